Source: an optimization exercise on an open RTL-to-GDS flow (aim: small area and a short achievable clock period). Production flows keep margins and buffers that such runs may drop.
At most, simulation tests tie the RTL to the original design; equivalence was not proved.
Runs are listed by start time; runs that overlapped did not see each other's results, and the first one shown may already differ from the original design.
The series may have gaps, and a smaller design here may also do less where the tests do not look.
For run 4, only the layout was checked, not whether the RTL still works.
No activity file was given, so power comes from the tool's default toggle rates.

File: flow/run.sh
#!/bin/bash
# synth_recipe.tcl (not shown) runs the flow's synth.tcl, then flattens the netlist and writes it again
# the make line also repeats each setting of config.mk as NAME=value (left out here)
make -C /OpenROAD-flow-scripts/flow DESIGN_CONFIG=/design/flow/config.mk WORK_HOME=/design/flow/orfs CLKGATE_MAP_FILE= SYNTH_SCRIPT=/design/flow/synth_recipe.tcl finish
File: flow/config.mk
export PLATFORM = sky130hd
export DESIGN_NAME = rob_top
export DESIGN_NICKNAME = rob_top
export VERILOG_FILES = /design/flow/design.v
export SDC_FILE = /design/flow/constraint.sdc
export NUM_CORES = 4
export LEC_CHECK = 0
export CAP_MARGIN = 20
export CORE_MARGIN = 2
export CORE_UTILIZATION = 40
export SLEW_MARGIN = 20
File: flow/constraint.sdc
create_clock -name core_clock -period 4.5 [get_ports {clk}]
set_input_delay 0.9000 -clock core_clock [delete_from_list [all_inputs] [get_ports {clk}]]
set_output_delay 0.9000 -clock core_clock [all_outputs]
set_load 0.01 [all_outputs]
File: flow/design.v
package isa_pkg;
    typedef logic [32-1:0] word_t;
    typedef logic [5-1:0] areg_t;
    typedef enum logic [1:0] {
        KIND_ALU    = 2'd0,
        KIND_BRANCH = 2'd1,
        KIND_JAL    = 2'd2
    } inst_kind_e;
endpackage
package rob_pkg;
    typedef logic [4-1:0] rob_idx_t;
    typedef logic [6-1:0] preg_t;
    typedef struct packed {
        logic [32-1:0]   pc;
        logic [1:0]         kind;
        logic               predicted_taken;
        logic [32-1:0]   branch_target;
        logic [5-1:0] dest_areg;
        preg_t              dest_preg;
    } rob_entry_t;
    localparam int ROB_ENTRY_W = 2*32 + 3 + 5 + 6;
endpackage
module rob_top (
    input  logic                clk,
    input  logic                rst,
    input  logic                dispatch_valid,
    output logic                dispatch_ready,
    output rob_pkg::rob_idx_t   dispatch_idx,
    input  isa_pkg::word_t      dispatch_pc,
    input  isa_pkg::inst_kind_e dispatch_kind,
    input  logic                dispatch_predicted_taken,
    input  isa_pkg::word_t      dispatch_branch_target,
    input  isa_pkg::areg_t      dispatch_dest_areg,
    input  rob_pkg::preg_t      dispatch_dest_preg,
    input  logic                cdb_valid,
    input  rob_pkg::rob_idx_t   cdb_rob_idx,
    input  isa_pkg::word_t      cdb_data,
    output logic                commit_valid,
    input  logic                commit_ready,
    output isa_pkg::word_t      commit_pc,
    output isa_pkg::word_t      commit_result,
    output isa_pkg::areg_t      commit_dest_areg,
    output rob_pkg::preg_t      commit_dest_preg,
    output logic                redirect_valid,
    output isa_pkg::word_t      redirect_target
);
    localparam int D  = 16;
    localparam int XW = 32;
    localparam int AW = 5;
    localparam int PW = 6;
    localparam int IW = 4;
    logic [IW-1:0]  hp;         
    logic [IW-1:0]  tail;
    logic [IW:0]    count;
    logic           jal_pend;   
    logic [XW-1:0]  jal_tgt;    
    logic [D-1:0][XW-1:0] s_pc;
    logic [D-1:0][XW-1:0] s_res;
    logic [D-1:0][AW-1:0] s_areg;
    logic [D-1:0][PW-1:0] s_preg;
    logic [D-1:0][1:0]    s_mc;
    logic [D-1:0]         s_done;
    logic           full, empty;
    logic [D-1:0]   hsel, wsel, csel;
    logic [XW-1:0]  h_pc, h_res;
    logic [AW-1:0]  h_areg;
    logic [PW-1:0]  h_preg;
    logic [1:0]     h_mc;
    logic           h_done;
    logic           mispredict, commit_fire, flush, dispatch_fire;
    logic           d_jal0;
    logic [1:0]     d_mc;
    assign full  = count[IW];
    assign empty = (count == '0);
    always_comb begin
        h_pc   = '0;
        h_res  = '0;
        h_areg = '0;
        h_preg = '0;
        h_mc   = '0;
        h_done = 1'b0;
        for (int i = 0; i < D; i++) begin
            hsel[i] = (hp == IW'(i));
            h_pc   = h_pc   | ({XW{hsel[i]}} & s_pc[i]);
            h_res  = h_res  | ({XW{hsel[i]}} & s_res[i]);
            h_areg = h_areg | ({AW{hsel[i]}} & s_areg[i]);
            h_preg = h_preg | ({PW{hsel[i]}} & s_preg[i]);
            h_mc   = h_mc   | ({2{hsel[i]}}  & s_mc[i]);
            h_done = h_done | (hsel[i] & s_done[i]);
        end
    end
    assign commit_valid     = h_done && !empty;
    assign commit_pc        = h_pc;
    assign commit_result    = h_res;
    assign commit_dest_areg = h_areg;
    assign commit_dest_preg = h_preg;
    assign mispredict    = h_res[0] ? h_mc[1] : h_mc[0];
    assign commit_fire   = commit_valid && commit_ready;
    assign flush         = commit_fire && mispredict;
    assign dispatch_ready = !full && !flush;
    assign dispatch_fire = dispatch_valid && dispatch_ready;
    assign dispatch_idx  = tail;
    assign redirect_target = (h_mc == 2'b11) ? jal_tgt :
                             h_res[0]        ? {h_res[XW-1:1], 1'b0} :
                                               h_pc + XW'(4);
    assign d_jal0 = (dispatch_kind == isa_pkg::KIND_JAL) && !dispatch_predicted_taken;
    assign d_mc   = {((dispatch_kind == isa_pkg::KIND_BRANCH) && !dispatch_predicted_taken) || d_jal0,
                     ((dispatch_kind == isa_pkg::KIND_BRANCH) &&  dispatch_predicted_taken) || d_jal0};
    always_ff @(posedge clk) begin
        if (rst) begin
            hp             <= '0;
            tail           <= '0;
            count          <= '0;
            redirect_valid <= 1'b0;
            jal_pend       <= 1'b0;
        end else begin
            redirect_valid <= flush;
            if (flush) begin
                tail     <= hp + 1'b1;
                count    <= '0;
                jal_pend <= 1'b0;
            end else begin
                if (redirect_valid || commit_fire) begin
                    hp <= hp + 1'b1;
                end
                if (dispatch_fire) begin
                    tail <= tail + 1'b1;
                end
                case ({dispatch_fire, commit_fire})
                    2'b10:   count <= count + 1'b1;
                    2'b01:   count <= count - 1'b1;
                    default: count <= count;
                endcase
                if (dispatch_fire && d_jal0) begin
                    jal_pend <= 1'b1;
                end
            end
        end
    end
    always_ff @(posedge clk) begin
        if (dispatch_valid && !full && d_jal0 && !jal_pend) begin
            jal_tgt <= dispatch_branch_target;
        end
    end
    always_comb begin
        for (int i = 0; i < D; i++) begin
            wsel[i] = (tail == IW'(i)) && !full;
            csel[i] = cdb_valid && (cdb_rob_idx == IW'(i));
        end
    end
    always_ff @(posedge clk) begin
        for (int i = 0; i < D; i++) begin
            if (wsel[i]) begin
                s_pc[i]   <= dispatch_pc;
                s_areg[i] <= dispatch_dest_areg;
                s_preg[i] <= dispatch_dest_preg;
                s_mc[i]   <= d_mc;
                s_done[i] <= 1'b0;
            end else if (csel[i]) begin
                s_done[i] <= 1'b1;
            end
            if (csel[i] && !s_done[i]) begin
                s_res[i] <= cdb_data;
            end
        end
    end
endmodule
==> results of run 1 <==
-- metal layers --
layer	part of all wire, %	wire length (um)
met1	38	66000
met5	0.053	91
met2	46	80000
met4	3.9	6710
met3	11	19600
-- power groups by stage --
| stage | Clock, mW | Sequential, mW | Combinational, mW |
|---|---|---|---|
| after floorplan | 0 | 13.8 | 0.483 |
| after CTS | 11.1 | 13.6 | 1.55 |
| after global routing | 11.6 | 13.6 | 1.78 |
| final | 11.1 | 13.6 | 1.70 |
| after detailed placement | 0 | 13.8 | 1.50 |
| after global placement | 0 | 13.8 | 1.48 |
-- worst max path at each step --
stage / startpoint / depth (start not counted) / slack (ns) / endpoint
CTS: hp[1] / 15 / -0.61 / redirect_target[8]
floorplan: cdb_rob_idx[0] / 2 / -0.28 / s_res[384]
global route: hp[0] / 14 / -0.54 / redirect_target[26]
detailed placement: hp[1] / 14 / -0.52 / redirect_target[10]
global placement: hp[0] / 14 / -0.49 / redirect_target[10]
finish: hp[1] / 15 / -0.49 / redirect_target[26]
-- timing repair --
| action | 4_1_cts | 5_1_grt |
|---|---|---|
| pin swaps | 57 | 135 |
| resized for setup | 300 | 309 |
| endpoints found under the setup margin | 86 | 70 |
| cloned | 6 | 5 |
| setup buffers | 65 | 120 |
-- area by class of cell --
| cell class | instances | area [um^2] | share of cell area (%) |
|---|---|---|---|
| clock inverter | 80 | 783 | 1.22 |
| multi-input combinational | 1292 | 11000 | 17.1 |
| timing repair buffer | 814 | 8140 | 12.7 |
| inverter | 24 | 111 | 0.173 |
| clock buffer | 173 | 3630 | 5.64 |
| antenna | 7 | 17.5 | 0.0272 |
| sequential | 1295 | 38600 | 60.0 |
| tap | 1625 | 2030 | 3.16 |
-- cells in the mapped netlist, types with 21 or more instances --
cell type / count
a22oi_1: 166
nand3_1: 35
a221oi_1: 179
nand2_1: 81
o21ai_0: 31
and3_1: 35
edfxtp_1: 1264
clkbuf_1: 65
buf_6: 28
nand4_1: 47
a222oi_1: 33
buf_1: 21
a21oi_1: 62
mux2i_1: 26
dfxtp_1: 31
buf_2: 56
nor3_1: 38
nor2_1: 85
a22o_1: 159
-- kinds of logic after synthesis --
logic type               share of synthesized area [%]
AND/OR/NAND/NOR                                   5.04
XOR/XNOR                                         0.373
AO/OA/AOI/OAI                                     12.6
adder cells (fa/ha/maj)                          0.371
multiplexers                                     0.967
flip-flops                                        78.3
buffers and inverters                             2.39
-- worst max-delay path, delay by kind of cell (launching register included) --
kind | cells | cell delay [ns]
and+or+nand+nor | 1 | 0.39
DFF | 1 | 0.38
AOI/OAI and AO/OA | 6 | 1.32
adders and majority gates | 1 | 0.16
buffers and inverters | 7 | 1.09
-- state kept, by name (all words and copies together), names as in the netlist --
register        count
count               5
hp                  4
jal_pend            1
jal_tgt            32
redirect_valid      1
s_areg             80
s_done             16
s_mc               32
s_pc              512
s_preg             96
s_res             512
tail                4
-- per-stage QoR --
stage	total power [mW]	TNS [ns]	instance area (um^2)	utilization, %
floorplan	14.3	-18.20	49300	-
global placement	15.3	-5.40	56300	46.2
detailed placement	15.3	-5.92	56300	46.2
CTS	26.2	-14.89	62200	50.9
global route	27.0	-13.56	64300	52.7
finish	26.3	-9.89	64300	52.7
==> flow_metrics.tcl, run 1 <==
set metrics [dict create \
    slew_viol_final 0 \
    maxCapViolations 0 \
    setup_viol 33 \
    ff2ff_path_depth 22 \
    seq_power_share_pct 51.5 \
    cpMostUsedCell "buf_4" \
    yosysUniqueCellTypes 94 \
    crit_path_start_kind "flip-flop" \
    whs_endpoint "s_done[1]" \
    timing.rr.end "count[4]" \
    end_kind "primary output" \
    synth_seq_cells 1295 \
    cts_made_buffers 137 \
    drive_gt1_share_pct 30.8 \
    status "failed layout checks" \
    pwr-share-clk_pct 42.0 \
    cts-hold-fix-buffers 0 \
    yosysTopAreaCell "edfxtp_1" \
    synth_enable_flop_cells 1264 \
    pin_count 233 \
    met1_usage_pct 35.8 \
    hold_viol_final 0 \
    nets 3697 \
    p_per_area_nw_per_um2 409 \
    antenna_found_initial 17 \
    grt_use_met3_pct 6.05 \
    synth.area.top_cells "edfxtp_1, a221oi_1, a22o_1" \
    leakagePower_nw 21.9 \
    r2r-start "hp[1]" \
    crit_path_cell_trace "buf_6 > ha_4 > buf_12 > buf_12 > a221oi_1 > a211oi_2 > a2111oi_4 > buf_4 > a221o_1 > nor4_4 > buf_4 > buf_4 > a31oi_4 > o211ai_1 > buf_2" \
    use_met2_pct 41.2 \
    rows 128 \
    worstMarginPinSlew_ns 1.21 \
    crit_path_max_fanout 7 \
    fmax_mhz 200 \
    start_util_pct 40.4 \
    vias 32800 \
    syn_area_per_cell_um2 17.6 \
    synth_area_um2 49300 \
    ir_worst_vdd_mv 0.388 \
    layout_commonest_cell "edfxtp_1" \
    via_per_inst 6.18 \
    gr-usage-all-layers_pct 26.3 \
    dp_hpwl_um 103000 \
    ant_nets 0 \
    clk_pin_slew_worst_paths_ns 0.06 \
    post-route-period-util_pct 111 \
    grt_max_degree 47 \
    so.violations "negative setup slack" \
    syn-num-nets 2932 \
    synth_flop_cell "edfxtp_1" \
    place.gp.congestion 0.915 \
    fill_cells 9606 \
    cts_tree "built" \
    dp_slack_ns -0.524 \
    layout_setup_ws_ns -0.490 \
    ys.warnings.count 1 \
    cts_buffer_depth 3 \
    synthCells 2799 \
    grt_pass1_wl_um 237000 \
    finClkSkew_ns 0.0404 \
    swShare_pct 22.6 \
    cts_root_buf "clkbuf_16" \
    worstSetupPathType "reg -> out" \
    drc 0 \
    min_from "s_done[1]" \
    async_flop_share_pct 0 \
    maxSlewHeadroom_pct 19.5 \
    slowest_stage "o211ai_1" \
    grt-ovfl-total 0 \
    dieArea_um2 126000 \
    wl_um 172000 \
    clkLatencyLatePin_ns 0.78 \
    die_w_um 355 \
    cp.required_ns 3.60 \
    fp.coreArea_um2 122000 \
    cts_sinks 1295 \
    power_switching_mw 5.94 \
    htree_levels 4 \
    rsz0062_at_grt "yes" \
    yosysSeqAreaShare_pct 78.3 \
    grt_pass1_vias 31800 \
    drt-initial-drc-count 4882 \
    hold_class "reg -> reg" \
    most-common-layout-cells "edfxtp_1, buf_4, a22o_1, a22oi_1, clkdlybuf4s50_1" \
    wire_per_inst_um 32.5 \
    grt-busiest-layer "met2" \
    power.internal_mw 20.4 \
    yosys.area.top_type_share_pct 77.0 \
    min_period_ns 4.99 \
    syn2layout_area_growth_pct 30.5 \
    place_inst 4868 \
    hold_depth 2 \
    portBuffers 232 \
    cp.arrival_ns 4.09 \
    pwr-share-comb_pct 6.4 \
    hold-worst-slack_ns 0.538 \
    r2r_setup_slack_ns 0.25 \
    fp.dieH_um 355 \
    max_stage_delay_ns 0.49 \
    firstDrtPassIters 6 \
    layout.cells.non_filler 5310 \
]
==> run 2, diff against run 1 <==
==> flow/design.v (replaced) <==
package isa_pkg;
    typedef logic [32-1:0] word_t;
    typedef logic [5-1:0] areg_t;
    typedef enum logic [1:0] {
        KIND_ALU    = 2'd0,
        KIND_BRANCH = 2'd1,
        KIND_JAL    = 2'd2
    } inst_kind_e;
endpackage
package rob_pkg;
    typedef logic [4-1:0] rob_idx_t;
    typedef logic [6-1:0] preg_t;
    typedef struct packed {
        logic [32-1:0]   pc;
        logic [1:0]         kind;
        logic               predicted_taken;
        logic [32-1:0]   branch_target;
        logic [5-1:0] dest_areg;
        preg_t              dest_preg;
    } rob_entry_t;
    localparam int ROB_ENTRY_W = 2*32 + 3 + 5 + 6;
endpackage
module rob_top (
    input  logic                clk,
    input  logic                rst,
    input  logic                dispatch_valid,
    output logic                dispatch_ready,
    output rob_pkg::rob_idx_t   dispatch_idx,
    input  isa_pkg::word_t      dispatch_pc,
    input  isa_pkg::inst_kind_e dispatch_kind,
    input  logic                dispatch_predicted_taken,
    input  isa_pkg::word_t      dispatch_branch_target,
    input  isa_pkg::areg_t      dispatch_dest_areg,
    input  rob_pkg::preg_t      dispatch_dest_preg,
    input  logic                cdb_valid,
    input  rob_pkg::rob_idx_t   cdb_rob_idx,
    input  isa_pkg::word_t      cdb_data,
    output logic                commit_valid,
    input  logic                commit_ready,
    output isa_pkg::word_t      commit_pc,
    output isa_pkg::word_t      commit_result,
    output isa_pkg::areg_t      commit_dest_areg,
    output rob_pkg::preg_t      commit_dest_preg,
    output logic                redirect_valid,
    output isa_pkg::word_t      redirect_target
);
    localparam int D  = 16;
    localparam int XW = 32;
    localparam int AW = 5;
    localparam int PW = 6;
    localparam int IW = 4;
    localparam int SW = XW + AW + PW + 2;    
    logic [IW-1:0]  hp;         
    logic [IW-1:0]  hp1;        
    logic [IW-1:0]  tail;
    logic [IW:0]    count;
    logic           empty, one, full;    
    logic           jal_pend;   
    logic [XW-1:0]  jal_tgt;    
    logic [D-1:0][SW-1:0] s_st;
    logic [D-1:0][XW-1:0] s_res;
    logic [D-1:0]         s_done;
    logic [SW-1:0]  h_st;
    logic [XW-1:0]  h_res;
    logic           h_done;
    logic [D-1:0]   nsel, wsel, csel;
    logic [SW-1:0]  n_st, d_st;
    logic [XW-1:0]  n_res, target;
    logic           n_done;
    logic [1:0]     h_mc, d_mc;
    logic           c_head, c_next;
    logic           mispredict, commit_fire, flush, dispatch_fire;
    logic           d_jal0;
    logic [IW:0]    count_n;
    assign h_mc = h_st[1:0];
    assign commit_valid     = h_done;
    assign commit_pc        = h_st[SW-1 -: XW];
    assign commit_dest_areg = h_st[PW+2 +: AW];
    assign commit_dest_preg = h_st[2 +: PW];
    assign commit_result    = h_res;
    assign mispredict     = h_res[0] ? h_mc[1] : h_mc[0];
    assign commit_fire    = h_done && commit_ready;
    assign flush          = commit_fire && mispredict;
    assign dispatch_ready = !full && !flush;
    assign dispatch_fire  = dispatch_valid && dispatch_ready;
    assign dispatch_idx   = tail;
    assign d_jal0 = (dispatch_kind == isa_pkg::KIND_JAL) && !dispatch_predicted_taken;
    assign d_mc   = {((dispatch_kind == isa_pkg::KIND_BRANCH) && !dispatch_predicted_taken) || d_jal0,
                     ((dispatch_kind == isa_pkg::KIND_BRANCH) &&  dispatch_predicted_taken) || d_jal0};
    assign d_st   = {dispatch_pc, dispatch_dest_areg, dispatch_dest_preg, d_mc};
    always_comb begin
        n_st   = '0;
        n_res  = '0;
        n_done = 1'b0;
        for (int i = 0; i < D; i++) begin
            nsel[i] = (hp1 == IW'(i));
            n_st   = n_st   | ({SW{nsel[i]}} & s_st[i]);
            n_res  = n_res  | ({XW{nsel[i]}} & s_res[i]);
            n_done = n_done | (nsel[i] & s_done[i]);
        end
    end
    assign c_head = cdb_valid && (cdb_rob_idx == hp);
    assign c_next = cdb_valid && (cdb_rob_idx == hp1);
    always_comb begin
        count_n = count;
        case ({dispatch_fire, commit_fire})
            2'b10:   count_n = count + 1'b1;
            2'b01:   count_n = count - 1'b1;
            default: count_n = count;
        endcase
        if (flush) begin
            count_n = '0;
        end
    end
    always_ff @(posedge clk) begin
        if (rst) begin
            hp             <= '0;
            hp1            <= IW'(1);
            tail           <= '0;
            count          <= '0;
            empty          <= 1'b1;
            one            <= 1'b0;
            full           <= 1'b0;
            redirect_valid <= 1'b0;
            jal_pend       <= 1'b0;
        end else begin
            redirect_valid <= flush;
            count          <= count_n;
            empty          <= (count_n == '0);
            one            <= (count_n == (IW+1)'(1));
            full           <= count_n[IW];
            if (commit_fire) begin
                hp  <= hp1;
                hp1 <= hp1 + 1'b1;
            end
            if (flush) begin
                tail     <= hp1;
                jal_pend <= 1'b0;
            end else begin
                if (dispatch_fire) begin
                    tail <= tail + 1'b1;
                end
                if (dispatch_fire && d_jal0) begin
                    jal_pend <= 1'b1;
                end
            end
        end
    end
    always_ff @(posedge clk) begin
        if (dispatch_valid && !full && d_jal0 && !jal_pend) begin
            jal_tgt <= dispatch_branch_target;
        end
    end
    assign target = (h_mc == 2'b11) ? jal_tgt :
                    h_res[0]        ? {h_res[XW-1:1], 1'b0} :
                                      h_st[SW-1 -: XW] + XW'(4);
    always_ff @(posedge clk) begin
        redirect_target <= target;
    end
    always_ff @(posedge clk) begin
        if (empty || commit_fire) begin
            h_st <= (empty || one) ? d_st : n_st;
        end
        if (commit_fire) begin
            h_res <= (c_next && !n_done) ? cdb_data : n_res;
        end else if (c_head && !h_done) begin
            h_res <= cdb_data;
        end
        if (rst || flush || empty) begin
            h_done <= 1'b0;
        end else if (commit_fire) begin
            h_done <= !one && (c_next || n_done);
        end else if (c_head) begin
            h_done <= 1'b1;
        end
    end
    always_comb begin
        for (int i = 0; i < D; i++) begin
            wsel[i] = (tail == IW'(i)) && !full;
            csel[i] = cdb_valid && (cdb_rob_idx == IW'(i));
        end
    end
    always_ff @(posedge clk) begin
        for (int i = 0; i < D; i++) begin
            if (wsel[i]) begin
                s_st[i]   <= d_st;
                s_done[i] <= 1'b0;
            end else if (csel[i]) begin
                s_done[i] <= 1'b1;
            end
            if (csel[i] && !s_done[i]) begin
                s_res[i] <= cdb_data;
            end
        end
    end
endmodule
==> flow_metrics.tcl, run 2 <==
set metrics [dict create \
    biggestRegsByFlops "s_st: 720 flops, s_res: 512 flops, h_st: 45 flops" \
    cpMostUsedCell "buf_4" \
    synth_area_um2 53600 \
    yosysTopAreaCell "edfxtp_1" \
    wire_per_inst_um 33.9 \
    antenna_found_initial 24 \
    crit_path_start_kind "flip-flop" \
    place.gp.congestion 0.855 \
    gr-usage-all-layers_pct 26.2 \
    cts_made_buffers 140 \
    grt_pass1_wl_um 251000 \
    cts-hold-fix-buffers 0 \
    layout.cells.non_filler 5407 \
    grt_pass1_vias 31700 \
    layout_commonest_cell "edfxtp_1" \
    cp_num_buf_inv 3 \
    regMostFlops "s_st" \
    pin_count 233 \
    htree_levels 4 \
    vias 33600 \
    drc 0 \
    yosysMostFrequentCell "edfxtp_1" \
    worstSetupPathType "reg -> reg" \
    grt-ovfl-total 0 \
    postCtsSetupBuffers 0 \
    dp_hpwl_um 107000 \
    fp.dieH_um 370 \
    crit_path_max_fanout 27 \
    slowest_stage "and3_2" \
    setup_viol 0 \
    synth_flop_cell "edfxtp_1" \
    synthTopCellsByCount "edfxtp_1, a22oi_1, nand2_1, nor2_1, a21oi_1" \
    place_inst 5157 \
    cp.arrival_ns 4.07 \
    hold_class "reg -> reg" \
    yosys.area.top_type_share_pct 75.1 \
    ys.warnings.count 1 \
    maxSlewHeadroom_pct 25.7 \
    grt_max_degree 60 \
    drt-initial-drc-count 5182 \
    maxCapViolations 0 \
    p_per_area_nw_per_um2 443 \
    nets 3664 \
    syn-num-nets 3341 \
    post-route-period-util_pct 79.2 \
    clk_pin_slew_worst_paths_ns 0.06 \
    worstMarginPinSlew_ns 1.11 \
    via_per_inst 6.22 \
    largest_reg_flops 720 \
    rows 134 \
    fp.coreArea_um2 133000 \
    portBuffers 232 \
    die_w_um 370 \
    max_stage_delay_ns 0.63 \
    end_kind "flip-flop" \
    syn2layout_area_growth_pct 18.3 \
    cts_buffer_depth 3 \
    cp_top_family "compound AO/OA/AOI/OAI gates" \
    firstDrtPassIters 6 \
    cp.required_ns 5.00 \
    yosysUniqueCellTypes 75 \
    cts_tree "built" \
    dieArea_um2 137000 \
    min_period_ns 3.57 \
    async_flop_share_pct 0 \
    start_util_pct 40.2 \
    hold_viol_final 0 \
    slew_viol_final 0 \
    drive_gt1_share_pct 13.2 \
    wl_um 183000 \
    synth.area.top_cells "edfxtp_1, a22oi_1, dfxtp_1" \
    synth_enable_flop_cells 1341 \
    finClkSkew_ns 0.0403 \
    cts_sinks 1411 \
    yosysSeqAreaShare_pct 77.7 \
    ant_nets 0 \
    synth_seq_cells 1411 \
    leakagePower_nw 20.1 \
    crit_path_cell_trace "inv_1 > ha_4 > and3_2 > buf_4 > buf_4 > a22oi_1 > nand2_1 > a2111oi_0 > a41oi_1" \
    status "no timing/DRC/antenna violations" \
    fin_setup_tns_ns 0 \
    fill_cells 11300 \
    synthCells 3208 \
    fmax_mhz 280 \
    cts_root_buf "clkbuf_16" \
    clkLatencyLatePin_ns 0.79 \
    most-common-layout-cells "edfxtp_1, clkdlybuf4s50_1, a22oi_1, nand2_1, clkbuf_16" \
    ctsResizeCount 0 \
    rsz0062_at_grt "no" \
    syn_area_per_cell_um2 16.7 \
    ir_worst_vdd_mv 0.399 \
]
## run 2: layout make-up
type | instances | area [um^2] | share of cell area, %
diodes | 5 | 12.5 | 0.0197
clock buffers | 164 | 3720 | 5.87
multi-input cells | 1576 | 11300 | 17.8
clock inverters | 81 | 781 | 1.23
repair buffers | 388 | 3680 | 5.80
flip-flops and latches | 1411 | 41700 | 65.7
inverters | 14 | 52.6 | 0.0828
well taps | 1768 | 2210 | 3.49
## run 2: through the flow
step	utilization [%]	setup slack [ns]	instance area (um^2)	hold WS, ns	power [mW]
2_1_floorplan	-	0.0210	53600	0.408	15.7
3_3_place_gp	44.2	0.996	58900	0.425	16.6
3_5_place_dp	44.2	1.01	58900	0.427	16.7
4_1_cts	47.6	1.07	63400	0.430	28.1
5_1_grt	47.6	0.936	63400	0.457	28.7
6_report	47.6	0.934	63400	0.431	28.1
## run 2: worst paths after layout
check	startpoint	endpoint	slack (ns)	cells after the start
min reg2reg	jal_tgt[19]	redirect_target[19]	0.43	2
min	jal_tgt[19]	redirect_target[19]	0.43	2
max	hp1[0]	h_st[33]	0.93	9
max reg2reg	hp1[0]	h_st[33]	0.93	9
## run 2: cell families (layout without fill, tap and decap cells)
family	Yosys count	after routing	synth area share (%)
buf+inv	221	647	1.91
xor+xnor	37	37	0.604
simple gates	570	570	5.13
compound gates	819	819	11.4
flops	1411	1411	77.7
fa+ha+maj	14	14	0.341
mux	136	136	2.89
other cells	0	5	0
## run 2: power breakdown
| part | switching (mW) | internal (mW) |
|---|---|---|
| logic | 0.857 | 0.524 |
| clock network | 4.93 | 6.75 |
| registers | 0.270 | 14.8 |
| total | 6.06 | 22.0 |
## run 2: per-layer routing
layer | wire [um] | global-route usage [%] | vias to the layer above
met5 | 196 | 0 | -
li1 | - | - | 13700
met2 | 82900 | 40.5 | 2350
met1 | 70800 | 35.7 | 17200
met3 | 22700 | 7.19 | 370
met4 | 6460 | 9.37 | 32
## run 2: worst register-to-register path, stage by stage (launching register included)
cell and delay, ns:
dfxtp_1 0.60, inv_1 0.17, ha_4 0.37, and3_2 0.66, buf_4 0.37, buf_4 0.19, a22oi_1 0.15, nand2_1 0.06
a2111oi_0 0.55, a41oi_1 0.19
==> run 3, diff against run 2 <==
--- a/flow/config.mk
+++ b/flow/config.mk
@@ -7,5 +7,6 @@
 export LEC_CHECK = 0
 export CAP_MARGIN = 20
 export CORE_MARGIN = 2
-export CORE_UTILIZATION = 40
+export CORE_UTILIZATION = 55
+export SETUP_SLACK_MARGIN = 2.0
 export SLEW_MARGIN = 20
==> flow_metrics.tcl, run 3 <==
set metrics [dict create \
    grt_use_met3_pct 11.0 \
    grt_max_degree 49 \
    fill_cells 6511 \
    async_flop_share_pct 0 \
    fp.dieH_um 316 \
    yosysMostFrequentCell "edfxtp_1" \
    ff2ff_path_depth 7 \
    cp.arrival_ns 1.89 \
    drive_gt1_share_pct 21.3 \
    drc 0 \
    syn2layout_area_growth_pct 23.5 \
    max_stage_delay_ns 0.37 \
    post-route-period-util_pct 61.9 \
    hold_depth 2 \
    drt-initial-drc-count 6189 \
    regMostFlops "s_st" \
    portBuffers 232 \
    rsz0062_at_grt "yes" \
    ant_nets 0 \
    cts_tree "built" \
    wire_per_inst_um 37.7 \
    maxSlewHeadroom_pct 24.3 \
    cts_root_buf "clkbuf_16" \
    most-common-layout-cells "edfxtp_1, buf_4, a22oi_1, nand2_1, clkbuf_16" \
    fin_setup_tns_ns 0 \
    antenna_found_initial 11 \
    slew_viol_final 0 \
    grt-ovfl-total 0 \
    die_w_um 316 \
    biggestRegsByFlops "s_st: 720 flops, s_res: 512 flops, h_st: 45 flops" \
    fmax_mhz 359 \
    syn-num-nets 3341 \
    p_per_area_nw_per_um2 423 \
    pin_count 233 \
    yosysUniqueCellTypes 75 \
    synth_flop_cell "edfxtp_1" \
    cts-hold-fix-buffers 0 \
    grt_pass1_wl_um 262000 \
    dp_slack_ns 0.944 \
    start_util_pct 55.5 \
    largest_reg_flops 720 \
    cts_made_buffers 143 \
    maxCapViolations 0 \
    cts_buffer_depth 3 \
    grt_pass1_vias 33200 \
    cp.depth 4 \
    yosysTopAreaCell "edfxtp_1" \
    ys.warnings.count 1 \
    worstMarginPinSlew_ns 1.14 \
    crit_path_start_kind "flip-flop" \
    cts_sinks 1411 \
    status "no timing/DRC/antenna violations" \
    dp_hpwl_um 103000 \
    met1_usage_pct 55.3 \
    yosys.area.top_type_share_pct 75.1 \
    use_met2_pct 55.6 \
    via_per_inst 6.94 \
    gr-usage-all-layers_pct 38.3 \
    crit_path_max_fanout 2 \
    dieArea_um2 100000 \
    synthCells 3208 \
    fp.coreArea_um2 96700 \
    layout_commonest_cell "edfxtp_1" \
    wl_um 194000 \
    vias 35800 \
    slowest_stage "edfxtp_1" \
    yosysSeqAreaShare_pct 77.7 \
    synth_enable_flop_cells 1341 \
    cp.required_ns 3.60 \
    hold_class "reg -> reg" \
    cp_num_buf_inv 2 \
    hold_viol_final 0 \
    clkLatencyLatePin_ns 0.76 \
    layout_setup_ws_ns 1.71 \
    min_period_ns 2.79 \
    grt-busiest-layer "met2" \
    cp_top_family "flip-flops" \
    synth_area_um2 53600 \
    clk_pin_slew_worst_paths_ns 0.06 \
    syn_area_per_cell_um2 16.7 \
    fin_util_pct 68.5 \
    synth_seq_cells 1411 \
    firstDrtPassIters 8 \
    worstSetupPathType "reg -> out" \
    synth.area.top_cells "edfxtp_1, a22oi_1, dfxtp_1" \
    nets 3892 \
    end_kind "primary output" \
    synthTopCellsByCount "edfxtp_1, a22oi_1, nand2_1, nor2_1, a21oi_1" \
    ir_worst_vdd_mv 0.438 \
    leakagePower_nw 21.8 \
    htree_levels 4 \
    place.gp.congestion 0.902 \
    finClkSkew_ns 0.0193 \
    crit_path_cell_trace "buf_6 > mux2_4 > a21oi_2 > buf_2" \
    rows 114 \
    setup_viol 0 \
]
==> run 3: what timing repair did <==
item,in CTS,in global routing
pin swaps,41,72
resized for setup,342,124
gates cloned,14,5
setup buffers,191,38
endpoints found under the setup margin,539,255
==> run 3: worst register-to-register path, delay by kind of cell (launching register included) <==
family                 cells  cell delay (ns)
muxes                      1             0.35
DFF                        1             0.57
and+or+nand+nor            2             0.43
AOI/OAI and AO/OA          2             0.62
buffers and inverters      2             0.41
==> run 3: per-layer routing <==
layer | vias up | part of all wire [%]
li1 | 14200 | -
met1 | 18300 | 38
met2 | 2906 | 44
met3 | 415 | 15
met4 | 8 | 4.1
met5 | - | 0.027
==> run 3: cells by family after synthesis <==
family | share of synthesized area, %
adders and majority gates | 0.341
muxes | 2.89
and+or+nand+nor | 5.13
buffers and inverters | 1.91
DFF | 77.7
AOI/OAI and AO/OA | 11.4
xor gates and xnor gates | 0.604
==> run 3: report_power, final <==
group	total [mW]	switching (mW)	internal, mW
Clock	11.5	4.94	6.55
Combinational	1.56	0.987	0.569
Sequential	14.9	0.186	14.8
Total	28.0	6.11	21.9
==> run 3: final timing paths <==
check                           startpoint                 end  slack, ns
worst max-delay path              h_res[0]      dispatch_ready       1.71
worst min-delay path            jal_tgt[0]  redirect_target[0]       0.45
worst max register to register      hp1[2]            h_res[8]       1.87
worst min register to register  jal_tgt[0]  redirect_target[0]       0.45
==> run 3: layout make-up <==
type	count	area [um^2]	share of cell area, %
diodes	7	17.5	0.0265
clock buffers	180	3840	5.81
clock inverters	75	604	0.913
inverters	14	62.6	0.0945
multi-input cells	1583	12100	18.3
flip-flops and latches	1411	41700	63.0
well taps	1276	1600	2.41
repair buffers	606	6260	9.45
==> run 3: stage by stage <==
step / power [mW] / cells / hold slack, ns / instance area, um^2
6_report: 28.0 / 5152 / 0.453 / 66200
5_1_grt: 28.6 / 5148 / 0.479 / 66200
4_1_cts: 28.0 / 5102 / 0.455 / 65300
3_5_place_dp: 16.6 / 4642 / 0.426 / 58200
3_3_place_gp: 16.6 / 4642 / 0.431 / 58200
2_1_floorplan: 15.7 / 3208 / 0.408 / 53900
==> run 4, diff against run 3 <==
--- a/flow/design.v
+++ b/flow/design.v
@@ -50,26 +50,33 @@
     localparam int PW = 6;
     localparam int IW = 4;
     localparam int SW = XW + AW + PW + 2;    
+    localparam int F  = D - 1;               
     logic [IW-1:0]  hp;         
     logic [IW-1:0]  hp1;        
     logic [IW-1:0]  tail;
+    logic [IW-1:0]  fr, fw;     
     logic [IW:0]    count;
     logic           empty, one, full;    
     logic           jal_pend;   
     logic [XW-1:0]  jal_tgt;    
-    logic [D-1:0][SW-1:0] s_st;
+    logic [F-1:0][SW-1:0] f_st;    
     logic [D-1:0][XW-1:0] s_res;
     logic [D-1:0]         s_done;
     logic [SW-1:0]  h_st;
     logic [XW-1:0]  h_res;
     logic           h_done;
-    logic [D-1:0]   nsel, wsel, csel;
+    logic           h_mpv;
+    logic [SW-1:0]  h_st_n;
+    logic [XW-1:0]  h_res_n;
+    logic           h_done_n;
+    logic [D-1:0]   nsel, csel;
+    logic [F-1:0]   fsel, fwsel;
     logic [SW-1:0]  n_st, d_st;
     logic [XW-1:0]  n_res, target;
     logic           n_done;
     logic [1:0]     h_mc, d_mc;
     logic           c_head, c_next;
-    logic           mispredict, commit_fire, flush, dispatch_fire;
+    logic           commit_fire, flush, dispatch_fire;
     logic           d_jal0;
     logic [IW:0]    count_n;
     assign h_mc = h_st[1:0];
@@ -78,9 +85,8 @@
     assign commit_dest_areg = h_st[PW+2 +: AW];
     assign commit_dest_preg = h_st[2 +: PW];
     assign commit_result    = h_res;
-    assign mispredict     = h_res[0] ? h_mc[1] : h_mc[0];
     assign commit_fire    = h_done && commit_ready;
-    assign flush          = commit_fire && mispredict;
+    assign flush          = h_mpv && commit_ready;
     assign dispatch_ready = !full && !flush;
     assign dispatch_fire  = dispatch_valid && dispatch_ready;
     assign dispatch_idx   = tail;
@@ -92,9 +98,12 @@
         n_st   = '0;
         n_res  = '0;
         n_done = 1'b0;
+        for (int i = 0; i < F; i++) begin
+            fsel[i] = (fr == IW'(i));
+            n_st   = n_st   | ({SW{fsel[i]}} & f_st[i]);
+        end
         for (int i = 0; i < D; i++) begin
             nsel[i] = (hp1 == IW'(i));
-            n_st   = n_st   | ({SW{nsel[i]}} & s_st[i]);
             n_res  = n_res  | ({XW{nsel[i]}} & s_res[i]);
             n_done = n_done | (nsel[i] & s_done[i]);
         end
@@ -117,6 +126,8 @@
             hp             <= '0;
             hp1            <= IW'(1);
             tail           <= '0;
+            fr             <= '0;
+            fw             <= '0;
             count          <= '0;
             empty          <= 1'b1;
             one            <= 1'b0;
@@ -135,8 +146,16 @@
             end
             if (flush) begin
                 tail     <= hp1;
+                fr       <= '0;
+                fw       <= '0;
                 jal_pend <= 1'b0;
             end else begin
+                if (commit_fire && !one) begin
+                    fr <= (fr == IW'(F-1)) ? '0 : fr + 1'b1;
+                end
+                if (dispatch_fire && !empty && !(one && commit_fire)) begin
+                    fw <= (fw == IW'(F-1)) ? '0 : fw + 1'b1;
+                end
                 if (dispatch_fire) begin
                     tail <= tail + 1'b1;
                 end
@@ -157,33 +176,52 @@
     always_ff @(posedge clk) begin
         redirect_target <= target;
     end
-    always_ff @(posedge clk) begin
+    always_comb begin
+        h_st_n = h_st;
         if (empty || commit_fire) begin
-            h_st <= (empty || one) ? d_st : n_st;
-        end
+            h_st_n = (empty || one) ? d_st : n_st;
+        end
+        h_res_n = h_res;
         if (commit_fire) begin
-            h_res <= (c_next && !n_done) ? cdb_data : n_res;
+            h_res_n = (c_next && !n_done) ? cdb_data : n_res;
         end else if (c_head && !h_done) begin
-            h_res <= cdb_data;
-        end
+            h_res_n = cdb_data;
+        end
+        h_done_n = h_done;
         if (rst || flush || empty) begin
-            h_done <= 1'b0;
+            h_done_n = 1'b0;
         end else if (commit_fire) begin
-            h_done <= !one && (c_next || n_done);
+            h_done_n = !one && (c_next || n_done);
         end else if (c_head) begin
-            h_done <= 1'b1;
+            h_done_n = 1'b1;
+        end
+    end
+    always_ff @(posedge clk) begin
+        h_st   <= h_st_n;
+        h_res  <= h_res_n;
+        h_done <= h_done_n;
+        h_mpv  <= h_done_n && (h_res_n[0] ? h_st_n[1] : h_st_n[0]);
+    end
+    always_comb begin
+        for (int i = 0; i < F; i++) begin
+            fwsel[i] = (fw == IW'(i)) && !full;
+        end
+    end
+    always_ff @(posedge clk) begin
+        for (int i = 0; i < F; i++) begin
+            if (fwsel[i]) begin
+                f_st[i] <= d_st;
+            end
         end
     end
     always_comb begin
         for (int i = 0; i < D; i++) begin
-            wsel[i] = (tail == IW'(i)) && !full;
             csel[i] = cdb_valid && (cdb_rob_idx == IW'(i));
         end
     end
     always_ff @(posedge clk) begin
         for (int i = 0; i < D; i++) begin
-            if (wsel[i]) begin
-                s_st[i]   <= d_st;
+            if ((tail == IW'(i)) && !full) begin
                 s_done[i] <= 1'b0;
             end else if (csel[i]) begin
                 s_done[i] <= 1'b1;
==> flow_metrics.tcl, run 4 <==
set metrics [dict create \
    status "no timing/DRC/antenna violations" \
    layout.cells.non_filler 5089 \
    worstMarginPinSlew_ns 1.06 \
    crit_path_max_fanout 7 \
    fin_total_pwr_mw 27.8 \
    post-route-period-util_pct 57.7 \
    synth_enable_flop_cells 1293 \
    nets 3839 \
    clkLatencyLatePin_ns 0.76 \
    ant_nets 0 \
    place_inst 4617 \
    wl_um 173000 \
    layout_commonest_cell "edfxtp_1" \
    yosys.area.top_type_share_pct 74.3 \
    end_kind "flip-flop" \
    antenna_found_initial 16 \
    biggestRegsByFlops "f_st: 675 flops, s_res: 512 flops, h_st: 45 flops" \
    most-common-layout-cells "edfxtp_1, buf_4, a22oi_1, nand2_1, clkbuf_16" \
    hold_class "reg -> reg" \
    r2r_setup_slack_ns 1.90 \
    grt_pass1_wl_um 241000 \
    endpoint "h_mpv" \
    r2r-start "hp1[0]" \
    maxSlewHeadroom_pct 29.4 \
    ff2ff_path_depth 11 \
    ys.warnings.count 1 \
    portBuffers 232 \
    synth.area.top_cells "edfxtp_1, dfxtp_1, a22oi_1" \
    p_per_area_nw_per_um2 433 \
    synth_area_um2 52300 \
    synth_seq_cells 1375 \
    fin_area_um2 64200 \
    crit_path_start_kind "flip-flop" \
    regMostFlops "f_st" \
    pin_count 233 \
    htree_levels 4 \
    fill_cells 6315 \
    multi_input_area_um2 11900 \
    rows 113 \
    cts_made_buffers 145 \
    synthTopCellsByCount "edfxtp_1, a22oi_1, nand2_1, nor2_1, a21oi_1" \
    ir_worst_vdd_mv 0.421 \
    hold_viol_final 0 \
    synth_flop_cell "edfxtp_1" \
    finClkSkew_ns 0.0203 \
    firstDrtPassIters 6 \
    hold-worst-slack_ns 0.439 \
    cts_sinks 1375 \
    fp.dieH_um 312 \
    syn2layout_area_growth_pct 22.8 \
    maxCapViolations 0 \
    clk_pin_slew_worst_paths_ns 0.06 \
    worstSetupPathType "reg -> reg" \
    grt-ovfl-total 0 \
    cts-hold-fix-buffers 0 \
    synthCells 3187 \
    worstSetupStartpoint "hp1[0]" \
    wire_per_inst_um 34.1 \
    via_per_inst 6.65 \
    postPlaceCellArea_um2 57000 \
    cts_buffer_depth 3 \
    yosysMostFrequentCell "edfxtp_1" \
    yosysSeqAreaShare_pct 77.4 \
    fp.coreArea_um2 94600 \
    yosysTopAreaCell "edfxtp_1" \
    cp.arrival_ns 3.23 \
    dieArea_um2 97500 \
    start_util_pct 55.2 \
    fmax_mhz 385 \
    setup_viol 0 \
    gr-usage-all-layers_pct 34.9 \
    slew_viol_final 0 \
    grt_max_degree 46 \
    drt-initial-drc-count 5161 \
    cts_tree "built" \
    cts_root_buf "clkbuf_16" \
    syn_area_per_cell_um2 16.4 \
    yosysUniqueCellTypes 73 \
    drive_gt1_share_pct 21.0 \
    largest_reg_flops 675 \
    grt_pass1_vias 32900 \
    syn-num-nets 3320 \
    leakagePower_nw 21.5 \
    min_period_ns 2.60 \
    cp.required_ns 5.14 \
    timing.rr.end "h_mpv" \
    die_w_um 312 \
    place.gp.congestion 0.870 \
    rsz0062_at_grt "yes" \
    vias 33900 \
    drc 0 \
    async_flop_share_pct 0 \
    seqCellArea_um2 40500 \
    fin_setup_tns_ns 0 \
    dp_hpwl_um 96300 \
]
-- run 4: cell types whose count changed after synthesis, moves of 13 or more --
| cell | before | now |
|---|---|---|
| nor2b_1 | 14 | 27 |
| edfxtp_1 | 1341 | 1293 |
| a222oi_1 | 42 | 89 |
| o21ai_0 | 102 | 126 |
| mux2_2 | 27 | 84 |
| o2bb2ai_1 | 19 | 0 |
| a21oi_1 | 107 | 127 |
| mux2_4 | 23 | 0 |
| nand2_1 | 169 | 195 |
| a31oi_1 | 26 | 11 |
| a22oi_1 | 228 | 202 |
| nand4_1 | 44 | 14 |
| mux2i_1 | 83 | 45 |
-- run 4: kinds of logic after synthesis --
kind of cell,count (synthesis),synth area share [%]
adders and majority gates,14,0.350
buffers and inverters,219,1.81
DFF,1375,77.4
xor gates and xnor gates,44,0.737
and+or+nand+nor,573,5.12
muxes,134,2.89
AOI/OAI and AO/OA,828,11.7
-- run 4: final cells by class --
cell class | count | share of cell area (%)
Sequential cell | 1375 | 63.1
Multi-Input combinational cell | 1594 | 18.5
Timing Repair Buffer | 569 | 8.71
Clock buffer | 201 | 6.24
Tap cell | 1265 | 2.47
Clock inverter | 56 | 0.797
Inverter | 21 | 0.142
Antenna cell | 8 | 0.0312
-- run 4: worst min path at each step --
stage,startpoint,endpoint,cells past startpoint
after CTS,jal_tgt[0],redirect_target[0],2
after global placement,jal_tgt[0],redirect_target[0],2
after detailed placement,jal_tgt[0],redirect_target[0],2
after global routing,jal_tgt[23],redirect_target[23],2
final,jal_tgt[0],redirect_target[0],2
after floorplan,jal_tgt[0],redirect_target[0],2
-- run 4: layer usage --
| layer | up-vias | track usage [%] | wire length, um |
|---|---|---|---|
| met1 | 17200 | 45.1 | 61900 |
| met5 | - | 0 | 72 |
| met4 | 12 | 14.1 | 7870 |
| met3 | 448 | 6.74 | 17900 |
| li1 | 14000 | - | - |
| met2 | 2240 | 58.5 | 85700 |
-- run 4: repair_timing --
item                                    CTS  global route
gates cloned                              6             4
endpoints found under the setup margin  658           488
pin swaps                                25            51
gates resized for setup                 274           123
setup buffers                           150            47
-- run 4: through the flow --
step	utilization [%]	setup slack, ns
6_report	67.9	1.90
5_1_grt	67.8	1.87
4_1_cts	66.9	2.00
3_5_place_dp	60.3	0.532
3_3_place_gp	60.3	0.591
2_1_floorplan	-	1.32
-- run 4: power by group --
part | switching (mW) | internal [mW]
clock | 4.81 | 6.72
sequential | 0.201 | 14.3
combinational | 1.09 | 0.616
-- run 4: worst max-delay path, stage by stage (launching register included) --
cell and delay (ns):
dfxtp_4 0.35, buf_6 0.12, ha_4 0.17, buf_8 0.15
a221oi_4 0.29, a311oi_2 0.11, a31oi_2 0.31, buf_4 0.19
a31o_4 0.26, o221a_4 0.25, mux2i_1 0.23, nor2b_1 0.06
==> run 5, diff against run 4 <==
--- a/flow/design.v
+++ b/flow/design.v
@@ -58,7 +58,6 @@
     logic [IW:0]    count;
     logic           empty, one, full;    
     logic           jal_pend;   
-    logic [XW-1:0]  jal_tgt;    
     logic [F-1:0][SW-1:0] f_st;    
     logic [D-1:0][XW-1:0] s_res;
     logic [D-1:0]         s_done;
@@ -165,16 +164,13 @@
             end
         end
     end
-    always_ff @(posedge clk) begin
-        if (dispatch_valid && !full && d_jal0 && !jal_pend) begin
-            jal_tgt <= dispatch_branch_target;
-        end
-    end
-    assign target = (h_mc == 2'b11) ? jal_tgt :
-                    h_res[0]        ? {h_res[XW-1:1], 1'b0} :
-                                      h_st[SW-1 -: XW] + XW'(4);
-    always_ff @(posedge clk) begin
-        redirect_target <= target;
+    assign target = h_res[0] ? {h_res[XW-1:1], 1'b0} : h_st[SW-1 -: XW] + XW'(4);
+    always_ff @(posedge clk) begin
+        if (flush && (h_mc != 2'b11)) begin
+            redirect_target <= target;
+        end else if (dispatch_valid && !full && d_jal0 && !jal_pend) begin
+            redirect_target <= dispatch_branch_target;
+        end
     end
     always_comb begin
         h_st_n = h_st;
==> flow_metrics.tcl, run 5 <==
set metrics [dict create \
    crit_path_start_kind "flip-flop" \
    clkLatencyLatePin_ns 0.75 \
    min_from "hp[2]" \
    cp.required_ns 4.85 \
    layout_commonest_cell "edfxtp_1" \
    r2r-start "full" \
    syn-num-nets 3298 \
    nets 3757 \
    rows 112 \
    fmax_mhz 397 \
    largest_reg_flops 675 \
    cp.arrival_ns 2.87 \
    ir_worst_vdd_mv 0.410 \
    biggestRegsByFlops "f_st: 675 flops, s_res: 512 flops, h_st: 45 flops" \
    slew_viol_final 0 \
    r2r_setup_slack_ns 1.98 \
    cpMostUsedCell "buf_12" \
    synth_area_um2 51500 \
    drive_gt1_share_pct 18.4 \
    fp.dieH_um 310 \
    firstDrtPassIters 9 \
    antenna_found_initial 10 \
    synth.area.top_cells "edfxtp_1, a22oi_1, dfxtp_1" \
    min_period_ns 2.52 \
    worstMarginPinSlew_ns 1.04 \
    hold_depth 2 \
    yosysUniqueCellTypes 80 \
    cts_sinks 1343 \
    crit_path_max_fanout 45 \
    finClkSkew_ns 0.0257 \
    htree_levels 4 \
    ys.warnings.count 1 \
    cts_made_buffers 138 \
    grt_pass1_wl_um 234000 \
    cts_root_buf "clkbuf_16" \
    seqCellArea_um2 39900 \
    status "no timing/DRC/antenna violations" \
    async_flop_share_pct 0 \
    synth_flop_cell "edfxtp_1" \
    cp_top_family "buffers and inverters" \
    yosysSeqAreaShare_pct 77.4 \
    maxCapViolations 0 \
    end_kind "flip-flop" \
    dp_hpwl_um 93300 \
    cts-hold-fix-buffers 0 \
    ff2ff_path_depth 5 \
    grt-ovfl-total 0 \
    hold_class "reg -> reg" \
    cts_tree "built" \
    cts_buffer_depth 3 \
    fin_setup_tns_ns 0 \
    leakagePower_nw 20.6 \
    fill_cells 6566 \
    rsz0062_at_grt "yes" \
    yosys.area.top_type_share_pct 75.5 \
    grt_max_degree 51 \
    clk_pin_slew_worst_paths_ns 0.05 \
    via_per_inst 6.65 \
    multi_input_area_um2 11700 \
    regMostFlops "f_st" \
    max_stage_delay_ns 0.78 \
    synth_seq_cells 1343 \
    most-common-layout-cells "edfxtp_1, nand2_1, a22oi_1, buf_4, clkbuf_16" \
    maxSlewHeadroom_pct 30.6 \
    grt_pass1_vias 32200 \
    synthCells 3165 \
    place.gp.congestion 0.861 \
    drt-initial-drc-count 4694 \
    fp.coreArea_um2 93000 \
    worstSetupStartpoint "full" \
    p_per_area_nw_per_um2 423 \
    wl_um 168000 \
    hold_viol_final 0 \
    portBuffers 232 \
    endpoint "f_st[6]" \
    slowest_stage "buf_4" \
    crit_path_cell_trace "buf_12 > buf_12 > or3_1 > nor3_4 > buf_4" \
    cp.depth 5 \
    cp_num_buf_inv 3 \
    worstSetupPathType "reg -> reg" \
    timing.rr.end "f_st[6]" \
    die_w_um 310 \
    vias 33100 \
    synthTopCellsByCount "edfxtp_1, nand2_1, a22oi_1, nor2_1, o21ai_0" \
    wire_per_inst_um 33.7 \
    fin_total_pwr_mw 26.4 \
    post-route-period-util_pct 56.0 \
    synth_enable_flop_cells 1293 \
    yosysMostFrequentCell "edfxtp_1" \
    syn_area_per_cell_um2 16.3 \
    dieArea_um2 96000 \
    start_util_pct 55.3 \
    yosysTopAreaCell "edfxtp_1" \
    syn2layout_area_growth_pct 21.2 \
    pin_count 233 \
    setup_viol 0 \
    ant_nets 0 \
    gr-usage-all-layers_pct 34.8 \
    drc 0 \
]
run 5: cell count changes after synthesis, moves of 15 or more:
cell     change
mux2_2      -32
nor2_1      +19
nand2_1     +37
a21oi_1     -18
dfxtp_1     -32
a22o_1      -17
a22oi_1     +22
o21ai_0     -15
run 5: logic make-up (layout without fill, tap and decap cells):
logic type	Yosys count	count (layout)	synth area share (%)
compound gates	830	830	12.0
flops	1343	1343	77.4
simple gates	616	617	5.41
other cells	0	3	0
buf+inv	215	770	1.84
xor+xnor	42	42	0.715
mux	105	105	2.28
fa+ha+maj	14	14	0.355
run 5: worst min-delay path by stage:
stage	endpoint
6_report	hp[2]
5_1_grt	hp[2]
4_1_cts	hp[2]
3_5_place_dp	hp[2]
3_3_place_gp	hp[2]
2_1_floorplan	h_done
run 5: worst register-to-register path: cells and delay by family, from the launching register on:
family                 cells  cell delay, ns
AND/OR/NAND/NOR            2            0.70
buffers and inverters      3            1.03
flip-flops                 1            0.35
run 5: through the flow:
stage,instance area (um^2),instances,setup WS [ns],util (%),hold WS (ns)
after floorplan,51900,3165,1.35,-,0.434
after global placement,56100,4577,0.720,60.3,0.456
after detailed placement,56100,4577,0.716,60.3,0.458
after CTS,61700,4938,1.92,66.3,0.466
after global routing,62400,4977,1.89,67.0,0.504
final,62400,4978,1.98,67.0,0.475
run 5: routing by layer:
layer / vias up / routed length [um] / track usage [%]
met5: - / 71 / 0
met4: 12 / 6190 / 12.6
met3: 333 / 16200 / 5.93
met2: 1966 / 83200 / 58.9
met1: 17000 / 62000 / 45.7
li1: 13800 / - / -
run 5: area by class of cell:
cell class,instances,share of cell area [%]
clock buffers,181,5.98
multi-input cells,1608,18.7
well taps,1254,2.52
diodes,3,0.0120
clock inverters,56,0.596
flip-flops and latches,1343,63.9
repair buffers,514,8.10
inverters,19,0.154
run 5: power breakdown:
part           switching, mW  leakage [nW]  internal (mW)
registers              0.177          12.2           14.0
clock network           4.55          2.01           6.07
logic                   1.00          6.44          0.541
run 5: what timing repair did:
item,CTS,global route
gates cloned,4,1
resized for setup,254,94
pin swaps,31,45
setup endpoints to repair,737,486
setup buffers,120,36
==> run 6, diff against run 5 <==
==> flow/flow/run.sh (new file) <==
#!/bin/bash
# The standard layout, with two changes to how it is made:
#  - the port buffers start as buf_2 instead of the resizer's default choice
#    (a delay cell); timing repair still resizes them as it needs;
#  - clock tree synthesis inserts no dummy loads.
set -euo pipefail
export BUFFER_PORTS_ARGS="-buffer_cell sky130_fd_sc_hd__buf_2"
export CTS_ARGS="-sink_clustering_enable -repair_clock_nets -dont_use_dummy_load"
bash standard.sh > standard_flow.log 2>&1
==> flow/standard.sh (new file) <==
#!/bin/bash
# synth_recipe.tcl (not shown) runs the flow's synth.tcl, then flattens the netlist and writes it again
# the make line also repeats each setting of config.mk as NAME=value (left out here)
make -C /OpenROAD-flow-scripts/flow DESIGN_CONFIG=/design/flow/config.mk WORK_HOME=/design/flow/orfs CLKGATE_MAP_FILE= SYNTH_SCRIPT=/design/flow/synth_recipe.tcl "${@:-finish}"
--- a/flow/config.mk
+++ b/flow/config.mk
@@ -8,5 +8,5 @@
 export CAP_MARGIN = 20
 export CORE_MARGIN = 2
 export CORE_UTILIZATION = 55
-export SETUP_SLACK_MARGIN = 2.0
+export SETUP_SLACK_MARGIN = 2.3
 export SLEW_MARGIN = 20
removed: flow/run.sh
==> flow_metrics.tcl, run 6 <==
set metrics [dict create \
    yosysMostFrequentCell "edfxtp_1" \
    die_w_um 310 \
    portBuffers 232 \
    pin_count 233 \
    cpMostUsedCell "buf_4" \
    dp_hpwl_um 91000 \
    regMostFlops "f_st" \
    synthCells 3165 \
    synth_area_um2 51500 \
    fp.dieH_um 310 \
    nets 3843 \
    cp.required_ns 5.11 \
    multi_input_area_um2 12100 \
    cts_sinks 1343 \
    post-route-period-util_pct 56.2 \
    synth.area.top_cells "edfxtp_1, a22oi_1, dfxtp_1" \
    min_period_ns 2.53 \
    synth_flop_cell "edfxtp_1" \
    min_from "dispatch_branch_target[12]" \
    seqCellArea_um2 39900 \
    htree_levels 4 \
    layout.cells.non_filler 4966 \
    rows 112 \
    layout_commonest_cell "edfxtp_1" \
    drc 0 \
    async_flop_share_pct 0 \
    worstMarginPinSlew_ns 1.12 \
    cts_made_buffers 137 \
    start_util_pct 55.3 \
    grt_pass1_wl_um 235000 \
    max_stage_delay_ns 0.41 \
    place_inst 4567 \
    maxCapViolations 0 \
    syn_area_per_cell_um2 16.3 \
    rsz0062_at_grt "yes" \
    r2r_setup_slack_ns 1.97 \
    setup_viol 0 \
    syn-num-nets 3298 \
    crit_path_max_fanout 5 \
    synthTopCellsByCount "edfxtp_1, nand2_1, a22oi_1, nor2_1, o21ai_0" \
    fp.coreArea_um2 93000 \
    drive_gt1_share_pct 28.0 \
    syn2layout_area_growth_pct 20.9 \
    cp_num_buf_inv 4 \
    slew_viol_final 0 \
    leakagePower_nw 21.0 \
    grt_max_degree 50 \
    end_kind "flip-flop" \
    r2r-start "hp1[0]" \
    finClkSkew_ns 0.0521 \
    gr-usage-all-layers_pct 35.1 \
    yosys.area.top_type_share_pct 75.5 \
    hold-worst-slack_ns 0.449 \
    biggestRegsByFlops "f_st: 675 flops, s_res: 512 flops, h_st: 45 flops" \
    worstSetupStartpoint "hp1[0]" \
    cts_tree "built" \
    clkLatencyLatePin_ns 0.75 \
    via_per_inst 6.73 \
    most-common-layout-cells "edfxtp_1, buf_4, a22oi_1, buf_2, nand2_1" \
    antenna_found_initial 21 \
    fin_setup_tns_ns 0 \
    ant_nets 0 \
    wire_per_inst_um 34.0 \
    hold_class "in -> reg" \
    fmax_mhz 395 \
    cts_buffer_depth 3 \
    slowest_stage "dfxtp_4" \
    crit_path_cell_trace "inv_6 > ha_4 > buf_12 > a22oi_2 > o22ai_2 > a211oi_4 > buf_4 > a31o_4 > nor4_2 > buf_4 > o31a_1 > o21a_1" \
    firstDrtPassIters 9 \
    yosysSeqAreaShare_pct 77.4 \
    cp_top_family "compound AO/OA/AOI/OAI gates" \
    yosysUniqueCellTypes 80 \
    cts-hold-fix-buffers 0 \
    grt-ovfl-total 0 \
    yosysTopAreaCell "edfxtp_1" \
    p_per_area_nw_per_um2 409 \
    synth_seq_cells 1343 \
    largest_reg_flops 675 \
    clk_pin_slew_worst_paths_ns 0.07 \
    wl_um 169000 \
    place.gp.congestion 0.843 \
    ys.warnings.count 1 \
    ir_worst_vdd_mv 0.371 \
    drt-initial-drc-count 4860 \
    fin_util_pct 66.9 \
    cts_root_buf "clkbuf_16" \
    worstSetupPathType "reg -> reg" \
    status "no timing/DRC/antenna violations" \
    maxSlewHeadroom_pct 25.3 \
    synth_enable_flop_cells 1293 \
    crit_path_start_kind "flip-flop" \
    hold_viol_final 0 \
    fill_cells 6433 \
    dieArea_um2 96000 \
    vias 33400 \
    grt_pass1_vias 32400 \
    cp.arrival_ns 3.14 \
]
## run 6: changes by cell type in the layout (fill, tap and decap cells not counted), sizes merged, moves of 2 or more
cell           change
clkinv            -49
clkdlybuf4s50    -114
bufinv             -5
bufbuf             +2
dlygate4sd2       -95
clkbuf            -45
buf              +315
clkdlybuf4s15     -21
clkinvlp           -3
## run 6: through the flow
stage / setup slack [ns] / power [mW] / area [um^2]
final: 1.97 / 25.4 / 62200
after global routing: 1.88 / 26.0 / 62200
after CTS: 2.03 / 25.4 / 61100
after detailed placement: 1.01 / 15.7 / 54800
after global placement: 1.00 / 15.7 / 54800
after floorplan: 1.50 / 15.0 / 51900
## run 6: logic make-up after synthesis
group           Yosys count  share of synthesized area [%]
compound gates          830                           12.0
xor+xnor                 42                          0.715
fa+ha+maj                14                          0.355
buf+inv                 215                           1.84
flops                  1343                           77.4
mux                     105                           2.28
simple gates            616                           5.41
## run 6: cell type report
class                      instances  area share (%)
antenna                            4          0.0161
clock buffer                     137            5.51
inverter                          19           0.143
multi-input combinational       1610            19.4
sequential                      1343            64.1
tap                             1254            2.52
timing repair buffer             599            8.30
## run 6: where the power goes
part           switching, mW  total (mW)  internal, mW
combinational           1.06        1.65         0.586
sequential             0.178        14.2          14.0
clock                   4.25        9.57          5.33
total                   5.49        25.4          19.9
## run 6: per-layer routing
layer	vias up	track usage, %	wire length (um)
met5	-	0	195
met4	32	15.2	7450
met3	448	7.04	16500
met2	2038	59.3	83800
met1	17100	44.2	61200
li1	13800	-	-
## run 6: worst paths after layout
check	to	cells past startpoint
worst max register to register	h_mpv	12
worst min register to register	hp[2]	2
worst max-delay path	h_mpv	12
worst min-delay path	redirect_target[12]	3
## run 6: timing repair
action,4_1_cts,5_1_grt
setup buffers,185,61
resized for setup,285,151
setup endpoints to repair,884,524
gates cloned,11,1
pin swaps,57,94
## run 6: worst register-to-register path: stages (launching register included)
cell,delay (ns)
dfxtp_4,0.41
inv_6,0.06
ha_4,0.19
buf_12,0.13
a22oi_2,0.25
o22ai_2,0.12
a211oi_4,0.28
buf_4,0.16
a31o_4,0.18
nor4_2,0.06
buf_4,0.14
o31a_1,0.28
o21a_1,0.16
==> run 7, diff against run 6 <==
--- a/flow/design.v
+++ b/flow/design.v
@@ -49,7 +49,7 @@
     localparam int AW = 5;
     localparam int PW = 6;
     localparam int IW = 4;
-    localparam int SW = XW + AW + PW + 2;    
+    localparam int SW = XW + AW + PW;        
     localparam int F  = D - 1;               
     logic [IW-1:0]  hp;         
     logic [IW-1:0]  hp1;        
@@ -61,10 +61,14 @@
     logic [F-1:0][SW-1:0] f_st;    
     logic [D-1:0][XW-1:0] s_res;
     logic [D-1:0]         s_done;
+    logic [D-1:0][1:0]    s_mc;      
+    logic [D-1:0]         s_mpd;     
     logic [SW-1:0]  h_st;
     logic [XW-1:0]  h_res;
     logic           h_done;
     logic           h_mpv;
+    logic [1:0]     h_mc, h_mc_n;
+    logic           h_mpv_n;
     logic [SW-1:0]  h_st_n;
     logic [XW-1:0]  h_res_n;
     logic           h_done_n;
@@ -72,17 +76,17 @@
     logic [F-1:0]   fsel, fwsel;
     logic [SW-1:0]  n_st, d_st;
     logic [XW-1:0]  n_res, target;
-    logic           n_done;
-    logic [1:0]     h_mc, d_mc;
+    logic           n_done, n_mpd;
+    logic [1:0]     n_mc, d_mc;
+    logic [D-1:0]   wsel;
     logic           c_head, c_next;
     logic           commit_fire, flush, dispatch_fire;
     logic           d_jal0;
     logic [IW:0]    count_n;
-    assign h_mc = h_st[1:0];
     assign commit_valid     = h_done;
     assign commit_pc        = h_st[SW-1 -: XW];
-    assign commit_dest_areg = h_st[PW+2 +: AW];
-    assign commit_dest_preg = h_st[2 +: PW];
+    assign commit_dest_areg = h_st[PW +: AW];
+    assign commit_dest_preg = h_st[0 +: PW];
     assign commit_result    = h_res;
     assign commit_fire    = h_done && commit_ready;
     assign flush          = h_mpv && commit_ready;
@@ -92,11 +96,13 @@
     assign d_jal0 = (dispatch_kind == isa_pkg::KIND_JAL) && !dispatch_predicted_taken;
     assign d_mc   = {((dispatch_kind == isa_pkg::KIND_BRANCH) && !dispatch_predicted_taken) || d_jal0,
                      ((dispatch_kind == isa_pkg::KIND_BRANCH) &&  dispatch_predicted_taken) || d_jal0};
-    assign d_st   = {dispatch_pc, dispatch_dest_areg, dispatch_dest_preg, d_mc};
+    assign d_st   = {dispatch_pc, dispatch_dest_areg, dispatch_dest_preg};
     always_comb begin
         n_st   = '0;
         n_res  = '0;
         n_done = 1'b0;
+        n_mpd  = 1'b0;
+        n_mc   = '0;
         for (int i = 0; i < F; i++) begin
             fsel[i] = (fr == IW'(i));
             n_st   = n_st   | ({SW{fsel[i]}} & f_st[i]);
@@ -105,6 +111,8 @@
             nsel[i] = (hp1 == IW'(i));
             n_res  = n_res  | ({XW{nsel[i]}} & s_res[i]);
             n_done = n_done | (nsel[i] & s_done[i]);
+            n_mpd  = n_mpd  | (nsel[i] & s_mpd[i]);
+            n_mc   = n_mc   | ({2{nsel[i]}} & s_mc[i]);
         end
     end
     assign c_head = cdb_valid && (cdb_rob_idx == hp);
@@ -174,8 +182,10 @@
     end
     always_comb begin
         h_st_n = h_st;
+        h_mc_n = h_mc;
         if (empty || commit_fire) begin
             h_st_n = (empty || one) ? d_st : n_st;
+            h_mc_n = (empty || one) ? d_mc : n_mc;
         end
         h_res_n = h_res;
         if (commit_fire) begin
@@ -191,12 +201,22 @@
         end else if (c_head) begin
             h_done_n = 1'b1;
         end
+        if (rst || flush || empty) begin
+            h_mpv_n = 1'b0;
+        end else if (commit_fire) begin
+            h_mpv_n = !one && ((c_next && !n_done) ? (cdb_data[0] ? n_mc[1] : n_mc[0]) : n_mpd);
+        end else if (c_head && !h_done) begin
+            h_mpv_n = cdb_data[0] ? h_mc[1] : h_mc[0];
+        end else begin
+            h_mpv_n = h_mpv;
+        end
     end
     always_ff @(posedge clk) begin
         h_st   <= h_st_n;
         h_res  <= h_res_n;
         h_done <= h_done_n;
-        h_mpv  <= h_done_n && (h_res_n[0] ? h_st_n[1] : h_st_n[0]);
+        h_mc   <= h_mc_n;
+        h_mpv  <= h_mpv_n;
     end
     always_comb begin
         for (int i = 0; i < F; i++) begin
@@ -215,9 +235,16 @@
             csel[i] = cdb_valid && (cdb_rob_idx == IW'(i));
         end
     end
-    always_ff @(posedge clk) begin
-        for (int i = 0; i < D; i++) begin
-            if ((tail == IW'(i)) && !full) begin
+    always_comb begin
+        for (int i = 0; i < D; i++) begin
+            wsel[i]  = (tail == IW'(i)) && !full;
+            s_mpd[i] = s_done[i] && (s_res[i][0] ? s_mc[i][1] : s_mc[i][0]);
+        end
+    end
+    always_ff @(posedge clk) begin
+        for (int i = 0; i < D; i++) begin
+            if (wsel[i]) begin
+                s_mc[i]   <= d_mc;
                 s_done[i] <= 1'b0;
             end else if (csel[i]) begin
                 s_done[i] <= 1'b1;
==> flow/run.sh (new file) <==
#!/bin/bash
# synth_recipe.tcl (not shown) runs the flow's synth.tcl, then flattens the netlist and writes it again
# the make line also repeats each setting of config.mk as NAME=value (left out here)
make -C /OpenROAD-flow-scripts/flow DESIGN_CONFIG=/design/flow/config.mk WORK_HOME=/design/flow/orfs CLKGATE_MAP_FILE= SYNTH_SCRIPT=/design/flow/synth_recipe.tcl finish
--- a/flow/config.mk
+++ b/flow/config.mk
@@ -7,6 +7,8 @@
 export LEC_CHECK = 0
 export CAP_MARGIN = 20
 export CORE_MARGIN = 2
-export CORE_UTILIZATION = 55
-export SETUP_SLACK_MARGIN = 2.3
+export CORE_UTILIZATION = 62
+export CTS_CLUSTER_DIAMETER = 100
+export CTS_CLUSTER_SIZE = 24
+export SETUP_SLACK_MARGIN = 2.1
 export SLEW_MARGIN = 20
removed: flow/flow/run.sh
removed: flow/standard.sh
==> flow_metrics.tcl, run 7 <==
set metrics [dict create \
    status "no timing/DRC/antenna violations" \
    maxCapViolations 0 \
    end_kind "flip-flop" \
    synth_fa_ha_area_share_pct 0.354 \
    synth_seq_cells 1345 \
    synth_area_um2 51700 \
    largest_reg_flops 645 \
    start_util_pct 62.8 \
    synth_flop_cell "edfxtp_1" \
    clk_pin_slew_worst_paths_ns 0.10 \
    cts-hold-fix-buffers 0 \
    place.gp.congestion 0.902 \
    p_per_area_nw_per_um2 363 \
    rsz0062_at_grt "yes" \
    cts_made_buffers 66 \
    most-common-layout-cells "edfxtp_1, a22oi_1, buf_4, nand2_1, nor2_1" \
    grt_max_degree 62 \
    portBuffers 232 \
    fmax_mhz 375 \
    yosysMostFrequentCell "edfxtp_1" \
    yosys.area.top_type_share_pct 75.4 \
    grt_pass1_wl_um 236000 \
    dp_hpwl_um 96200 \
    leakagePower_nw 20.1 \
    yosysSeqAreaShare_pct 77.3 \
    drt-initial-drc-count 5379 \
    nets 3745 \
    regMostFlops "f_st" \
    fin_util_pct 74.5 \
    fp.coreArea_um2 82200 \
    drc 0 \
    min_period_ns 2.67 \
    syn_area_per_cell_um2 16.3 \
    grt_pass1_vias 32500 \
    clkLatencyLatePin_ns 0.65 \
    htree_levels 3 \
    cts_sinks 1345 \
    setup_viol 0 \
    synthTopCellsByCount "edfxtp_1, a22oi_1, nand2_1, nor2_1, o21ai_0" \
    layout_commonest_cell "edfxtp_1" \
    slew_viol_final 0 \
    die_w_um 293 \
    ant_nets 0 \
    synth.area.top_cells "edfxtp_1, a22oi_1, dfxtp_1" \
    layout_setup_ws_ns 1.83 \
    fin_setup_tns_ns 0 \
    crit_path_max_fanout 8 \
    rows 105 \
    cts_buffer_depth 3 \
    wl_um 171000 \
    synth_comb_area_leader "compound AO/OA/AOI/OAI gates" \
    firstDrtPassIters 9 \
    ys.warnings.count 1 \
    hold_class "reg -> reg" \
    synth_xor_area_share_pct 0.780 \
    vias 34000 \
    post-route-period-util_pct 59.3 \
    synth_enable_flop_cells 1298 \
    via_per_inst 7.22 \
    maxSlewHeadroom_pct 32.6 \
    syn2layout_area_growth_pct 18.6 \
    crit_path_start_kind "flip-flop" \
    worstMarginPinSlew_ns 1.01 \
    synth.area.mux_share_pct 1.98 \
    cp.arrival_ns 3.18 \
    hold_viol_final 0 \
    biggestRegsByFlops "f_st: 645 flops, s_res: 512 flops, h_st: 43 flops" \
    antenna_found_initial 13 \
    synth_compound_area_share_pct 11.7 \
    drive_gt1_share_pct 19.0 \
    worstSetupPathType "reg -> reg" \
    cts_root_buf "clkbuf_16" \
    yosysUniqueCellTypes 78 \
    synthCells 3167 \
    fp.dieH_um 293 \
    cp.required_ns 5.01 \
    grt-ovfl-total 0 \
    wire_per_inst_um 36.3 \
    finClkSkew_ns 0.0279 \
    gr-usage-all-layers_pct 39.1 \
    dp_slack_ns 0.698 \
    async_flop_share_pct 0 \
    syn-num-nets 3300 \
    yosysTopAreaCell "edfxtp_1" \
    dieArea_um2 85700 \
    yosys.area_share.simple_pct 6.12 \
    ir_worst_vdd_mv 0.405 \
    pin_count 233 \
    cts_tree "built" \
]
==> run 7: report_power, final <==
part	internal, mW	leakage, nW	switching (mW)
logic	0.524	7.04	0.901
clock network	2.76	0.883	3.81
registers	14.0	12.2	0.206
total	17.3	20.1	4.91
==> run 7: path summary, 6_finish.rpt <==
path         startpoint   endpoint  slack [ns]  depth (start not counted)
max              hp1[2]  h_res[23]        1.83                         10
min               hp[1]      hp[1]        0.50                          2
max reg2reg      hp1[2]  h_res[23]        1.83                         10
min reg2reg       hp[1]      hp[1]        0.50                          2
==> run 7: repair_timing <==
| item | 4_1_cts | 5_1_grt |
|---|---|---|
| pin swaps | 41 | 50 |
| gates cloned | 8 | 6 |
| setup endpoints to repair | 946 | 592 |
| setup buffers | 146 | 48 |
| gates resized for setup | 371 | 120 |
==> run 7: cell families after synthesis <==
kind of cell	Yosys count
XOR/XNOR	46
adder cells (fa/ha/maj)	14
multiplexers	97
buffers and inverters	215
AO/OA/AOI/OAI	802
AND/OR/NAND/NOR	648
flip-flops	1345
==> run 7: per-stage QoR <==
stage	cell area [um^2]	total power, mW	hold slack, ns	cells
5_1_grt	61300	22.7	0.527	4703
3_5_place_dp	56200	15.8	0.485	4406
4_1_cts	60200	22.1	0.500	4646
2_1_floorplan	52100	15.0	0.413	3167
6_report	61300	22.2	0.500	4703
3_3_place_gp	56200	15.8	0.468	4406
==> run 7: worst max-delay path: stages (launching register included) <==
cell and delay (ns):
dfxtp_4 0.43, buf_12 0.12, mux2_2 0.33, a222oi_1 0.53
o211a_1 0.30, a21oi_4 0.08, buf_12 0.17, buf_12 0.15
buf_16 0.15, nand4_1 0.10, o21a_1 0.12
==> run 7: per-layer routing <==
| metal | part of all wire (%) | track usage, % | vias to the layer above |
|---|---|---|---|
| li1 | - | - | 13700 |
| met2 | 48 | 63.7 | 2692 |
| met4 | 5.7 | 18.5 | 16 |
| met5 | 0.056 | 0 | - |
| met3 | 13 | 8.16 | 512 |
| met1 | 34 | 51.0 | 17100 |
==> run 7: layout make-up <==
cell class,count,area (um^2)
Timing Repair Buffer,571,5780
Fill cell,4946,21000
Clock inverter,7,97.6
Sequential cell,1345,40000
Multi-Input combinational cell,1609,12300
Tap cell,1070,1340
Antenna cell,3,7.51
Inverter,19,78.8
Clock buffer,79,1720
==> run 8, diff against run 7 <==
==> flow/flow/run.sh (new file) <==
#!/bin/bash
# The standard layout, with two changes to how it is made:
#  - the port buffers start as buf_2 instead of the resizer's default choice
#    (a delay cell); timing repair still resizes them as it needs;
#  - clock tree synthesis inserts no dummy loads.
set -euo pipefail
export BUFFER_PORTS_ARGS="-buffer_cell sky130_fd_sc_hd__buf_2"
export CTS_ARGS="-sink_clustering_enable -repair_clock_nets -dont_use_dummy_load"
bash standard.sh > standard_flow.log 2>&1
==> flow/standard.sh (new file) <==
#!/bin/bash
# synth_recipe.tcl (not shown) runs the flow's synth.tcl, then flattens the netlist and writes it again
# the make line also repeats each setting of config.mk as NAME=value (left out here)
make -C /OpenROAD-flow-scripts/flow DESIGN_CONFIG=/design/flow/config.mk WORK_HOME=/design/flow/orfs CLKGATE_MAP_FILE= SYNTH_SCRIPT=/design/flow/synth_recipe.tcl "${@:-finish}"
removed: flow/run.sh
==> flow_metrics.tcl, run 8 <==
set metrics [dict create \
    grt-ovfl-total 0 \
    ys.warnings.count 1 \
    rows 105 \
    synth_flop_cell "edfxtp_1" \
    ir_worst_vdd_mv 0.356 \
    yosysTopAreaCell "edfxtp_1" \
    yosys.area.top_type_share_pct 75.4 \
    ant_nets 0 \
    yosys.area_share.simple_pct 6.12 \
    slew_viol_final 0 \
    via_per_inst 7.20 \
    cts_root_buf "clkbuf_16" \
    synth_fa_ha_area_share_pct 0.354 \
    min_from "dispatch_branch_target[7]" \
    dp_hpwl_um 97000 \
    nets 3755 \
    synth_enable_flop_cells 1298 \
    worstSetupStartpoint "hp1[0]" \
    cp_top_family "buffers and inverters" \
    yosysUniqueCellTypes 78 \
    crit_path_max_fanout 8 \
    portBuffers 232 \
    synth_comb_area_leader "compound AO/OA/AOI/OAI gates" \
    rsz0062_at_grt "yes" \
    cts_made_buffers 134 \
    cts_sinks 1345 \
    hold_viol_final 0 \
    vias 33800 \
    post-route-period-util_pct 57.2 \
    async_flop_share_pct 0 \
    drive_gt1_share_pct 24.3 \
    cp_num_buf_inv 6 \
    syn_area_per_cell_um2 16.3 \
    min_period_ns 2.57 \
    synth_seq_cells 1345 \
    synth.area.mux_share_pct 1.98 \
    cp.arrival_ns 3.05 \
    fin_setup_tns_ns 0 \
    setup_viol 0 \
    synth.area.top_cells "edfxtp_1, a22oi_1, dfxtp_1" \
    cts_buffer_depth 3 \
    finClkSkew_ns 0.0547 \
    maxCapViolations 0 \
    cp.required_ns 4.98 \
    synthTopCellsByCount "edfxtp_1, a22oi_1, nand2_1, nor2_1, o21ai_0" \
    hold_class "in -> reg" \
    regMostFlops "f_st" \
    fmax_mhz 389 \
    grt_pass1_vias 32600 \
    gr-usage-all-layers_pct 39.6 \
    worstMarginPinSlew_ns 1.05 \
    grt_pass1_wl_um 237000 \
    p_per_area_nw_per_um2 410 \
    max_stage_delay_ns 0.39 \
    firstDrtPassIters 8 \
    yosysMostFrequentCell "edfxtp_1" \
    most-common-layout-cells "edfxtp_1, a22oi_1, buf_2, buf_4, nand2_1" \
    status "no timing/DRC/antenna violations" \
    wire_per_inst_um 36.5 \
    grt_max_degree 62 \
    largest_reg_flops 645 \
    htree_levels 4 \
    biggestRegsByFlops "f_st: 645 flops, s_res: 512 flops, h_st: 43 flops" \
    cpMostUsedCell "buf_12" \
    slowest_stage "dfxtp_4" \
    fp.coreArea_um2 82200 \
    drc 0 \
    crit_path_cell_trace "buf_6 > ha_4 > buf_12 > a22oi_2 > a22o_1 > o211a_4 > a21oi_4 > buf_12 > buf_12 > buf_16 > buf_12 > nand4_1 > o21a_1" \
    wl_um 171000 \
    maxSlewHeadroom_pct 28.6 \
    r2r-start "hp1[0]" \
    start_util_pct 62.8 \
    leakagePower_nw 20.3 \
    worstSetupPathType "reg -> reg" \
    cts_tree "built" \
    synth_compound_area_share_pct 11.7 \
    place.gp.congestion 0.894 \
    syn2layout_area_growth_pct 17.8 \
    pin_count 233 \
    syn-num-nets 3300 \
    antenna_found_initial 10 \
    clk_pin_slew_worst_paths_ns 0.06 \
    hold-worst-slack_ns 0.460 \
    crit_path_start_kind "flip-flop" \
    fill_cells 4920 \
    synthCells 3167 \
    layout_commonest_cell "edfxtp_1" \
    end_kind "flip-flop" \
    yosysSeqAreaShare_pct 77.3 \
    synth_xor_area_share_pct 0.780 \
    clkLatencyLatePin_ns 0.72 \
    synth_area_um2 51700 \
    fp.dieH_um 293 \
    drt-initial-drc-count 5073 \
    die_w_um 293 \
    dieArea_um2 85700 \
    cts-hold-fix-buffers 0 \
]
## run 8: cell counts after synthesis
Identical to the previous run, type by type.
## run 8: stage by stage
stage               std cells  util (%)  power (mW)  instance area, um^2  worst slack, ns
detailed placement       4403      66.7        15.7                54900             1.12
global placement         4403      66.7        15.6                54900             1.13
CTS                      4641      72.8        24.9                59900             2.00
finish                   4697      74.0        25.0                60800             1.93
floorplan                3167         -        15.0                52100             1.36
global route             4692      74.0        25.5                60800             1.93
## run 8: final timing paths
path / to / slack, ns / cells past startpoint
worst max-delay path: h_res[12] / 1.93 / 13
worst min-delay path: redirect_target[7] / 0.46 / 3
worst min register to register: h_done / 0.48 / 1
worst max register to register: h_res[12] / 1.93 / 13
## run 8: final cells by class
| cell class | instances | area [um^2] | share of cell area, % |
|---|---|---|---|
| Sequential cell | 1345 | 40000 | 65.7 |
| Tap cell | 1070 | 1340 | 2.20 |
| Multi-Input combinational cell | 1608 | 12000 | 19.7 |
| Inverter | 19 | 87.6 | 0.144 |
| Antenna cell | 7 | 17.5 | 0.0288 |
| Timing Repair Buffer | 514 | 4110 | 6.75 |
| Clock buffer | 134 | 3350 | 5.51 |
## run 8: worst min-delay path: stages
cell     delay, ns
buf_2         0.07
nand2_1       0.03
o21ai_0       0.05
## run 8: cell families after synthesis
logic type                 after synthesis
and+or+nand+nor                        648
muxes                                   97
xor gates and xnor gates                46
adders and majority gates               14
AOI/OAI and AO/OA                      802
DFF                                   1345
buffers and inverters                  215
## run 8: timing repair
action | 4_1_cts | 5_1_grt
resized for setup | 127 | 125
hold endpoints to repair | 0 | 0
endpoints found under the setup margin | 275 | 214
pin swaps | 24 | 39
setup buffers | 94 | 47
gates cloned | 10 | 2
## run 8: power by group
part           internal (mW)  total [mW]  switching, mW  leakage [nW]
Clock                   5.21        9.39           4.18          1.65
Sequential              14.1        14.3          0.223          12.2
Combinational          0.419        1.30          0.877          6.48
Total                   19.7        25.0           5.28          20.3
## run 8: metal layers
layer / track usage, % / vias up / share of wire, %
li1: - / 13700 / -
met1: 50.1 / 16900 / 34
met2: 64.8 / 2693 / 48
met3: 8.92 / 534 / 12
met4: 20.1 / 10 / 5.6
met5: 0 / - / 0.043
==> run 9, diff against run 8 <==
--- a/flow/design.v
+++ b/flow/design.v
@@ -53,6 +53,8 @@
     localparam int F  = D - 1;               
     logic [IW-1:0]  hp;         
     logic [IW-1:0]  hp1;        
+    logic [IW-1:0]  hp2;        
+    logic           nd;         
     logic [IW-1:0]  tail;
     logic [IW-1:0]  fr, fw;     
     logic [IW:0]    count;
@@ -76,7 +78,7 @@
     logic [F-1:0]   fsel, fwsel;
     logic [SW-1:0]  n_st, d_st;
     logic [XW-1:0]  n_res, target;
-    logic           n_done, n_mpd;
+    logic           n2_done, n_mpd, nd_n;
     logic [1:0]     n_mc, d_mc;
     logic [D-1:0]   wsel;
     logic           c_head, c_next;
@@ -100,7 +102,7 @@
     always_comb begin
         n_st   = '0;
         n_res  = '0;
-        n_done = 1'b0;
+        n2_done = 1'b0;
         n_mpd  = 1'b0;
         n_mc   = '0;
         for (int i = 0; i < F; i++) begin
@@ -110,7 +112,7 @@
         for (int i = 0; i < D; i++) begin
             nsel[i] = (hp1 == IW'(i));
             n_res  = n_res  | ({XW{nsel[i]}} & s_res[i]);
-            n_done = n_done | (nsel[i] & s_done[i]);
+            n2_done = n2_done | ((hp2 == IW'(i)) & s_done[i]);
             n_mpd  = n_mpd  | (nsel[i] & s_mpd[i]);
             n_mc   = n_mc   | ({2{nsel[i]}} & s_mc[i]);
         end
@@ -132,6 +134,7 @@
         if (rst) begin
             hp             <= '0;
             hp1            <= IW'(1);
+            hp2            <= IW'(2);
             tail           <= '0;
             fr             <= '0;
             fw             <= '0;
@@ -149,7 +152,8 @@
             full           <= count_n[IW];
             if (commit_fire) begin
                 hp  <= hp1;
-                hp1 <= hp1 + 1'b1;
+                hp1 <= hp2;
+                hp2 <= hp2 + 1'b1;
             end
             if (flush) begin
                 tail     <= hp1;
@@ -189,7 +193,7 @@
         end
         h_res_n = h_res;
         if (commit_fire) begin
-            h_res_n = (c_next && !n_done) ? cdb_data : n_res;
+            h_res_n = nd ? n_res : cdb_data;
         end else if (c_head && !h_done) begin
             h_res_n = cdb_data;
         end
@@ -197,21 +201,24 @@
         if (rst || flush || empty) begin
             h_done_n = 1'b0;
         end else if (commit_fire) begin
-            h_done_n = !one && (c_next || n_done);
+            h_done_n = !one && (c_next || nd);
         end else if (c_head) begin
             h_done_n = 1'b1;
         end
         if (rst || flush || empty) begin
             h_mpv_n = 1'b0;
         end else if (commit_fire) begin
-            h_mpv_n = !one && ((c_next && !n_done) ? (cdb_data[0] ? n_mc[1] : n_mc[0]) : n_mpd);
+            h_mpv_n = !one && (nd ? n_mpd : (c_next && (cdb_data[0] ? n_mc[1] : n_mc[0])));
         end else if (c_head && !h_done) begin
             h_mpv_n = cdb_data[0] ? h_mc[1] : h_mc[0];
         end else begin
             h_mpv_n = h_mpv;
         end
     end
-    always_ff @(posedge clk) begin
+    assign nd_n = commit_fire ? (!(((tail == hp2) && !full)) && ((cdb_valid && (cdb_rob_idx == hp2)) || n2_done))
+                              : (!(((tail == hp1) && !full)) && (c_next || nd));
+    always_ff @(posedge clk) begin
+        nd     <= nd_n;
         h_st   <= h_st_n;
         h_res  <= h_res_n;
         h_done <= h_done_n;
==> flow/run.sh (new file) <==
#!/bin/bash
# synth_recipe.tcl (not shown) runs the flow's synth.tcl, then flattens the netlist and writes it again
# the make line also repeats each setting of config.mk as NAME=value (left out here)
make -C /OpenROAD-flow-scripts/flow DESIGN_CONFIG=/design/flow/config.mk WORK_HOME=/design/flow/orfs CLKGATE_MAP_FILE= SYNTH_SCRIPT=/design/flow/synth_recipe.tcl finish
removed: flow/flow/run.sh
removed: flow/standard.sh
==> flow_metrics.tcl, run 9 <==
set metrics [dict create \
    firstDrtPassIters 7 \
    drc 0 \
    fin_setup_tns_ns 0 \
    crit_path_cell_trace "buf_4 > buf_4 > nor2_1 > a22o_1 > a222oi_1 > and3_1 > a41oi_1" \
    dp_slack_ns 0.764 \
    rsz0062_at_grt "yes" \
    yosysSeqAreaShare_pct 76.7 \
    drt-initial-drc-count 5294 \
    synth.area.top_cells "edfxtp_1, a22oi_1, dfxtp_1" \
    yosys.area.top_type_share_pct 74.7 \
    hold_viol_final 0 \
    r2r-start "fr[0]" \
    cts_root_buf "clkbuf_16" \
    p_per_area_nw_per_um2 369 \
    fmax_mhz 405 \
    layout_setup_ws_ns 2.03 \
    cp_num_buf_inv 2 \
    pin_count 233 \
    regMostFlops "f_st" \
    crit_path_start_kind "flip-flop" \
    hold_class "reg -> reg" \
    wire_per_inst_um 36.3 \
    r2r_setup_slack_ns 2.03 \
    synth_seq_cells 1350 \
    synth_flop_cell "edfxtp_1" \
    clk_pin_slew_worst_paths_ns 0.09 \
    gr-usage-all-layers_pct 39.4 \
    wl_um 171000 \
    cts_buffer_depth 3 \
    max_stage_delay_ns 0.77 \
    cts_made_buffers 66 \
    cp.arrival_ns 2.92 \
    fp.dieH_um 294 \
    swShare_pct 22.1 \
    cp.depth 7 \
    worstMarginPinSlew_ns 1.18 \
    power_switching_mw 4.92 \
    syn2layout_area_growth_pct 15.7 \
    multi_input_area_um2 12100 \
    nets 3713 \
    ys.warnings.count 1 \
    cp.required_ns 4.95 \
    largest_reg_flops 645 \
    grt_pass1_vias 32800 \
    async_flop_share_pct 0 \
    antenna_found_initial 15 \
    cts_sinks 1350 \
    yosysTopAreaCell "edfxtp_1" \
    leakagePower_nw 19.6 \
    most-common-layout-cells "edfxtp_1, a22oi_1, buf_4, nand2_1, nor2_1" \
    maxSlewHeadroom_pct 21.4 \
    synth_enable_flop_cells 1298 \
    yosysUniqueCellTypes 84 \
    cpMostUsedCell "buf_4" \
    synthCells 3205 \
    finClkSkew_ns 0.0412 \
    status "no timing/DRC/antenna violations" \
    syn_area_per_cell_um2 16.3 \
    via_per_inst 7.18 \
    dp_hpwl_um 99900 \
    maxCapViolations 0 \
    timing.rr.end "h_st[11]" \
    grt_max_degree 63 \
    start_util_pct 62.5 \
    end_kind "flip-flop" \
    seq_power_share_pct 63.9 \
    clkLatencyLatePin_ns 0.67 \
    yosysMostFrequentCell "edfxtp_1" \
    setup_viol 0 \
    ir_worst_vdd_mv 0.348 \
    seqCellArea_um2 40100 \
    ant_nets 0 \
    synthTopCellsByCount "edfxtp_1, a22oi_1, nand2_1, nor2_1, a22o_1" \
    crit_path_max_fanout 9 \
    portBuffers 232 \
    slowest_stage "nor2_1" \
    grt-ovfl-total 0 \
    fill_cells 5339 \
    drive_gt1_share_pct 16.0 \
    slew_viol_final 0 \
    vias 33700 \
    cts_tree "built" \
    endpoint "h_st[11]" \
    place.gp.congestion 0.918 \
    grt_pass1_wl_um 238000 \
    rows 106 \
    pwr-share-clk_pct 29.7 \
    ff2ff_path_depth 7 \
    worstSetupPathType "reg -> reg" \
    fp.coreArea_um2 83600 \
    pwr-share-comb_pct 6.5 \
    syn-num-nets 3338 \
    worstSetupStartpoint "fr[0]" \
    dieArea_um2 86500 \
    layout_commonest_cell "edfxtp_1" \
    min_period_ns 2.47 \
    die_w_um 294 \
    post-route-period-util_pct 54.8 \
    cts-hold-fix-buffers 0 \
    cp_top_family "simple AND/OR/NAND/NOR gates" \
    htree_levels 3 \
    power.internal_mw 17.4 \
    biggestRegsByFlops "f_st: 645 flops, s_res: 512 flops, h_st: 43 flops" \
    synth_area_um2 52200 \
]
-- run 9: power groups by stage --
| stage | combinational, mW | sequential (mW) | clock [mW] |
|---|---|---|---|
| after detailed placement | 1.20 | 14.6 | 0 |
| after global routing | 1.52 | 14.3 | 7.01 |
| final | 1.44 | 14.3 | 6.61 |
| after floorplan | 0.477 | 14.5 | 0 |
| after global placement | 1.17 | 14.6 | 0 |
| after CTS | 1.38 | 14.2 | 6.62 |
-- run 9: how the worst min path moves through the flow --
| stage | cells after the start | to | slack [ns] | startpoint |
|---|---|---|---|---|
| after floorplan | 2 | hp[0] | 0.45 | hp[0] |
| after global placement | 2 | hp[2] | 0.46 | hp[2] |
| after detailed placement | 2 | hp[1] | 0.48 | hp[1] |
| after CTS | 2 | hp[1] | 0.49 | hp[1] |
| after global routing | 2 | hp[2] | 0.50 | hp[2] |
| final | 2 | hp[1] | 0.49 | hp[1] |
-- run 9: area by class of cell --
class                           instances  share of cell area, %
Antenna cell                            8                 0.0332
Clock buffer                           88                   2.91
Multi-Input combinational cell       1640                   20.1
Timing Repair Buffer                  505                   8.15
Clock inverter                          8                  0.155
Tap cell                             1080                   2.24
Sequential cell                      1350                   66.4
Inverter                               17                  0.112
-- run 9: metal layers --
| layer | share of wire, % | global-route usage, % |
|---|---|---|
| met4 | 6.4 | 21.7 |
| met1 | 34 | 49.6 |
| met5 | 0.045 | 0 |
| met2 | 49 | 65.1 |
| met3 | 11 | 7.28 |
-- run 9: logic make-up after synthesis --
logic type	Yosys count	share of synthesized area, %
compound gates	816	11.8
simple gates	654	6.22
fa+ha+maj	14	0.350
buf+inv	217	1.96
mux	96	2.00
xor+xnor	58	0.973
flops	1350	76.7
-- run 9: metrics by stage --
step	area (um^2)	hold WS, ns	utilization [%]	total power, mW	cells
6_report	60400	0.487	72.3	22.3	4696
5_1_grt	60400	0.496	72.3	22.8	4693
4_1_cts	60000	0.487	71.8	22.2	4673
3_5_place_dp	56700	0.476	67.8	15.8	4455
3_3_place_gp	56700	0.461	67.8	15.8	4455
2_1_floorplan	52500	0.448	-	15.0	3205
-- run 9: tightest hold or removal path: stages (launching register included) --
cell,delay [ns]
dfxtp_1,0.33
nand2_1,0.06
a21oi_1,0.05
-- run 9: what timing repair did --
action                                  4_1_cts  5_1_grt
endpoints found under the setup margin      992      795
hold endpoints to repair                      0        0
pin swaps                                    35       28
resized for setup                           266       78
setup buffers                               117       14
gates cloned                                  5        1
==> run 10, diff against run 9 <==
--- a/flow/config.mk
+++ b/flow/config.mk
@@ -5,10 +5,10 @@
 export SDC_FILE = /design/flow/constraint.sdc
 export NUM_CORES = 4
 export LEC_CHECK = 0
-export CAP_MARGIN = 20
+export CAP_MARGIN = 10
 export CORE_MARGIN = 2
 export CORE_UTILIZATION = 62
 export CTS_CLUSTER_DIAMETER = 100
 export CTS_CLUSTER_SIZE = 24
 export SETUP_SLACK_MARGIN = 2.1
-export SLEW_MARGIN = 20
+export SLEW_MARGIN = 10
==> flow_metrics.tcl, run 10 <==
set metrics [dict create \
    place.gp.congestion 0.918 \
    synth_seq_cells 1350 \
    rsz0062_at_grt "yes" \
    hold_class "reg -> reg" \
    biggestRegsByFlops "f_st: 645 flops, s_res: 512 flops, h_st: 43 flops" \
    cp.arrival_ns 2.92 \
    r2r_setup_slack_ns 2.03 \
    regMostFlops "f_st" \
    r2r-start "fr[0]" \
    cpMostUsedCell "buf_4" \
    rows 106 \
    hold_viol_final 0 \
    cts_tree "built" \
    maxSlewHeadroom_pct 21.4 \
    fmax_mhz 405 \
    leakagePower_nw 19.6 \
    cp.required_ns 4.95 \
    setup_viol 0 \
    min_from "hp[1]" \
    synthCells 3205 \
    post-route-period-util_pct 54.8 \
    met3WireLength_um 18400 \
    timing.rr.end "h_st[11]" \
    synth_area_um2 52200 \
    firstDrtPassIters 7 \
    syn2layout_area_growth_pct 15.7 \
    synth.area.top_cells "edfxtp_1, a22oi_1, dfxtp_1" \
    grt_pass1_vias 32800 \
    worstMarginPinSlew_ns 1.18 \
    routed-wl-met2_um 82900 \
    synthTopCellsByCount "edfxtp_1, a22oi_1, nand2_1, nor2_1, a22o_1" \
    drive_gt1_share_pct 16.0 \
    fin_util_pct 72.3 \
    drc 0 \
    ys.warnings.count 1 \
    layout_commonest_cell "edfxtp_1" \
    synth_flop_cell "edfxtp_1" \
    fill_cells 5339 \
    slew_viol_final 0 \
    gr-usage-all-layers_pct 39.4 \
    postPlaceCellArea_um2 56700 \
    vias 33700 \
    ff2ff_path_depth 7 \
    route.top_layer_used "met5" \
    ant_nets 0 \
    grt_pass1_wl_um 238000 \
    nets 3713 \
    clk_pin_slew_worst_paths_ns 0.09 \
    syn_area_per_cell_um2 16.3 \
    grt_max_degree 63 \
    crit_path_max_fanout 9 \
    yosysTopAreaCell "edfxtp_1" \
    antenna_found_initial 15 \
    most-common-layout-cells "edfxtp_1, a22oi_1, buf_4, nand2_1, nor2_1" \
    dp_hpwl_um 99900 \
    htree_levels 3 \
    die_w_um 294 \
    via_per_inst 7.18 \
    ir_worst_vdd_mv 0.348 \
    fp.coreArea_um2 83600 \
    maxCapViolations 0 \
    max_stage_delay_ns 0.77 \
    drt-initial-drc-count 5294 \
    fin_area_um2 60400 \
    hold_depth 2 \
    portBuffers 232 \
    async_flop_share_pct 0 \
    cts_buffer_depth 3 \
    cts_root_buf "clkbuf_16" \
    crit_path_start_kind "flip-flop" \
    cts_made_buffers 66 \
    syn-num-nets 3338 \
    yosysMostFrequentCell "edfxtp_1" \
    largest_reg_flops 645 \
    pin_count 233 \
    dieArea_um2 86500 \
    end_kind "flip-flop" \
    wire_per_inst_um 36.3 \
    yosysUniqueCellTypes 84 \
    wl_um 171000 \
    cts_sinks 1350 \
    slowest_stage "nor2_1" \
    yosysSeqAreaShare_pct 76.7 \
    crit_path_cell_trace "buf_4 > buf_4 > nor2_1 > a22o_1 > a222oi_1 > and3_1 > a41oi_1" \
    grt-ovfl-total 0 \
    fp.dieH_um 294 \
    worstSetupPathType "reg -> reg" \
    min_period_ns 2.47 \
    start_util_pct 62.5 \
    met1_length_um 58200 \
    synth_enable_flop_cells 1298 \
    yosys.area.top_type_share_pct 74.7 \
    p_per_area_nw_per_um2 369 \
    status "no timing/DRC/antenna violations" \
    whs_endpoint "hp[1]" \
    clkLatencyLatePin_ns 0.67 \
    fin_setup_tns_ns 0 \
    finClkSkew_ns 0.0412 \
]
run 10: cell counts in the layout (fill, tap and decap cells not counted):
No cell type changed its count.
run 10: how the worst max path moves through the flow:
stage                         startpoint         end  slack [ns]  cells past startpoint
final                              fr[0]    h_st[11]        2.03                      7
after floorplan           cdb_rob_idx[0]  s_res[192]        1.42                      4
after global placement    dispatch_valid       empty        0.81                     12
after global routing              hp1[0]    h_res[7]        1.97                      7
after detailed placement  dispatch_valid         one        0.76                     12
after CTS                          fw[0]   f_st[505]        1.96                      3
run 10: where the power goes:
part	switching, mW	leakage [nW]	internal, mW	total (mW)
combinational	0.909	6.48	0.529	1.44
sequential	0.192	12.2	14.1	14.3
clock	3.82	0.889	2.79	6.61
total	4.92	19.6	17.4	22.3
run 10: area by class of cell:
| cell class | instances | area, um^2 | area share (%) |
|---|---|---|---|
| flip-flops and latches | 1350 | 40100 | 66.4 |
| multi-input cells | 1640 | 12100 | 20.1 |
| repair buffers | 505 | 4920 | 8.15 |
| clock buffers | 88 | 1760 | 2.91 |
| well taps | 1080 | 1350 | 2.24 |
| clock inverters | 8 | 93.8 | 0.155 |
| inverters | 17 | 67.6 | 0.112 |
| diodes | 8 | 20.0 | 0.0332 |
run 10: timing repair:
item / CTS / global route
resized for setup: 266 / 78
gates cloned: 5 / 1
hold buffers: 0 / 0
endpoints found under the setup margin: 992 / 795
setup buffers: 117 / 14
hold endpoints to repair: 0 / 0
pin swaps: 35 / 28
run 10: cell families after synthesis:
| family | synth area share [%] |
|---|---|
| adders and majority gates | 0.350 |
| buffers and inverters | 1.96 |
| xor gates and xnor gates | 0.973 |
| DFF | 76.7 |
| muxes | 2.00 |
| AOI/OAI and AO/OA | 11.8 |
| and+or+nand+nor | 6.22 |
run 10: per-layer routing:
metal | up-vias | GRT usage [%]
li1 | 13700 | -
met1 | 17000 | 49.6
met4 | 12 | 21.7
met5 | - | 0
met3 | 563 | 7.28
met2 | 2404 | 65.1
run 10: per-stage QoR:
| stage | instances | setup slack (ns) | total power, mW | hold WS [ns] |
|---|---|---|---|---|
| after detailed placement | 4455 | 0.764 | 15.8 | 0.476 |
| after floorplan | 3205 | 1.42 | 15.0 | 0.448 |
| final | 4696 | 2.03 | 22.3 | 0.487 |
| after global routing | 4693 | 1.97 | 22.8 | 0.496 |
| after global placement | 4455 | 0.807 | 15.8 | 0.461 |
| after CTS | 4673 | 1.96 | 22.2 | 0.487 |
run 10: critical path, delay by kind of cell (launching register included):
kind / cells / cell delay (ns)
simple gates: 2 / 0.98
compound gates: 3 / 0.59
flops: 1 / 0.40
buf+inv: 2 / 0.29
==> run 11, diff against run 10 <==
==> flow/flow/run.sh (new file) <==
#!/bin/bash
# The standard layout, with two changes to how it is made:
#  - the port buffers start as buf_2 instead of the resizer's default choice
#    (a delay cell); timing repair still resizes them as it needs;
#  - clock tree synthesis clusters up to 24 sinks per leaf buffer and inserts
#    no dummy loads.
set -euo pipefail
export BUFFER_PORTS_ARGS="-buffer_cell sky130_fd_sc_hd__buf_2"
export CTS_ARGS="-sink_clustering_enable -repair_clock_nets -dont_use_dummy_load -sink_clustering_size 24 -sink_clustering_max_diameter 100"
bash standard.sh > standard_flow.log 2>&1
==> flow/standard.sh (new file) <==
#!/bin/bash
# synth_recipe.tcl (not shown) runs the flow's synth.tcl, then flattens the netlist and writes it again
# the make line also repeats each setting of config.mk as NAME=value (left out here)
make -C /OpenROAD-flow-scripts/flow DESIGN_CONFIG=/design/flow/config.mk WORK_HOME=/design/flow/orfs CLKGATE_MAP_FILE= SYNTH_SCRIPT=/design/flow/synth_recipe.tcl "${@:-finish}"
==> flow/config.mk (replaced) <==
export PLATFORM = sky130hd
export DESIGN_NAME = rob_top
export DESIGN_NICKNAME = rob_top
export VERILOG_FILES = /design/flow/design.v
export SDC_FILE = /design/flow/constraint.sdc
export NUM_CORES = 4
export LEC_CHECK = 0
export CAP_MARGIN = 20
export CORE_MARGIN = 2
export CORE_UTILIZATION = 62
export SETUP_SLACK_MARGIN = 2.1
export SLEW_MARGIN = 20
removed: flow/run.sh
==> flow_metrics.tcl, run 11 <==
set metrics [dict create \
    yosysSeqAreaShare_pct 76.7 \
    rows 106 \
    cp.required_ns 4.93 \
    grt_max_degree 45 \
    vias 33400 \
    yosysUniqueCellTypes 84 \
    fin_setup_tns_ns 0 \
    drc 0 \
    largest_reg_flops 645 \
    syn_area_per_cell_um2 16.3 \
    yosys.area_share.simple_pct 6.22 \
    wire_per_inst_um 36.4 \
    synth_fa_ha_area_share_pct 0.350 \
    via_per_inst 7.20 \
    antenna_found_initial 24 \
    ff2ff_path_depth 6 \
    slowest_stage "nor2b_2" \
    grt_pass1_wl_um 235000 \
    syn-num-nets 3338 \
    syn2layout_area_growth_pct 12.3 \
    htree_levels 3 \
    dieArea_um2 86500 \
    setup_viol 0 \
    min_period_ns 2.48 \
    maxCapViolations 0 \
    layout_commonest_cell "edfxtp_1" \
    clk_pin_slew_worst_paths_ns 0.10 \
    hold_depth 2 \
    fp.coreArea_um2 83600 \
    whs_endpoint "hp[1]" \
    ant_nets 0 \
    worstSetupPathType "reg -> reg" \
    r2r-start "fr[2]" \
    cts_root_buf "clkbuf_16" \
    grt_pass1_vias 32200 \
    gr-usage-all-layers_pct 38.8 \
    synth_seq_cells 1350 \
    dp_hpwl_um 102000 \
    synth_xor_area_share_pct 0.973 \
    synth.area.mux_share_pct 2.00 \
    synthTopCellsByCount "edfxtp_1, a22oi_1, nand2_1, nor2_1, a22o_1" \
    p_per_area_nw_per_um2 371 \
    cts_buffer_depth 3 \
    crit_path_cell_trace "buf_8 > nor2b_2 > a32oi_1 > o2111ai_1 > nor3_2 > o21ai_2" \
    clkLatencyLatePin_ns 0.65 \
    pin_count 233 \
    synth_flop_cell "edfxtp_1" \
    wl_um 169000 \
    cp_top_family "compound AO/OA/AOI/OAI gates" \
    timing.rr.end "h_st[17]" \
    maxSlewHeadroom_pct 25.9 \
    crit_path_start_kind "flip-flop" \
    layout_setup_ws_ns 2.02 \
    ys.warnings.count 1 \
    most-common-layout-cells "edfxtp_1, a22oi_1, buf_2, buf_4, nand2_1" \
    cts_made_buffers 66 \
    end_kind "flip-flop" \
    drt-initial-drc-count 5123 \
    place.gp.congestion 0.936 \
    post-route-period-util_pct 55.2 \
    rsz0062_at_grt "yes" \
    fmax_mhz 403 \
    grt-ovfl-total 0 \
    synth_area_um2 52200 \
    worstMarginPinSlew_ns 1.11 \
    fp.dieH_um 294 \
    synth_compound_area_share_pct 11.8 \
    die_w_um 294 \
    cts_tree "built" \
    dp_slack_ns 0.736 \
    ir_worst_vdd_mv 0.313 \
    leakagePower_nw 19.2 \
    synth.area.top_cells "edfxtp_1, a22oi_1, dfxtp_1" \
    start_util_pct 62.5 \
    max_stage_delay_ns 0.65 \
    synth_comb_area_leader "compound AO/OA/AOI/OAI gates" \
    cts-hold-fix-buffers 0 \
    cts_sinks 1350 \
    async_flop_share_pct 0 \
    yosys.area.top_type_share_pct 74.7 \
    synth_enable_flop_cells 1298 \
    firstDrtPassIters 7 \
    finClkSkew_ns 0.0478 \
    min_from "hp[1]" \
    biggestRegsByFlops "f_st: 645 flops, s_res: 512 flops, h_st: 43 flops" \
    fill_cells 5544 \
    hold_viol_final 0 \
    yosysTopAreaCell "edfxtp_1" \
    nets 3680 \
    synthCells 3205 \
    slew_viol_final 0 \
    r2r_setup_slack_ns 2.02 \
    cp_num_buf_inv 1 \
    regMostFlops "f_st" \
    cp.arrival_ns 2.91 \
    fin_total_pwr_mw 21.8 \
    hold_class "reg -> reg" \
    crit_path_max_fanout 19 \
    portBuffers 232 \
    yosysMostFrequentCell "edfxtp_1" \
    drive_gt1_share_pct 21.4 \
    status "no timing/DRC/antenna violations" \
]
run 11: logic make-up (layout without fill, tap and decap cells):
| group | after synthesis | count (layout) |
|---|---|---|
| buf+inv | 217 | 557 |
| mux | 96 | 96 |
| xor+xnor | 58 | 58 |
| other cells | 0 | 11 |
| simple gates | 654 | 654 |
| fa+ha+maj | 14 | 14 |
| compound gates | 816 | 816 |
| flops | 1350 | 1350 |
run 11: worst reg2reg max path, stage by stage (launching register included):
cell and delay [ns]:
dfxtp_4 0.49, buf_8 0.28, nor2b_2 0.65, a32oi_1 0.21, o2111ai_1 0.25, nor3_2 0.09
o21ai_2 0.30
run 11: area by class of cell:
type	instances	area, um^2	area share (%)
Antenna cell	11	27.5	0.0469
Clock buffer	66	1650	2.82
Inverter	17	67.6	0.115
Multi-Input combinational cell	1638	12100	20.6
Sequential cell	1350	40100	68.3
Tap cell	1080	1350	2.30
Timing Repair Buffer	474	3410	5.81
run 11: how the worst max path moves through the flow:
stage / endpoint / depth (start not counted) / start / slack, ns
2_1_floorplan: s_res[192] / 4 / cdb_rob_idx[0] / 1.42
3_3_place_gp: h_st[17] / 6 / fr[2] / 0.75
3_5_place_dp: h_st[17] / 6 / fr[2] / 0.74
4_1_cts: h_st[17] / 7 / fr[2] / 2.02
5_1_grt: h_res[28] / 8 / hp1[1] / 2.03
6_report: h_st[17] / 6 / fr[2] / 2.02
run 11: report_power, final:
part / switching, mW / internal (mW) / total, mW
Combinational: 0.812 / 0.357 / 1.17
Clock: 3.67 / 2.64 / 6.30
Sequential: 0.246 / 14.1 / 14.3
run 11: metrics by stage:
| step | area [um^2] | hold WS, ns | std cells | util [%] |
|---|---|---|---|---|
| floorplan | 52500 | 0.448 | 3205 | - |
| detailed placement | 55500 | 0.471 | 4454 | 66.4 |
| global placement | 55500 | 0.466 | 4454 | 66.4 |
| finish | 58600 | 0.481 | 4636 | 70.2 |
| CTS | 58200 | 0.482 | 4598 | 69.6 |
| global route | 58600 | 0.507 | 4632 | 70.2 |
run 11: layer usage:
layer / GRT usage [%] / wire (um) / part of all wire (%)
met3: 7.18 / 18700 / 11
met1: 49.1 / 57900 / 34
met5: 0 / 165 / 0.098
met4: 19.2 / 9180 / 5.4
met2: 65.0 / 83100 / 49
run 11: timing repair:
| action | 4_1_cts | 5_1_grt |
|---|---|---|
| resized for setup | 93 | 50 |
| gates cloned | 0 | 1 |
| setup buffers | 78 | 25 |
| pin swaps | 25 | 27 |
| endpoints found under the setup margin | 526 | 268 |
==> run 12, diff against run 11 <==
--- a/flow/config.mk
+++ b/flow/config.mk
@@ -7,6 +7,6 @@
 export LEC_CHECK = 0
 export CAP_MARGIN = 20
 export CORE_MARGIN = 2
-export CORE_UTILIZATION = 62
+export CORE_UTILIZATION = 70
 export SETUP_SLACK_MARGIN = 2.1
 export SLEW_MARGIN = 20
==> flow_metrics.tcl, run 12 <==
set metrics [dict create \
    status "no timing/DRC/antenna violations" \
    grt_max_degree 61 \
    worstMarginPinSlew_ns 1.12 \
    yosysUniqueCellTypes 84 \
    max_stage_delay_ns 0.55 \
    rsz0062_at_grt "yes" \
    portBuffers 232 \
    cts_tree "built" \
    maxCapViolations 0 \
    async_flop_share_pct 0 \
    fin_area_um2 59300 \
    syn2layout_area_growth_pct 13.5 \
    power_switching_mw 4.71 \
    yosysMostFrequentCell "edfxtp_1" \
    power.internal_mw 17.1 \
    antenna_found_initial 16 \
    grt-ovfl-total 0 \
    nets 3728 \
    clk_pin_slew_worst_paths_ns 0.10 \
    regMostFlops "f_st" \
    seq_power_share_pct 65.8 \
    cp.required_ns 4.94 \
    slowest_stage "nor2b_2" \
    vias 34600 \
    syn_area_per_cell_um2 16.3 \
    fin_util_pct 80.0 \
    drive_gt1_share_pct 22.9 \
    synth_flop_cell "edfxtp_1" \
    cts_buffer_depth 3 \
    pwr-share-clk_pct 28.8 \
    most-common-layout-cells "edfxtp_1, a22oi_1, buf_2, buf_4, nand2_1" \
    fin_setup_tns_ns 0 \
    hold_viol_final 0 \
    worstSetupPathType "reg -> reg" \
    htree_levels 3 \
    die_w_um 277 \
    syn-num-nets 3338 \
    biggestRegsByFlops "f_st: 645 flops, s_res: 512 flops, h_st: 43 flops" \
    leakagePower_nw 19.5 \
    p_per_area_nw_per_um2 367 \
    ir_worst_vdd_mv 0.342 \
    layout_commonest_cell "edfxtp_1" \
    cts_made_buffers 66 \
    synth.area.top_cells "edfxtp_1, a22oi_1, dfxtp_1" \
    yosys.area.top_type_share_pct 74.7 \
    via_per_inst 7.57 \
    wl_um 171000 \
    crit_path_max_fanout 14 \
    pwr-share-comb_pct 5.4 \
    place.gp.congestion 0.931 \
    postPlaceCellArea_um2 55300 \
    yosysSeqAreaShare_pct 76.7 \
    synthTopCellsByCount "edfxtp_1, a22oi_1, nand2_1, nor2_1, a22o_1" \
    synth_seq_cells 1350 \
    maxSlewHeadroom_pct 25.2 \
    min_period_ns 2.57 \
    gr-usage-all-layers_pct 43.8 \
    grt_pass1_vias 33600 \
    crit_path_cell_trace "clkbuf_4 > buf_4 > buf_8 > nor2b_2 > a32oi_1 > o2111ai_1 > nor3_1 > o21ai_2" \
    crit_path_start_kind "flip-flop" \
    firstDrtPassIters 8 \
    synth_area_um2 52200 \
    clkLatencyLatePin_ns 0.65 \
    largest_reg_flops 645 \
    cts_root_buf "clkbuf_16" \
    drc 0 \
    end_kind "flip-flop" \
    swShare_pct 21.6 \
    fp.dieH_um 277 \
    synth_enable_flop_cells 1298 \
    setup_viol 0 \
    finClkSkew_ns 0.0505 \
    synthCells 3205 \
    yosysTopAreaCell "edfxtp_1" \
    grt_pass1_wl_um 237000 \
    fp.coreArea_um2 74100 \
    ant_nets 0 \
    cts_sinks 1350 \
    pin_count 233 \
    wire_per_inst_um 37.3 \
    ys.warnings.count 1 \
    slew_viol_final 0 \
    start_util_pct 70.5 \
    dp_hpwl_um 97900 \
    cts-hold-fix-buffers 0 \
    cp.arrival_ns 3.00 \
    post-route-period-util_pct 57.0 \
    rows 100 \
    drt-initial-drc-count 6072 \
    fmax_mhz 390 \
    hold_class "reg -> reg" \
    dieArea_um2 76800 \
]
-- run 12: metal layers --
| metal | vias to the layer above | global-route usage, % | share of wire (%) |
|---|---|---|---|
| met5 | - | 0 | 0.032 |
| met3 | 746 | 8.98 | 13 |
| met2 | 3193 | 71.0 | 47 |
| met4 | 8 | 28.2 | 8.0 |
| li1 | 13700 | - | - |
| met1 | 17000 | 54.6 | 31 |
-- run 12: stage by stage --
step | total power [mW] | std cells | setup slack, ns | hold WS [ns]
CTS | 21.6 | 4490 | 1.93 | 0.488
detailed placement | 15.7 | 4330 | 0.890 | 0.474
finish | 21.8 | 4571 | 1.93 | 0.491
global route | 22.2 | 4568 | 1.95 | 0.502
global placement | 15.6 | 4330 | 0.949 | 0.461
floorplan | 15.0 | 3205 | 1.42 | 0.448
-- run 12: final cells by class --
class	count	area, um^2
Sequential cell	1350	40100
Fill cell	3948	14800
Multi-Input combinational cell	1640	12200
Timing Repair Buffer	520	4030
Clock buffer	66	1650
Tap cell	969	1210
Inverter	17	72.6
Antenna cell	9	22.5
-- run 12: what timing repair did --
action                     CTS  global route
pin swaps                   25            45
gates cloned                 5             3
setup buffers               89            69
gates resized for setup     99            88
setup endpoints to repair  573           233
-- run 12: cell families after synthesis --
logic type	count (synthesis)	synth area share [%]
XOR/XNOR	58	0.973
AND/OR/NAND/NOR	654	6.22
multiplexers	96	2.00
adder cells (fa/ha/maj)	14	0.350
buffers and inverters	217	1.96
AO/OA/AOI/OAI	816	11.8
flip-flops	1350	76.7
-- run 12: final timing paths --
path	depth (start not counted)	startpoint	to	slack [ns]
max	8	fr[1]	h_st[17]	1.93
min	2	hp[2]	hp[2]	0.49
max reg2reg	8	fr[1]	h_st[17]	1.93
min reg2reg	2	hp[2]	hp[2]	0.49
-- run 12: worst max-delay path: cells and delay by family (launching register included) --
kind	cells	cell delay [ns]
compound gates	3	0.79
simple gates	2	0.65
buf+inv	3	0.51
flops	1	0.40
-- run 12: power by group through the flow --
stage	Combinational [mW]	Sequential [mW]	Clock, mW
2_1_floorplan	0.477	14.5	0
6_report	1.18	14.3	6.27
4_1_cts	1.11	14.3	6.20
3_3_place_gp	1.03	14.6	0
3_5_place_dp	1.06	14.6	0
5_1_grt	1.24	14.3	6.59
==> run 13, diff against run 12 <==
--- a/flow/config.mk
+++ b/flow/config.mk
@@ -7,6 +7,6 @@
 export LEC_CHECK = 0
 export CAP_MARGIN = 20
 export CORE_MARGIN = 2
-export CORE_UTILIZATION = 70
-export SETUP_SLACK_MARGIN = 2.1
+export CORE_UTILIZATION = 62
+export SETUP_SLACK_MARGIN = 2.25
 export SLEW_MARGIN = 20
==> flow_metrics.tcl, run 13 <==
set metrics [dict create \
    nets 3884 \
    crit_path_start_kind "flip-flop" \
    worstMarginPinSlew_ns 1.09 \
    die_w_um 294 \
    min_period_ns 2.49 \
    p_per_area_nw_per_um2 354 \
    synthCells 3205 \
    crit_path_max_fanout 5 \
    rsz0062_at_grt "yes" \
    antenna_found_initial 16 \
    layout_commonest_cell "edfxtp_1" \
    hold_class "reg -> reg" \
    yosysSeqAreaShare_pct 76.7 \
    dieArea_um2 86500 \
    worstSetupStartpoint "fr[1]" \
    wire_per_inst_um 37.4 \
    cts_buffer_depth 3 \
    setup_viol 0 \
    grt-ovfl-total 0 \
    portBuffers 232 \
    cts_made_buffers 66 \
    vias 35100 \
    yosys.area.top_type_share_pct 74.7 \
    max_stage_delay_ns 0.63 \
    async_flop_share_pct 0 \
    cp.arrival_ns 2.78 \
    maxSlewHeadroom_pct 27.0 \
    fill_cells 5087 \
    yosysMostFrequentCell "edfxtp_1" \
    drive_gt1_share_pct 28.1 \
    cts_root_buf "clkbuf_16" \
    ys.warnings.count 1 \
    synth_area_um2 52200 \
    synthTopCellsByCount "edfxtp_1, a22oi_1, nand2_1, nor2_1, a22o_1" \
    fp.dieH_um 294 \
    cp.required_ns 4.80 \
    dp_hpwl_um 104000 \
    cts_tree "built" \
    syn-num-nets 3338 \
    cp_top_family "compound AO/OA/AOI/OAI gates" \
    grt_pass1_wl_um 245000 \
    pin_count 233 \
    layout_setup_ws_ns 2.02 \
    synth_enable_flop_cells 1298 \
    status "no timing/DRC/antenna violations" \
    crit_path_cell_trace "buf_12 > nor2b_4 > buf_6 > a22o_1 > a222oi_1 > and3_1 > a41oi_4" \
    firstDrtPassIters 8 \
    clkLatencyLatePin_ns 0.66 \
    syn_area_per_cell_um2 16.3 \
    ant_nets 0 \
    fp.coreArea_um2 83600 \
    finClkSkew_ns 0.0626 \
    dp_slack_ns 0.708 \
    post-route-period-util_pct 55.2 \
    synth_seq_cells 1350 \
    yosysUniqueCellTypes 84 \
    biggestRegsByFlops "f_st: 645 flops, s_res: 512 flops, h_st: 43 flops" \
    cts_sinks 1350 \
    fin_total_pwr_mw 21.9 \
    regMostFlops "f_st" \
    r2r-start "fr[1]" \
    grt_max_degree 63 \
    rows 106 \
    fin_setup_tns_ns 0 \
    largest_reg_flops 645 \
    syn2layout_area_growth_pct 18.6 \
    synth.area.top_cells "edfxtp_1, a22oi_1, dfxtp_1" \
    hold_viol_final 0 \
    htree_levels 3 \
    clk_pin_slew_worst_paths_ns 0.09 \
    fin_area_um2 61900 \
    drt-initial-drc-count 5505 \
    end_kind "flip-flop" \
    most-common-layout-cells "edfxtp_1, buf_4, a22oi_1, buf_2, nand2_1" \
    wl_um 181000 \
    start_util_pct 62.5 \
    leakagePower_nw 20.7 \
    synth_flop_cell "edfxtp_1" \
    slew_viol_final 0 \
    cp_num_buf_inv 2 \
    via_per_inst 7.26 \
    gr-usage-all-layers_pct 40.8 \
    fin_util_pct 74.1 \
    postPlaceCellArea_um2 55500 \
    fmax_mhz 402 \
    yosysTopAreaCell "edfxtp_1" \
    drc 0 \
    slowest_stage "a222oi_1" \
    min_from "hp[1]" \
    worstSetupPathType "reg -> reg" \
    place.gp.congestion 0.944 \
    ir_worst_vdd_mv 0.425 \
    grt_pass1_vias 33000 \
    maxCapViolations 0 \
]
==> run 13: changes by cell type in the layout (fill, tap and decap cells not counted), sizes merged <==
cell	change
buf	+147
clkbuf	+8
inv	+1
clkinvlp	-1
and3	+1
==> run 13: worst min-delay path: stages, from the launching register on <==
cell	delay (ns)
dfxtp_1	0.33
nand2_1	0.06
a21oi_1	0.06
==> run 13: kinds of logic after synthesis <==
kind of cell / synth area share (%)
AOI/OAI and AO/OA: 11.8
DFF: 76.7
adders and majority gates: 0.350
buffers and inverters: 1.96
and+or+nand+nor: 6.22
muxes: 2.00
xor gates and xnor gates: 0.973
==> run 13: metal layers <==
layer | share of wire (%) | track usage (%) | up-vias | wire, um
met1 | 33 | 51.6 | 17400 | 59600
met4 | 7.5 | 25.4 | 18 | 13500
met2 | 47 | 65.1 | 2973 | 84900
met3 | 13 | 8.44 | 667 | 23000
met5 | 0.061 | 0 | - | 110
li1 | - | - | 14100 | -
==> run 13: area by class of cell <==
type	instances	area, um^2	area share (%)
clock buffers	66	1650	2.67
flip-flops and latches	1350	40100	64.7
repair buffers	675	6020	9.73
multi-input cells	1641	12700	20.5
inverters	17	85.1	0.137
diodes	9	22.5	0.0364
well taps	1080	1350	2.18
==> run 13: report_power, final <==
group          internal [mW]  switching [mW]  leakage (nW)
Clock                   2.64            3.71         0.813
Sequential              14.1           0.229          12.2
Combinational          0.420           0.893          7.65
==> run 13: path summary, 6_finish.rpt <==
kind	endpoint	slack [ns]	cells past startpoint
min	hp[1]	0.50	2
max	h_st[15]	2.02	7
min reg2reg	hp[1]	0.50	2
max reg2reg	h_st[15]	2.02	7
==> run 13: what timing repair did <==
item                                    4_1_cts  5_1_grt
setup buffers                               193      103
gates resized for setup                     234      183
hold buffers                                  0        0
endpoints found under the setup margin      691      240
pin swaps                                    61      114
gates cloned                                  9       11
==> run 13: per-stage QoR <==
stage               instances  hold slack [ns]
finish                   4838            0.497
global route             4832            0.530
CTS                      4715            0.493
detailed placement       4447            0.483
global placement         4447            0.460
floorplan                3205            0.448
==> run 14, diff against run 13 <==
--- a/flow/config.mk
+++ b/flow/config.mk
@@ -7,6 +7,6 @@
 export LEC_CHECK = 0
 export CAP_MARGIN = 20
 export CORE_MARGIN = 2
-export CORE_UTILIZATION = 62
-export SETUP_SLACK_MARGIN = 2.25
+export CORE_UTILIZATION = 55
+export SETUP_SLACK_MARGIN = 2.1
 export SLEW_MARGIN = 20
==> flow_metrics.tcl, run 14 <==
set metrics [dict create \
    status "no timing/DRC/antenna violations" \
    syn-num-nets 3338 \
    ir_worst_vdd_mv 0.307 \
    clkLatencyLatePin_ns 0.67 \
    max_stage_delay_ns 0.64 \
    hold_class "reg -> reg" \
    grt_max_degree 46 \
    cp.arrival_ns 2.86 \
    place.gp.congestion 0.896 \
    cts_sinks 1350 \
    ys.warnings.count 1 \
    cp_num_buf_inv 2 \
    worstSetupPathType "reg -> reg" \
    vias 33400 \
    grt_pass1_wl_um 244000 \
    portBuffers 232 \
    drt-initial-drc-count 5272 \
    cts_tree "built" \
    hold_depth 2 \
    ff2ff_path_depth 7 \
    yosysSeqAreaShare_pct 76.7 \
    synth_flop_cell "edfxtp_1" \
    min_from "hp[3]" \
    fp.dieH_um 312 \
    cts_root_buf "clkbuf_16" \
    wire_per_inst_um 36.7 \
    rsz0062_at_grt "yes" \
    synth.area.top_cells "edfxtp_1, a22oi_1, dfxtp_1" \
    layout_setup_ws_ns 1.99 \
    end_kind "flip-flop" \
    grt_pass1_vias 32100 \
    synth_seq_cells 1350 \
    cts_buffer_depth 3 \
    synthTopCellsByCount "edfxtp_1, a22oi_1, nand2_1, nor2_1, a22o_1" \
    whs_endpoint "hp[3]" \
    cp.required_ns 4.85 \
    dp_hpwl_um 102000 \
    drc 0 \
    most-common-layout-cells "edfxtp_1, a22oi_1, buf_2, nand2_1, buf_4" \
    regMostFlops "f_st" \
    die_w_um 312 \
    hold_viol_final 0 \
    finClkSkew_ns 0.0419 \
    worstMarginPinSlew_ns 1.02 \
    clk_pin_slew_worst_paths_ns 0.10 \
    yosysUniqueCellTypes 84 \
    leakagePower_nw 19.2 \
    synthCells 3205 \
    fin_setup_tns_ns 0 \
    firstDrtPassIters 7 \
    dieArea_um2 97400 \
    slew_viol_final 0 \
    crit_path_start_kind "flip-flop" \
    syn2layout_area_growth_pct 13.0 \
    drive_gt1_share_pct 21.0 \
    fin_total_pwr_mw 21.9 \
    maxCapViolations 0 \
    synth_enable_flop_cells 1298 \
    fmax_mhz 399 \
    layout_commonest_cell "edfxtp_1" \
    yosysMostFrequentCell "edfxtp_1" \
    synth_area_um2 52200 \
    timing.rr.end "h_st[15]" \
    gr-usage-all-layers_pct 35.5 \
    crit_path_max_fanout 9 \
    dp_slack_ns 1.21 \
    yosys.area.top_type_share_pct 74.7 \
    antenna_found_initial 14 \
    async_flop_share_pct 0 \
    via_per_inst 6.96 \
    pin_count 233 \
    crit_path_cell_trace "buf_12 > inv_1 > nor2_2 > a22o_1 > a222oi_1 > and3_1 > a41oi_1" \
    p_per_area_nw_per_um2 371 \
    start_util_pct 55.8 \
    maxSlewHeadroom_pct 31.7 \
    setup_viol 0 \
    grt-ovfl-total 0 \
    cts-hold-fix-buffers 0 \
    largest_reg_flops 645 \
    cts_made_buffers 66 \
    htree_levels 3 \
    syn_area_per_cell_um2 16.3 \
    post-route-period-util_pct 55.7 \
    slowest_stage "a222oi_1" \
    wl_um 176000 \
    r2r-start "fr[0]" \
    rows 112 \
    yosysTopAreaCell "edfxtp_1" \
    r2r_setup_slack_ns 1.99 \
    min_period_ns 2.51 \
    nets 3677 \
    ant_nets 0 \
    fp.coreArea_um2 93600 \
    biggestRegsByFlops "f_st: 645 flops, s_res: 512 flops, h_st: 43 flops" \
    cp_top_family "compound AO/OA/AOI/OAI gates" \
]
run 14: cell counts after synthesis:
No cell type changed its count.
run 14: worst min-delay path, cell delays in order, from the launching register on:
cell and delay (ns):
dfxtp_1 0.33, nand2_1 0.05, a21oi_1 0.05
run 14: power by group:
part           internal, mW  switching, mW  total (mW)
Combinational         0.361          0.802        1.16
Sequential             14.1          0.248        14.3
Clock                  2.64           3.77        6.41
run 14: worst max path at each step:
stage                 end  slack, ns  cells past startpoint           start
6_report         h_st[15]       1.99                      7           fr[0]
5_1_grt          h_st[15]       2.02                      7           fr[0]
4_1_cts          h_st[15]       1.98                      7           fr[0]
3_5_place_dp        empty       1.21                     12  dispatch_valid
3_3_place_gp        empty       1.15                     12  dispatch_valid
2_1_floorplan  s_res[192]       1.42                      4  cdb_rob_idx[0]
run 14: cell type report:
| class | count | area [um^2] |
|---|---|---|
| diodes | 8 | 20.0 |
| clock buffers | 66 | 1650 |
| fillers | 6870 | 34600 |
| inverters | 17 | 68.8 |
| multi-input cells | 1638 | 12000 |
| flip-flops and latches | 1350 | 40100 |
| well taps | 1254 | 1570 |
| repair buffers | 471 | 3610 |
run 14: kinds of logic after synthesis:
| family | Yosys count | synth area share [%] |
|---|---|---|
| fa+ha+maj | 14 | 0.350 |
| xor+xnor | 58 | 0.973 |
| buf+inv | 217 | 1.96 |
| mux | 96 | 2.00 |
| simple gates | 654 | 6.22 |
| flops | 1350 | 76.7 |
| compound gates | 816 | 11.8 |
run 14: stage by stage:
stage	cells	area (um^2)	hold WS, ns	utilization, %
6_report	4804	59000	0.474	63.0
5_1_grt	4800	59000	0.492	63.0
4_1_cts	4771	58500	0.474	62.5
3_5_place_dp	4627	55700	0.462	59.5
3_3_place_gp	4627	55700	0.460	59.5
2_1_floorplan	3205	52500	0.448	-
run 14: routing by layer:
| metal | part of all wire [%] | global-route usage [%] | vias up | wire length, um |
|---|---|---|---|---|
| met2 | 49 | 59.5 | 2227 | 86700 |
| met5 | 0.058 | 0 | - | 102 |
| met1 | 36 | 46.2 | 17200 | 63400 |
| met3 | 10 | 6.12 | 430 | 17900 |
| met4 | 4.6 | 15.0 | 18 | 8150 |
| li1 | - | - | 13600 | - |
run 14: repair_timing:
item,4_1_cts,5_1_grt
resized for setup,89,67
pin swaps,17,21
setup endpoints to repair,399,441
hold endpoints to repair,0,0
gates cloned,2,2
setup buffers,76,23
==> run 15, diff against run 14 <==
--- a/flow/config.mk
+++ b/flow/config.mk
@@ -7,6 +7,6 @@
 export LEC_CHECK = 0
 export CAP_MARGIN = 20
 export CORE_MARGIN = 2
-export CORE_UTILIZATION = 55
+export CORE_UTILIZATION = 50
 export SETUP_SLACK_MARGIN = 2.1
 export SLEW_MARGIN = 20
==> flow_metrics.tcl, run 15 <==
set metrics [dict create \
    cts_sinks 1350 \
    ir_worst_vdd_mv 0.277 \
    synth_flop_cell "edfxtp_1" \
    die_w_um 327 \
    grt_max_degree 63 \
    grt_pass1_vias 32600 \
    regMostFlops "f_st" \
    maxSlewHeadroom_pct 21.9 \
    yosysMostFrequentCell "edfxtp_1" \
    synth.area.top_cells "edfxtp_1, a22oi_1, dfxtp_1" \
    ys.warnings.count 1 \
    drive_gt1_share_pct 24.4 \
    cts-hold-fix-buffers 0 \
    rows 118 \
    cp.arrival_ns 2.86 \
    layout_setup_ws_ns 2.06 \
    p_per_area_nw_per_um2 364 \
    via_per_inst 6.73 \
    status "no timing/DRC/antenna violations" \
    dp_hpwl_um 105000 \
    pin_count 233 \
    drc 0 \
    finClkSkew_ns 0.0338 \
    fin_setup_tns_ns 0 \
    fin_total_pwr_mw 22.0 \
    crit_path_start_kind "flip-flop" \
    r2r-start "fr[1]" \
    cp.required_ns 4.92 \
    hold-worst-slack_ns 0.498 \
    dieArea_um2 107000 \
    antenna_found_initial 28 \
    ant_nets 0 \
    worstSetupPathType "reg -> reg" \
    firstDrtPassIters 7 \
    synth_seq_cells 1350 \
    multi_input_area_um2 12300 \
    rsz0062_at_grt "yes" \
    yosysUniqueCellTypes 84 \
    grt-ovfl-total 0 \
    cts_tree "built" \
    worstMarginPinSlew_ns 1.17 \
    syn-num-nets 3338 \
    dp_slack_ns 0.967 \
    maxCapViolations 0 \
    worstSetupStartpoint "fr[1]" \
    fp.dieH_um 327 \
    synth_area_um2 52200 \
    fmax_mhz 410 \
    post-route-period-util_pct 54.2 \
    ff2ff_path_depth 9 \
    cts_root_buf "clkbuf_16" \
    synthTopCellsByCount "edfxtp_1, a22oi_1, nand2_1, nor2_1, a22o_1" \
    fill_cells 7918 \
    async_flop_share_pct 0 \
    endpoint "h_st[18]" \
    htree_levels 3 \
    min_period_ns 2.44 \
    fp.coreArea_um2 103000 \
    syn_area_per_cell_um2 16.3 \
    timing.rr.end "h_st[18]" \
    yosys.area.top_type_share_pct 74.7 \
    crit_path_max_fanout 20 \
    hold_viol_final 0 \
    clkLatencyLatePin_ns 0.67 \
    fin_util_pct 58.3 \
    vias 33900 \
    cts_buffer_depth 3 \
    grt_pass1_wl_um 248000 \
    seqCellArea_um2 40100 \
    cts_made_buffers 66 \
    yosysSeqAreaShare_pct 76.7 \
    start_util_pct 50.4 \
    clk_pin_slew_worst_paths_ns 0.09 \
    biggestRegsByFlops "f_st: 645 flops, s_res: 512 flops, h_st: 43 flops" \
    slew_viol_final 0 \
    drt-initial-drc-count 5136 \
    wl_um 179000 \
    r2r_setup_slack_ns 2.06 \
    nets 3780 \
    setup_viol 0 \
    layout_commonest_cell "edfxtp_1" \
    synth_enable_flop_cells 1298 \
    place.gp.congestion 0.872 \
    leakagePower_nw 19.9 \
    portBuffers 232 \
    synthCells 3205 \
    largest_reg_flops 645 \
    end_kind "flip-flop" \
    hold_class "reg -> reg" \
    wire_per_inst_um 35.5 \
    syn2layout_area_growth_pct 15.6 \
    gr-usage-all-layers_pct 33.0 \
    most-common-layout-cells "edfxtp_1, a22oi_1, buf_4, buf_2, nand2_1" \
    yosysTopAreaCell "edfxtp_1" \
]
run 15: cell count changes in the layout (fill, tap and decap cells not counted), moves of 5 or more:
| cell | before | now |
|---|---|---|
| a21oi_1 | 67 | 62 |
| a221oi_1 | 51 | 42 |
| a221oi_2 | 12 | 20 |
| buf_12 | 26 | 37 |
| buf_2 | 232 | 227 |
| buf_4 | 163 | 250 |
| buf_6 | 31 | 42 |
| buf_8 | 12 | 7 |
run 15: area by class of cell:
cell class                      count  share of cell area (%)
Inverter                           17                   0.118
Sequential cell                  1350                    66.4
Tap cell                         1380                    2.86
Antenna cell                       12                  0.0498
Clock buffer                       66                    2.74
Timing Repair Buffer              571                    7.53
Multi-Input combinational cell   1641                    20.3
run 15: critical path, cell delays in order, from the launching register on:
cell      delay, ns
dfxtp_4        0.46
buf_12         0.13
buf_8          0.17
nor4b_4        0.07
buf_6          0.20
a22o_1         0.28
a221oi_2       0.31
o221ai_1       0.18
o21ai_0        0.24
nand2_1        0.10
run 15: how the worst min path moves through the flow:
stage,slack (ns),start,cells past startpoint,end
4_1_cts,0.49,hp[0],2,hp[0]
3_5_place_dp,0.48,hp[0],2,hp[0]
5_1_grt,0.52,hp[3],2,hp[3]
2_1_floorplan,0.45,hp[0],2,hp[0]
6_report,0.50,hp[1],2,hp[1]
3_3_place_gp,0.47,hp[1],2,hp[1]
run 15: what timing repair did:
action,in CTS,in global routing
setup endpoints to repair,582,291
pin swaps,44,42
gates cloned,5,2
resized for setup,153,93
setup buffers,152,35
run 15: logic make-up (layout without fill, tap and decap cells):
family                     Yosys count  after routing  share of synthesized area (%)
buffers and inverters              217            654                           1.96
muxes                               96             96                           2.00
adders and majority gates           14             14                          0.350
other                                0             12                              0
xor gates and xnor gates            58             58                          0.973
and+or+nand+nor                    654            657                           6.22
DFF                               1350           1350                           76.7
AOI/OAI and AO/OA                  816            816                           11.8
run 15: metal layers:
metal	up-vias	track usage [%]	routed length [um]
li1	13800	-	-
met1	17400	44.4	65900
met2	2256	53.3	86000
met3	368	6.67	19900
met4	18	12.7	7020
met5	-	0	114
run 15: power breakdown:
| group | leakage (nW) | switching [mW] | internal [mW] | total, mW |
|---|---|---|---|---|
| Clock | 0.813 | 3.77 | 2.64 | 6.41 |
| Sequential | 12.2 | 0.233 | 14.1 | 14.3 |
| Combinational | 6.80 | 0.843 | 0.422 | 1.26 |
run 15: stage by stage:
step / std cells / area (um^2)
after floorplan: 3205 / 52500
after global placement: 4760 / 55800
after detailed placement: 4764 / 55800
after CTS: 4987 / 59500
after global routing: 5032 / 60300
final: 5037 / 60400

[port drivers added, routing unchanged]
In the flow no input, the clock included, has a driving cell. The finished layouts below were timed again as built, in two steps. Step 1 sets driving cells, clkbuf_16 on the clock port and buf_2 on the other inputs (assumed; they add their load-dependent delay and slew). Step 2 also shifts input and output timing later by t, the mid clock arrival at the registers, as if the neighbouring blocks saw the same clock. a / b / c = ideal ports / drivers / drivers and shift; a / b = the first two.
run | shift t [ns] | slack for setup (ns) | worst setup path at the end
run 1 | 0.822 | -0.490 / -0.563 / 0.247 | register to register
run 2 | 0.839 | 0.934 / 0.934 / 0.873 | input to register
run 3 | 0.819 | 1.714 / 1.644 / 1.098 | input to register
run 4 | 0.827 | 1.905 / 1.905 / 1.243 | input to register
run 5 | 0.806 | 1.981 / 1.964 / 1.295 | input to register
run 6 | 0.797 | 1.970 / 1.970 / 1.341 | input to register
run 7 | 0.710 | 1.833 / 1.833 / 1.297 | input to register
run 8 | 0.769 | 1.928 / 1.924 / 1.440 | input to register
run 9 | 0.716 | 2.034 / 2.034 / 1.470 | input to register
run 10 | 0.716 | 2.034 / 2.034 / 1.470 | input to register
run 11 | 0.688 | 2.018 / 2.018 / 1.518 | input to register
run 12 | 0.694 | 1.934 / 1.934 / 1.473 | input to register
run 13 | 0.706 | 2.015 / 2.015 / 1.607 | input to register
run 14 | 0.730 | 1.993 / 1.993 / 1.487 | input to register
run 15 | 0.728 | 2.061 / 1.985 / 1.476 | input to register
The setup slack of run 5, which loses most, moves by -0.017 ns with the drivers and by -0.686 ns with both steps.
